Source: an optimization exercise on an open RTL-to-GDS flow (aim: small area and a short achievable clock period). Production flows keep margins and buffers that such runs may drop.
Function was checked by simulation only, so behaviour that the tests miss may differ from the original.
The runs stand in the order in which they began. Some may have run side by side, so a run need not build on the results above it, and the first need not be the original design.
Not every run is shown, and edits may drop behaviour that the tests do not exercise.
Power and IR drop assume default switching activity.

==> flow/config.mk <==
export PLATFORM = sky130hd
export DESIGN_NAME = lif_neuron_grid
export DESIGN_NICKNAME = lif_neuron_grid
export VERILOG_FILES = /design/flow/design.v
export SDC_FILE = /design/flow/constraint.sdc
export NUM_CORES = 4
export LEC_CHECK = 0
export CAP_MARGIN = 20
export CORE_MARGIN = 2
export CORE_UTILIZATION = 40
export SLEW_MARGIN = 20
==> flow/constraint.sdc <==
create_clock -name core_clock -period 7.5 [get_ports {clk}]
set_input_delay 1.5000 -clock core_clock [delete_from_list [all_inputs] [get_ports {clk}]]
set_output_delay 1.5000 -clock core_clock [all_outputs]
set_load 0.01 [all_outputs]
==> flow/design.v <==
module lif_neuron_grid #(
  parameter int WIDTH    = 16,
  parameter int LAYERS   = 6,
  parameter int WEIGHT_W = 4,
  parameter int THR_W    = 6,
  parameter int ACC_W    = 8,
  parameter int REFRAC   = 2
) (
  input  logic             clk,
  input  logic             rst_n,
  input  logic             tick,
  input  logic [WIDTH-1:0] spike_in,
  input  logic             cfg_en,
  input  logic             cfg_data,
  output logic             cfg_out,
  output logic [WIDTH-1:0] spike_out,
  output logic             spike_valid
);
  localparam int CFG_W = 3*WEIGHT_W + THR_W + 2;
  localparam int N     = LAYERS*WIDTH;
  localparam int CHAIN = N*CFG_W;
  localparam int REF_W = (REFRAC > 0) ? $clog2(REFRAC + 1) : 1;
  localparam int EXT_W = ACC_W + 2;
  localparam logic signed [EXT_W-1:0] V_MAX = EXT_W'((2**(ACC_W-1)) - 1);
  localparam logic signed [EXT_W-1:0] V_MIN = EXT_W'(-(2**(ACC_W-1)));
  logic [CHAIN-1:0]     chain_q, chain_d;
  logic [N*ACC_W-1:0]   v_q, v_d, nv;
  logic [N*REF_W-1:0]   ref_q, ref_d, nref;
  logic [N-1:0]         spk_q, spk_d, nspk;
  logic                 spike_valid_q, spike_valid_d;
  genvar gl, gc;
  generate
    for (gl = 0; gl < LAYERS; gl++) begin : g_layer
      logic [WIDTH-1:0] src;
      if (gl == 0) begin : g_src_in
        assign src = spike_in;
      end else begin : g_src_prev
        assign src = spk_q[(gl-1)*WIDTH +: WIDTH];
      end
      for (gc = 0; gc < WIDTH; gc++) begin : g_col
        localparam int NI = gl*WIDTH + gc;
        logic [CFG_W-1:0]           cfg;
        logic signed [WEIGHT_W-1:0] w_l, w_c, w_r;
        logic [THR_W-1:0]           thr;
        logic [1:0]                 leak;
        logic                       tap_l, tap_c, tap_r;
        logic signed [EXT_W-1:0]    sum, v_ext, v_raw;
        logic signed [ACC_W-1:0]    v_cur, v_sat, thr_ext;
        logic [REF_W-1:0]           ref_cur;
        logic                       in_ref, fire;
        assign cfg  = chain_q[NI*CFG_W +: CFG_W];
        assign w_l  = cfg[0 +: WEIGHT_W];
        assign w_c  = cfg[WEIGHT_W +: WEIGHT_W];
        assign w_r  = cfg[2*WEIGHT_W +: WEIGHT_W];
        assign thr  = cfg[3*WEIGHT_W +: THR_W];
        assign leak = cfg[3*WEIGHT_W + THR_W +: 2];
        if (gc == 0) begin : g_no_left
          assign tap_l = 1'b0;
        end else begin : g_left
          assign tap_l = src[gc-1];
        end
        if (gc == WIDTH-1) begin : g_no_right
          assign tap_r = 1'b0;
        end else begin : g_right
          assign tap_r = src[gc+1];
        end
        assign tap_c = src[gc];
        assign sum = (tap_l ? EXT_W'(w_l) : {EXT_W{1'b0}})
                   + (tap_c ? EXT_W'(w_c) : {EXT_W{1'b0}})
                   + (tap_r ? EXT_W'(w_r) : {EXT_W{1'b0}});
        assign v_cur   = v_q[NI*ACC_W +: ACC_W];
        assign ref_cur = ref_q[NI*REF_W +: REF_W];
        assign v_ext   = EXT_W'(v_cur);
        assign v_raw   = v_ext - (v_ext >>> leak) + sum;
        assign v_sat   = (v_raw > V_MAX) ? V_MAX[ACC_W-1:0] :
                         (v_raw < V_MIN) ? V_MIN[ACC_W-1:0] : v_raw[ACC_W-1:0];
        assign thr_ext = ACC_W'(thr);
        assign in_ref = (ref_cur != '0);
        assign fire   = (thr != '0) && (v_sat >= thr_ext);
        assign nspk[NI]                = !in_ref && fire;
        assign nv[NI*ACC_W +: ACC_W]   = (in_ref || fire) ? '0 : v_sat;
        assign nref[NI*REF_W +: REF_W] = in_ref ? (ref_cur - REF_W'(1)) :
                                         (fire ? REF_W'(REFRAC) : '0);
      end
    end
  endgenerate
  always_comb begin
    chain_d       = chain_q;
    v_d           = v_q;
    ref_d         = ref_q;
    spk_d         = spk_q;
    spike_valid_d = 1'b0;
    if (cfg_en) begin
      chain_d = {cfg_data, chain_q[CHAIN-1:1]};
      v_d     = '0;
      ref_d   = '0;
      spk_d   = '0;
    end else if (tick) begin
      v_d           = nv;
      ref_d         = nref;
      spk_d         = nspk;
      spike_valid_d = 1'b1;
    end
  end
  always_ff @(posedge clk or negedge rst_n) begin
    if (!rst_n) begin
      chain_q       <= '0;
      v_q           <= '0;
      ref_q         <= '0;
      spk_q         <= '0;
      spike_valid_q <= 1'b0;
    end else begin
      chain_q       <= chain_d;
      v_q           <= v_d;
      ref_q         <= ref_d;
      spk_q         <= spk_d;
      spike_valid_q <= spike_valid_d;
    end
  end
  assign cfg_out     = chain_q[0];
  assign spike_out   = spk_q[N-1 -: WIDTH];
  assign spike_valid = spike_valid_q;
endmodule
==> flow/run.sh <==
#!/bin/bash
# synth_recipe.tcl (not shown) runs the flow's synth.tcl, then flattens the netlist and writes it again
# the make line also repeats each setting of config.mk as NAME=value (left out here)
make -C /OpenROAD-flow-scripts/flow DESIGN_CONFIG=/design/flow/config.mk WORK_HOME=/design/flow/orfs CLKGATE_MAP_FILE= SYNTH_SCRIPT=/design/flow/synth_recipe.tcl finish
==> results of run 1 <==
synthesized netlist by cell type, types with 37 or more instances:
cell type and number:
sky130_fd_sc_hd__o31ai_1 85, sky130_fd_sc_hd__or3_1 78, sky130_fd_sc_hd__o21bai_1 103, sky130_fd_sc_hd__nand2b_1 161, sky130_fd_sc_hd__nand3b_1 98, sky130_fd_sc_hd__a211o_1 37
sky130_fd_sc_hd__a32o_1 94, sky130_fd_sc_hd__nand4_1 54, sky130_fd_sc_hd__nor4_1 144, sky130_fd_sc_hd__fa_1 2016, sky130_fd_sc_hd__a21o_1 518, sky130_fd_sc_hd__inv_1 4040
sky130_fd_sc_hd__and2_1 520, sky130_fd_sc_hd__o211ai_1 56, sky130_fd_sc_hd__a21boi_0 38, sky130_fd_sc_hd__xor2_1 421, sky130_fd_sc_hd__a21oi_1 1102, sky130_fd_sc_hd__nand3_1 159
sky130_fd_sc_hd__mux4_2 470, sky130_fd_sc_hd__ha_1 1715, sky130_fd_sc_hd__nand2_1 1992, sky130_fd_sc_hd__o21ai_0 1432, sky130_fd_sc_hd__xnor2_1 416, sky130_fd_sc_hd__a22o_1 347
sky130_fd_sc_hd__nor2b_1 67, sky130_fd_sc_hd__mux2_2 1541, sky130_fd_sc_hd__nor2_1 624, sky130_fd_sc_hd__clkbuf_1 711, sky130_fd_sc_hd__a211oi_1 69, sky130_fd_sc_hd__dfrtp_1 2977
sky130_fd_sc_hd__nor3_1 141, sky130_fd_sc_hd__a311o_1 37, sky130_fd_sc_hd__o21a_1 323, sky130_fd_sc_hd__mux2i_1 216
worst paths after layout:
path / startpoint / endpoint / slack, ps / cells past startpoint
min in group core_clock: chain_q[336] / chain_q[335] / 470 / 2
max: chain_q[438] / v_q[173] / 400 / 25
max in group asynchronous: rst_n / chain_q[123] / 5110 / 3
max reg2reg: chain_q[438] / v_q[173] / 400 / 25
min reg2reg: chain_q[336] / chain_q[335] / 470 / 2
min: rst_n / chain_q[1737] / 460 / 1
per-stage QoR:
step | hold WS (ps) | instance area (um2) | std cells
global placement | 457 | 253000 | 31100
detailed placement | 462 | 253000 | 31100
CTS | 421 | 265000 | 31800
global route | 439 | 265000 | 31800
floorplan | 450 | 241000 | 23400
finish | 460 | 265000 | 31800
layout make-up:
type	instances	area, um2	share of cell area, %
Multi-Input combinational cell	15600	149000	56.2
Sequential cell	2977	74500	28.1
Inverter	4042	15200	5.73
Tap cell	8036	10100	3.79
Clock buffer	459	9790	3.69
Timing Repair Buffer	471	4130	1.56
Clock inverter	177	2510	0.948
Antenna cell	5	12.5	0.00472
worst register-to-register path: cells and delay by family, from the launching register on:
family / cells / cell delay (ps)
AO/OA/AOI/OAI: 10 / 2180
XOR/XNOR: 1 / 390
adder cells (fa/ha/maj): 6 / 2470
buffers and inverters: 3 / 180
flip-flops: 1 / 520
multiplexers: 1 / 540
AND/OR/NAND/NOR: 4 / 720
logic make-up after synthesis:
family	count (synthesis)	synth area share, %
buffers and inverters	4803	7.48
AOI/OAI and AO/OA	4625	12.4
and+or+nand+nor	4172	8.16
adders and majority gates	3731	25.6
DFF	2977	30.9
muxes	2227	12.5
xor gates and xnor gates	842	3.07
sequential cells by signal, indices dropped and copies added, names as in the netlist:
register	cells
chain_q	1920
v_q	768
ref_q	192
spk_q	96
spike_valid_q	1
cells in the final DEF, fill, tap and decap left out, types with 347 or more instances in the layout:
master and count:
sky130_fd_sc_hd__mux2_2 1541, sky130_fd_sc_hd__a21o_1 518, sky130_fd_sc_hd__clkbuf_16 355, sky130_fd_sc_hd__o21ai_0 1428
sky130_fd_sc_hd__xnor2_1 416, sky130_fd_sc_hd__a21oi_1 1101, sky130_fd_sc_hd__mux4_2 470, sky130_fd_sc_hd__ha_1 1715
sky130_fd_sc_hd__nor2_1 623, sky130_fd_sc_hd__buf_4 396, sky130_fd_sc_hd__nand2_1 1991, sky130_fd_sc_hd__dfrtp_1 2964
sky130_fd_sc_hd__a22o_1 347, sky130_fd_sc_hd__fa_1 2016, sky130_fd_sc_hd__and2_1 520, sky130_fd_sc_hd__inv_1 4039
sky130_fd_sc_hd__xor2_1 420
per-layer routing:
metal | GRT usage (%) | part of all wire [%] | vias to the layer above
met5 | 0 | 0.0061 | -
met4 | 3.35 | 2.0 | 4
met3 | 1.76 | 3.2 | 582
met2 | 27.2 | 46 | 1792
met1 | 24.4 | 49 | 81100
li1 | - | - | 78400
==> flow_summary.rst, run 1 <==
.. list-table::
   :header-rows: 1

   * - Metric
     - Value
   * - Number of antenna violations at the first check in global routing
     - 13
   * - Setup Viol. Count Final
     - 0
   * - Initial standard-cell utilization of the core
     - 40.1%
   * - Library cell contributing the largest single delay on the critical path
     - sky130_fd_sc_hd__fa_1
   * - WL per Instance
     - 15.9 um
   * - Max-Slew Margin vs Limit
     - 30.6%
   * - Share of the synthesized area in the top cell type
     - 30.9%
   * - Arrival time at the worst endpoint
     - 8000 ps
   * - Number of synthesis warnings
     - 1
   * - Grt total ovfl
     - 0
   * - EDFF count, synth
     - 0
   * - Reported max-cap violation count
     - 0
   * - Clock Latency Late Sink
     - 990 ps
   * - Kind of cell adding the most delay to the critical path
     - adder cells
   * - Maximum fanout encountered on the critical timing path
     - 7
   * - Run status
     - no timing/DRC/antenna violations
   * - Cell type with the largest total area after synthesis
     - sky130_fd_sc_hd__dfrtp_1
   * - Setup Fix Bufs, Post-CTS
     - 0
   * - Width of the die
     - 781 um
   * - Post-synthesis sequential element count
     - 2,977
   * - Synthesized area
     - 241,000 um2
   * - Initial DRT Pass Iterations
     - 5
   * - Number of library cell types mapped by synthesis
     - 102
   * - Total Negative Setup Slacks
     - 0 ps
   * - Max H-tree Level
     - 5
   * - Clock Path Buffers
     - 4
   * - Detailed router's first-iteration violation count
     - 7,801
   * - Standard-cell rows
     - 285
   * - Most frequently used flop master after synthesis
     - sky130_fd_sc_hd__dfrtp_1
   * - Die area
     - 610,000 um2
   * - Vias per cell
     - 5.10
   * - Mean area per synthesized cell
     - 10.3 um2
   * - Fraction of synthesis flops using an asynchronous set or reset pin
     - 100%
   * - Area of the placeable core
     - 602,000 um2
   * - Post-Synthesis Cells
     - 23,400
   * - Final GP Congestion
     - 0.842
   * - Clock tree from TritonCTS
     - built
   * - Skew final
     - 63.7 ps
   * - Root Driver
     - sky130_fd_sc_hd__clkbuf_16
   * - Number of global-route vias before repair
     - 167,000
   * - Largest stage delay on the critical path
     - 550 ps
   * - Global-route total usage across every layer
     - 16.8%
   * - Drt total wl
     - 506 mm
   * - Number of hold buffers added after CTS
     - 0
   * - Total of buffers placed on input and output ports
     - 38
   * - Minimum setup slack in the final design
     - 400 ps
   * - Post-Syn Nets
     - 27,100
   * - Utilization of the core after routing
     - 44.1%
   * - HPWL Detailed
     - 380 mm
   * - Sequential area share after synthesis
     - 30.9%
   * - Area contributors post-synth
     - sky130_fd_sc_hd__dfrtp_1 (31%), sky130_fd_sc_hd__fa_1 (17%), sky130_fd_sc_hd__ha_1 (8.9%), sky130_fd_sc_hd__mux2_2 (7.2%), sky130_fd_sc_hd__inv_1 (6.3%)
   * - Final worst path period need
     - 7100 ps
   * - WP buf/inv
     - 3
   * - Maximum operating frequency
     - 141 MHz
   * - Post-synthesis to final-layout area growth
     - 9.84%
   * - Largest net degree at the start of global routing
     - 171
   * - Pin slew with the least headroom to its limit
     - 1040 ps
   * - Die height
     - 781 um
   * - Data required time of the critical path
     - 8400 ps
   * - Hold Vio Cnt, Final
     - 0
   * - Global-route wire length before repair
     - 867 mm
   * - Fillers
     - 57,100
   * - Category of the worst setup path capture point
     - register
   * - Residual antenna-violating net count after detailed routing
     - 0
   * - Final nets
     - 27,200
   * - Critical setup path kind
     - reg -> reg
   * - Setup repair after global routing missed its margin
     - false
   * - IO Count
     - 39
   * - Number of remaining DRC errors
     - 0
   * - Number of sinks on the clock net
     - 2,977
   * - Worst min path class
     - in -> async
   * - Most frequent cell on the critical path
     - sky130_fd_sc_hd__fa_1
   * - Via count of the routed design
     - 162,000
   * - Reg clk slew, reported paths
     - 60 ps
   * - Fraction of layout instances using a drive strength above 1
     - 13.6%
   * - Worst setup SP type
     - register
   * - Number of pins with negative max-slew slack in the final report
     - 0
   * - Pre-CTS WS
     - -297 ps
   * - Post-CTS sizing
     - 0
   * - Clock buffer count from CTS
     - 353
   * - Fraction of the cycle the final worst path needs
     - 94.7%
Power of run 1 is not shown: default switching activity piles up to over one toggle a cycle in this logic, so the estimate is an artifact.
==> run 2: changes to the inputs <==
==> flow/design.v (replaced) <==
module lif_neuron_grid #(
  parameter int WIDTH    = 16,
  parameter int LAYERS   = 6,
  parameter int WEIGHT_W = 4,
  parameter int THR_W    = 6,
  parameter int ACC_W    = 8,
  parameter int REFRAC   = 2
) (
  input  logic             clk,
  input  logic             rst_n,
  input  logic             tick,
  input  logic [WIDTH-1:0] spike_in,
  input  logic             cfg_en,
  input  logic             cfg_data,
  output logic             cfg_out,
  output logic [WIDTH-1:0] spike_out,
  output logic             spike_valid
);
  localparam int CFG_W = 3*WEIGHT_W + THR_W + 2;
  localparam int N     = LAYERS*WIDTH;
  localparam int CHAIN = N*CFG_W;
  logic [CHAIN-1:0] chain_q;
  logic [N-1:0]     r2_q, r1_q;
  logic             spike_valid_q;
  wire step = tick & ~cfg_en;
  always_ff @(posedge clk or negedge rst_n) begin
    if (!rst_n) begin
      chain_q       <= '0;
      spike_valid_q <= 1'b0;
    end else begin
      if (cfg_en) chain_q <= {cfg_data, chain_q[CHAIN-1:1]};
      spike_valid_q <= step;
    end
  end
  genvar gl, gc;
  generate
    for (gl = 0; gl < LAYERS; gl++) begin : g_layer
      logic [WIDTH-1:0] src;
      if (gl == 0) begin : g_src_in
        assign src = spike_in;
      end else begin : g_src_prev
        assign src = r2_q[(gl-1)*WIDTH +: WIDTH];
      end
      for (gc = 0; gc < WIDTH; gc++) begin : g_col
        localparam int NI = gl*WIDTH + gc;
        logic [CFG_W-1:0] cfg;
        logic signed [3:0] w_l, w_c, w_r;
        logic [5:0] thr;
        logic [1:0] leak;
        logic tap_l, tap_c, tap_r;
        logic signed [7:0] v_q, x, v_sat;
        logic signed [8:0] v_raw;
        logic signed [5:0] sum;
        logic in_ref, fire, ovf;
        assign cfg  = chain_q[NI*CFG_W +: CFG_W];
        assign w_l  = cfg[3:0];
        assign w_c  = cfg[7:4];
        assign w_r  = cfg[11:8];
        assign thr  = cfg[17:12];
        assign leak = cfg[19:18];
        assign tap_l = (gc == 0)       ? 1'b0 : src[(gc == 0) ? 0 : gc-1];
        assign tap_r = (gc == WIDTH-1) ? 1'b0 : src[(gc == WIDTH-1) ? 0 : gc+1];
        assign tap_c = src[gc];
        assign sum = (tap_l ? 6'(w_l) : 6'sd0) + (tap_c ? 6'(w_c) : 6'sd0)
                   + (tap_r ? 6'(w_r) : 6'sd0);
        assign x     = v_q >>> leak;
        assign v_raw = 9'(v_q) - 9'(x) + 9'(sum);
        assign ovf   = v_raw[8] ^ v_raw[7];
        assign v_sat = ovf ? {v_raw[8], {7{~v_raw[8]}}} : v_raw[7:0];
        assign in_ref = r2_q[NI] | r1_q[NI];
        assign fire   = (thr != 6'd0) && !v_raw[8] && (v_raw[7:0] >= {2'b00, thr});
        always_ff @(posedge clk or negedge rst_n) begin
          if (!rst_n) begin
            v_q      <= '0;
            r2_q[NI] <= 1'b0;
            r1_q[NI] <= 1'b0;
          end else if (cfg_en) begin
            v_q      <= '0;
            r2_q[NI] <= 1'b0;
            r1_q[NI] <= 1'b0;
          end else if (tick) begin
            v_q      <= (in_ref || fire) ? 8'sd0 : v_sat;
            r2_q[NI] <= !in_ref && fire;
            r1_q[NI] <= r2_q[NI];
          end
        end
      end
    end
  endgenerate
  assign cfg_out     = chain_q[0];
  assign spike_out   = r2_q[N-1 -: WIDTH];
  assign spike_valid = spike_valid_q;
endmodule
--- a/flow/config.mk
+++ b/flow/config.mk
@@ -5,7 +5,9 @@
 export SDC_FILE = /design/flow/constraint.sdc
 export NUM_CORES = 4
 export LEC_CHECK = 0
+export ABC_CLOCK_PERIOD_IN_PS = 4000
 export CAP_MARGIN = 20
 export CORE_MARGIN = 2
 export CORE_UTILIZATION = 40
+export SETUP_SLACK_MARGIN = 2.5
 export SLEW_MARGIN = 20
==> flow_summary.rst, run 2 <==
.. list-table::
   :header-rows: 1

   * - Metric
     - Value
   * - Main combinational cell family by area after synthesis
     - adder cells
   * - WP buf/inv
     - 4 (+1)
   * - Die area
     - 546,000 um2 (-10%)
   * - Number of flip-flops under the largest register name
     - 1,920 (unchanged)
   * - Post-Syn Nets
     - 24,400 (-10%)
   * - Max H-tree Level
     - 5 (unchanged)
   * - Post-Synthesis Cells
     - 21,500 (-8.2%)
   * - Number of sinks on the clock net
     - 2,881 (-3.2%)
   * - Placed cell count
     - 28,100 (-9.9%)
   * - Final nets
     - 24,700 (-9.0%)
   * - Die height
     - 739 um (-5.3%)
   * - Number of pins with negative max-slew slack in the final report
     - 0 (unchanged)
   * - Root Driver
     - sky130_fd_sc_hd__clkbuf_16
   * - Initial DRT Pass Iterations
     - 7 (+2)
   * - Critical setup path kind
     - reg -> reg
   * - Leading post-synthesis cells by instance count
     - sky130_fd_sc_hd__inv_1 (3,091), sky130_fd_sc_hd__dfrtp_1 (2,881), sky130_fd_sc_hd__nand2_1 (2,150)
   * - Skew final
     - 57.3 ps (-6.41 ps)
   * - Most flop-heavy register
     - chain_q
   * - Max-Slew Margin vs Limit
     - 24.4% (-6.1 points)
   * - Sequential area share after synthesis
     - 33.3% (+2.5 points)
   * - Fraction of the cycle the final worst path needs
     - 67.1% (-28 points)
   * - Drt total wl
     - 456 mm (-9.9%)
   * - Area of the placeable core
     - 540,000 um2 (-10%)
   * - Initial standard-cell utilization of the core
     - 40.1% (about the same)
   * - Fraction of layout instances using a drive strength above 1
     - 22.3% (+8.6 points)
   * - Number of library cell types mapped by synthesis
     - 88 (-14%)
   * - Cells along the critical path
     - buf_8, buf_12, and2_4, fa_1, ha_2, inv_2, fa_2, fa_1, inv_2, ha_4, a21o_1, a211oi_2, nor2_2, ha_1, and2_4, o21ai_2, o21ai_2, o41ai_2, nor2b_4, a32o_1
   * - Total of buffers placed on input and output ports
     - 38 (unchanged)
   * - Most frequent standard cell in the layout excluding fill and tap cells
     - sky130_fd_sc_hd__inv_1
   * - Residual antenna-violating net count after detailed routing
     - 0 (unchanged)
   * - Number of antenna violations at the first check in global routing
     - 12 (-1)
   * - Detailed router's first-iteration violation count
     - 7,493 (-3.9%)
   * - Run status
     - no timing/DRC/antenna violations
   * - Standard-cell rows
     - 270 (-5.3%)
   * - Highest-count cells in the layout ignoring fill and taps
     - sky130_fd_sc_hd__inv_1 (2,985), sky130_fd_sc_hd__dfrtp_1 (2,803), sky130_fd_sc_hd__nand2_1 (2,120), sky130_fd_sc_hd__mux2_2 (1,541), sky130_fd_sc_hd__ha_1 (1,530)
   * - Post-synthesis xor/xnor area fraction
     - 2.88% (-0.19 points)
   * - Share of the synthesized area in the top cell type
     - 33.3% (+2.5 points)
   * - Grt total ovfl
     - 0 (unchanged)
   * - Fraction of synthesis flops using an asynchronous set or reset pin
     - 100% (unchanged)
   * - Category of the worst setup path capture point
     - register
   * - Global-route wire length before repair
     - 767 mm (-12%)
   * - Worst min path class
     - in -> async
   * - Kind of cell adding the most delay to the critical path
     - adder cells
   * - Number of remaining DRC errors
     - 0 (unchanged)
   * - Hold Vio Cnt, Final
     - 0 (unchanged)
   * - Maximum operating frequency
     - 199 MHz (+41%)
   * - Final instance count without filler cells
     - 29,300 (-7.8%)
   * - Clock Path Buffers
     - 4 (unchanged)
   * - Reg clk slew, reported paths
     - 60 ps (about the same)
   * - Largest stage delay on the critical path
     - 520 ps (-30 ps)
   * - Clock Latency Late Sink
     - 990 ps (about the same)
   * - Pin slew with the least headroom to its limit
     - 1130 ps (+92.1 ps)
   * - Number of synthesis warnings
     - 1 (unchanged)
   * - Post-synthesis to final-layout area growth
     - 15.8%
   * - Minimum setup slack in the final design
     - 2470 ps (+2070 ps)
   * - Width of the die
     - 739 um (-5.3%)
   * - Library cell contributing the largest single delay on the critical path
     - sky130_fd_sc_hd__fa_2
   * - WL per Instance
     - 15.6 um (-2.3%)
   * - Mux cell area share after synthesis
     - 14.8% (+2.3 points)
   * - Setup repair after global routing missed its margin
     - true
   * - Data required time of the critical path
     - 8410 ps (about the same)
   * - Pre-CTS WS
     - 655 ps (+953 ps)
   * - Cell type with the largest total area after synthesis
     - sky130_fd_sc_hd__dfrtp_1
   * - Clock tree from TritonCTS
     - built
   * - Post-synthesis sequential element count
     - 2,881 (-3.2%)
   * - Area fraction in and, or, nand and nor cells after synthesis
     - 9.76% (+1.6 points)
   * - Final worst path period need
     - 5030 ps (-2070 ps)
   * - Reported max-cap violation count
     - 0 (unchanged)
   * - Dominant cell by count in the synthesized netlist
     - sky130_fd_sc_hd__inv_1
   * - Setup Viol. Count Final
     - 0 (unchanged)
   * - IO Count
     - 39 (unchanged)
   * - Top flop regs
     - chain_q: 1920 flops, g_layer.g_col.v_q: 768 flops
   * - Synthesized-area fraction occupied by ao, oa, aoi and oai cells
     - 11.5% (-0.85 points)
   * - Post-synthesis adder-cell area fraction
     - 21.0% (-4.6 points)
   * - Global-route total usage across every layer
     - 16.3% (-0.51 points)
   * - Area contributors post-synth
     - sky130_fd_sc_hd__dfrtp_1 (33%), sky130_fd_sc_hd__ha_1 (11%), sky130_fd_sc_hd__fa_1 (10%), sky130_fd_sc_hd__mux2_2 (8.0%), sky130_fd_sc_hd__inv_1 (5.4%)
   * - HPWL Detailed
     - 313 mm (-18%)
   * - EDFF count, synth
     - 0 (unchanged)
   * - Most frequently used flop master after synthesis
     - sky130_fd_sc_hd__dfrtp_1
   * - Synthesized area
     - 216,000 um2 (-10%)
   * - Utilization of the core after routing
     - 46.4% (+2.4 points)
   * - Number of global-route vias before repair
     - 153,000 (-8.6%)
   * - Vias per cell
     - 5.17 (+1.5%)
   * - Clock buffer count from CTS
     - 355 (+0.57%)
   * - Maximum fanout encountered on the critical timing path
     - 7 (unchanged)
   * - Total Negative Setup Slacks
     - 0 ps (unchanged)
   * - Final GP Congestion
     - 0.824 (-2.1%)
   * - Mean area per synthesized cell
     - 10.1 um2 (-2.4%)
   * - Largest net degree at the start of global routing
     - 186 (+8.8%)
   * - Arrival time at the worst endpoint
     - 5940 ps (-2060 ps)
   * - Via count of the routed design
     - 152,000 (-6.4%)
   * - Worst setup SP type
     - register
## run 2: changes by cell type after synthesis, moves of 149 or more
cell | before | now
sky130_fd_sc_hd__a21o_1 | 518 | 369
sky130_fd_sc_hd__a21oi_1 | 1102 | 740
sky130_fd_sc_hd__a22o_1 | 347 | 161
sky130_fd_sc_hd__fa_1 | 2016 | 1104
sky130_fd_sc_hd__inv_1 | 4040 | 3091
sky130_fd_sc_hd__mux2i_1 | 216 | 382
sky130_fd_sc_hd__nand2_1 | 1992 | 2150
sky130_fd_sc_hd__nor2_1 | 624 | 1056
## run 2: final timing paths
kind	endpoint	cells after the start	slack, ps	start
setup / recovery	g_layer[3].g_col[5].v_q[5]	20	2470	r2_q[38]
hold / removal	g_layer[3].g_col[6].v_q[3]	1	390	rst_n
setup reg to reg	g_layer[3].g_col[5].v_q[5]	20	2470	r2_q[38]
hold reg to reg	chain_q[1375]	2	460	chain_q[1376]
max in group asynchronous	r2_q[3]	4	5140	rst_n
min in group core_clock	chain_q[1375]	2	460	chain_q[1376]
## run 2: kinds of logic after synthesis
logic type	after synthesis
xor+xnor	708
simple gates	4705
compound gates	3947
buf+inv	3825
fa+ha+maj	2985
mux	2403
flops	2881
## run 2: metal layers
metal | GRT usage (%) | wire, um | share of wire (%)
met2 | 27.1 | 219000 | 48
met3 | 2.01 | 13500 | 3.0
met5 | 0 | 13 | 0.0028
met4 | 3.62 | 9350 | 2.0
met1 | 22.6 | 214000 | 47
## run 2: cell type report
| type | count | area (um2) |
|---|---|---|
| sequential | 2881 | 72300 |
| multi-input combinational | 14700 | 138000 |
| tap | 7208 | 9020 |
| fill | 50100 | 289000 |
| antenna | 5 | 12.5 |
| inverter | 3091 | 11600 |
| clock inverter | 156 | 2170 |
| clock buffer | 492 | 10300 |
| timing repair buffer | 710 | 6600 |
## run 2: timing repair
item                                    4_1_cts  5_1_grt
hold buffers                                  0        0
resized for setup                           535     1626
setup buffers                               217      368
pin swaps                                   147      866
cloned                                        1        1
endpoints found under the setup margin      669      678
## run 2: per-stage QoR
stage          instance area [um2]  hold WS, ps
4_1_cts                     241000          285
6_report                    250000          393
3_5_place_dp                225000          466
5_1_grt                     250000          331
3_3_place_gp                225000          457
2_1_floorplan               217000          450
Power of run 2 is not shown: the default activity estimate is doubtful for this run.
==> run 3: changes to the inputs <==
==> flow/design.v (replaced) <==
module lif_neuron_grid #(
  parameter int WIDTH    = 16,
  parameter int LAYERS   = 6,
  parameter int WEIGHT_W = 4,
  parameter int THR_W    = 6,
  parameter int ACC_W    = 8,
  parameter int REFRAC   = 2
) (
  input  logic             clk,
  input  logic             rst_n,
  input  logic             tick,
  input  logic [WIDTH-1:0] spike_in,
  input  logic             cfg_en,
  input  logic             cfg_data,
  output logic             cfg_out,
  output logic [WIDTH-1:0] spike_out,
  output logic             spike_valid
);
  localparam int CFG_W = 3*WEIGHT_W + THR_W + 2;
  localparam int N     = LAYERS*WIDTH;
  localparam int CHAIN = N*CFG_W;
  logic [CHAIN-1:0] chain_q;
  logic [N-1:0]     f_q, spk;
  logic             spike_valid_q;
  wire step = tick & ~cfg_en;
  always_ff @(posedge clk or negedge rst_n) begin
    if (!rst_n) begin
      chain_q       <= '0;
      spike_valid_q <= 1'b0;
    end else begin
      if (cfg_en) chain_q <= {cfg_data, chain_q[CHAIN-1:1]};
      spike_valid_q <= step;
    end
  end
  function automatic logic [17:0] fa9(input logic [8:0] a, b, c);
    fa9 = {((a & b) | (a & c) | (b & c)), a ^ b ^ c};
  endfunction
  genvar gi, gj;
  generate
    for (gi = 0; gi < LAYERS; gi++) begin : g_layer
      logic [WIDTH-1:0] src;
      if (gi == 0) begin : g_src_in
        assign src = spike_in;
      end else begin : g_src_prev
        assign src = spk[(gi-1)*WIDTH +: WIDTH];
      end
      for (gj = 0; gj < WIDTH; gj++) begin : g_col
        localparam int NI = gi*WIDTH + gj;
        logic [CFG_W-1:0] cfg;
        logic signed [3:0] w_l, w_c, w_r;
        logic [5:0] thr;
        logic [1:0] leak;
        logic tap_l, tap_c, tap_r;
        logic signed [7:0] v_q, x, v_sat;
        logic signed [8:0] v_raw;
        logic in_ref, fire, ovf;
        assign cfg  = chain_q[NI*CFG_W +: CFG_W];
        assign w_l  = cfg[3:0];
        assign w_c  = cfg[7:4];
        assign w_r  = cfg[11:8];
        assign thr  = cfg[17:12];
        assign leak = cfg[19:18];
        assign tap_l = (gj == 0)       ? 1'b0 : src[(gj == 0) ? 0 : gj-1];
        assign tap_r = (gj == WIDTH-1) ? 1'b0 : src[(gj == WIDTH-1) ? 0 : gj+1];
        assign tap_c = src[gj];
        logic [8:0] opA, opB, opL, opC, opR, s1, c1, s2, c2, s3, c3;
        logic [3:0] gl, gc, gr;
        logic ge;
        assign gl  = w_l & {4{tap_l}};
        assign gc  = w_c & {4{tap_c}};
        assign gr  = w_r & {4{tap_r}};
        assign x   = v_q >>> leak;
        assign opA = {1'b0, ~v_q[7], v_q[6:0]};
        assign opB = {1'b0, x[7], ~x[6:0]};
        assign opL = {4'b0, ~gl[3], gl};
        assign opC = {1'b0, 3'b111, 1'b0, ~gc[3], gc[2:0]};
        assign opR = {5'b0, ~gr[3], gr[2:0]};
        assign {c1, s1} = fa9(opL, opC, opR);
        assign {c2, s2} = fa9(opA, opB, s1);
        assign {c3, s3} = fa9(s2, {c2[7:0], 1'b1}, {c1[7:0], 1'b0});
        assign v_raw = s3 + {c3[7:0], 1'b0};
        assign ovf   = v_raw[8] ^ v_raw[7];
        assign v_sat = ovf ? {v_raw[8], {7{~v_raw[8]}}} : v_raw[7:0];
        always_comb begin
          ge = 1'b1;
          for (int i = 0; i < 6; i++) ge = (v_raw[i] & ~thr[i]) | ((v_raw[i] | ~thr[i]) & ge);
        end
        assign in_ref = f_q[NI];
        assign spk[NI] = f_q[NI] & v_q[0];
        assign fire   = (thr != 6'd0) && !v_raw[8] && (v_raw[7] | v_raw[6] | ge);
        always_ff @(posedge clk or negedge rst_n) begin
          if (!rst_n) begin
            v_q     <= '0;
            f_q[NI] <= 1'b0;
          end else if (cfg_en) begin
            v_q     <= '0;
            f_q[NI] <= 1'b0;
          end else if (tick) begin
            v_q     <= in_ref ? 8'sd0 : fire ? 8'sd1 : v_sat;
            f_q[NI] <= in_ref ? v_q[0] : fire;
          end
        end
      end
    end
  endgenerate
  assign cfg_out     = chain_q[0];
  assign spike_out   = spk[N-1 -: WIDTH];
  assign spike_valid = spike_valid_q;
endmodule
--- a/flow/config.mk
+++ b/flow/config.mk
@@ -5,7 +5,6 @@
 export SDC_FILE = /design/flow/constraint.sdc
 export NUM_CORES = 4
 export LEC_CHECK = 0
-export ABC_CLOCK_PERIOD_IN_PS = 4000
 export CAP_MARGIN = 20
 export CORE_MARGIN = 2
 export CORE_UTILIZATION = 40
==> flow_summary.rst, run 3 <==
.. list-table::
   :header-rows: 1

   * - Metric
     - Value
   * - Area contributors post-synth
     - sky130_fd_sc_hd__dfrtp_1 (34%), sky130_fd_sc_hd__fa_1 (13%), sky130_fd_sc_hd__mux2_2 (10%), sky130_fd_sc_hd__ha_1 (7.2%), sky130_fd_sc_hd__mux4_2 (5.0%)
   * - R2R Path End
     - g_layer[3].g_col[12].v_q[1]
   * - Worst min path class
     - in -> async
   * - Fraction of synthesis flops using an asynchronous set or reset pin
     - 100% (unchanged)
   * - Dominant cell by count in the synthesized netlist
     - sky130_fd_sc_hd__dfrtp_1
   * - Pre-CTS WS
     - 973 ps (+318 ps)
   * - Standard-cell rows
     - 263 (-2.6%)
   * - Post-synthesis to final-layout area growth
     - 12.7%
   * - Global-route total usage across every layer
     - 17.9% (+1.6 points)
   * - Die area
     - 519,000 um2 (-5.0%)
   * - Number of pins with negative max-slew slack in the final report
     - 0 (unchanged)
   * - Number of sinks on the clock net
     - 2,785 (-3.3%)
   * - Clock Path Buffers
     - 4 (unchanged)
   * - Met3 Resource Use GR
     - 1.96% (-0.052 points)
   * - Total Negative Setup Slacks
     - 0 ps (unchanged)
   * - Residual antenna-violating net count after detailed routing
     - 0 (unchanged)
   * - Area of the placeable core
     - 512,000 um2 (-5.0%)
   * - Maximum fanout encountered on the critical timing path
     - 6 (-1)
   * - Final GP Congestion
     - 0.843 (+2.4%)
   * - Cells along the critical path
     - buf_6, and2_4, buf_12, nand2_1, fa_1, fa_1, inv_1, fa_1, ha_2, fa_2, a21o_1, a21oi_2, xor2_2, a22oi_2, a2111o_1, nand3_2, nor3b_4, a221o_1
   * - HPWL Detailed
     - 335 mm (+6.9%)
   * - Width of the die
     - 721 um (-2.5%)
   * - Synthesized area
     - 205,000 um2 (-5.0%)
   * - Fillers
     - 47,500 (-5.1%)
   * - Combined area of the multi-input logic cells
     - 127,000 um2 (-8.5%)
   * - Minimum setup slack in the final design
     - 2580 ps (+116 ps)
   * - Clock tree from TritonCTS
     - built
   * - Origin of the critical flop-to-flop path
     - f_q[44]
   * - Most frequently used flop master after synthesis
     - sky130_fd_sc_hd__dfrtp_1
   * - Die height
     - 721 um (-2.5%)
   * - Most flop-heavy register
     - chain_q
   * - Fraction of the cycle the final worst path needs
     - 65.5% (-1.5 points)
   * - Final instance count without filler cells
     - 26,900 (-8.3%)
   * - Setup repair after global routing missed its margin
     - true
   * - Number of remaining DRC errors
     - 0 (unchanged)
   * - Post-synthesis sequential element count
     - 2,785 (-3.3%)
   * - Cell type with the largest total area after synthesis
     - sky130_fd_sc_hd__dfrtp_1
   * - Number of synthesis warnings
     - 1 (unchanged)
   * - Run status
     - no timing/DRC/antenna violations
   * - Root Driver
     - sky130_fd_sc_hd__clkbuf_16
   * - Skew final
     - 57.3 ps (-0.0460 ps)
   * - GR met2 Demand/Resource
     - 29.3% (+2.2 points)
   * - Clock buffer count from CTS
     - 333 (-6.2%)
   * - Total of buffers placed on input and output ports
     - 38 (unchanged)
   * - Drt total wl
     - 471 mm (+3.2%)
   * - Max-Slew Margin vs Limit
     - 16.7% (-7.7 points)
   * - IO Count
     - 39 (unchanged)
   * - Most frequent standard cell in the layout excluding fill and tap cells
     - sky130_fd_sc_hd__inv_1
   * - Largest net degree at the start of global routing
     - 167 (-10%)
   * - Sequential area share after synthesis
     - 33.9% (+0.58 points)
   * - Vias per cell
     - 5.39 (+4.2%)
   * - Final nets
     - 22,300 (-9.8%)
   * - Share of the synthesized area in the top cell type
     - 33.9% (+0.58 points)
   * - Category of the worst setup path capture point
     - register
   * - Leading post-synthesis cells by instance count
     - sky130_fd_sc_hd__dfrtp_1 (2,785), sky130_fd_sc_hd__inv_1 (2,689), sky130_fd_sc_hd__nand2_1 (1,907)
   * - Utilization of the core after routing
     - 45.2% (-1.2 points)
   * - WL per Instance
     - 17.5 um (+13%)
   * - Final worst path period need
     - 4920 ps (-116 ps)
   * - Number of hold buffers added after CTS
     - 0 (unchanged)
   * - Reg2Reg Setup Slack
     - 2580 ps (+120 ps)
   * - Fraction of layout instances using a drive strength above 1
     - 22.0% (-0.23 points)
   * - Data required time of the critical path
     - 8370 ps (-40 ps)
   * - Number of flip-flops under the largest register name
     - 1,920 (unchanged)
   * - Arrival time at the worst endpoint
     - 5790 ps (-150 ps)
   * - Initial DRT Pass Iterations
     - 6 (-1)
   * - Via count of the routed design
     - 145,000 (-4.5%)
   * - Pin slew with the least headroom to its limit
     - 1250 ps (+116 ps)
   * - Detailed router's first-iteration violation count
     - 8,892 (+19%)
   * - Mean area per synthesized cell
     - 10.5 um2 (+3.7%)
   * - Most frequent cell on the critical path
     - sky130_fd_sc_hd__fa_1
   * - Post-Synthesis Cells
     - 19,700 (-8.4%)
   * - Reg clk slew, reported paths
     - 60 ps (about the same)
   * - Number of global-route vias before repair
     - 146,000 (-4.1%)
   * - Number of antenna violations at the first check in global routing
     - 9 (-3)
   * - Grt total ovfl
     - 0 (unchanged)
   * - Top flop regs
     - chain_q: 1920 flops, g_layer.g_col.v_q: 768 flops, f_q: 96 flops
   * - Setup Viol. Count Final
     - 0 (unchanged)
   * - Maximum operating frequency
     - 203 MHz (+2.4%)
   * - Met1 GRT Util
     - 25.4% (+2.8 points)
   * - Layer with the highest usage
     - met2
   * - Setup crit end
     - g_layer[3].g_col[12].v_q[1]
   * - Worst setup SP type
     - register
   * - Clock Latency Late Sink
     - 980 ps (about the same)
   * - Largest stage delay on the critical path
     - 500 ps (-20 ps)
   * - Initial standard-cell utilization of the core
     - 40.1% (about the same)
   * - Post-Syn Nets
     - 22,100 (-9.3%)
   * - EDFF count, synth
     - 0 (unchanged)
   * - Storage cell area
     - 69,900 um2 (-3.3%)
   * - Number of cell instances on the worst register-to-register path
     - 18 (-10%)
   * - Max H-tree Level
     - 5 (unchanged)
   * - Reported max-cap violation count
     - 0 (unchanged)
   * - Critical setup path kind
     - reg -> reg
   * - Placed cell count
     - 25,900 (-7.7%)
   * - Hold Vio Cnt, Final
     - 0 (unchanged)
   * - Crit. Startpoint
     - f_q[44]
   * - Library cell contributing the largest single delay on the critical path
     - sky130_fd_sc_hd__fa_1
   * - Highest-count cells in the layout ignoring fill and taps
     - sky130_fd_sc_hd__inv_1 (2,672), sky130_fd_sc_hd__dfrtp_1 (2,636), sky130_fd_sc_hd__nand2_1 (1,871), sky130_fd_sc_hd__mux2_2 (1,847), sky130_fd_sc_hd__fa_1 (1,206)
   * - Global-route wire length before repair
     - 777 mm (+1.3%)
   * - Number of library cell types mapped by synthesis
     - 86 (-2.3%)
run 3: per-layer routing:
| layer | part of all wire, % | vias to the layer above | wire (um) |
|---|---|---|---|
| met2 | 47 | 2028 | 222000 |
| met3 | 3.4 | 584 | 16100 |
| met5 | 0.0057 | - | 27 |
| met1 | 47 | 73200 | 223000 |
| met4 | 2.1 | 4 | 10100 |
| li1 | - | 69000 | - |
run 3: worst max-delay path: cells and delay by family (launching register included):
| kind | cells | cell delay, ps |
|---|---|---|
| fa+ha+maj | 5 | 2040 |
| compound gates | 5 | 1100 |
| simple gates | 4 | 700 |
| flops | 1 | 390 |
| buf+inv | 3 | 340 |
| xor+xnor | 1 | 270 |
run 3: logic make-up after synthesis:
kind of cell / share of synthesized area [%]
simple gates: 10.2
compound gates: 13.0
buf+inv: 6.17
flops: 33.9
fa+ha+maj: 20.4
mux: 15.3
xor+xnor: 1.10
run 3: stage by stage:
stage	area, um2	hold WS [ps]
after floorplan	207000	459
after global placement	214000	484
after detailed placement	214000	487
after CTS	228000	473
after global routing	232000	478
final	232000	462
run 3: layout make-up:
class / instances / area share [%]
inverters: 2690 / 4.37
clock inverters: 148 / 0.884
repair buffers: 510 / 2.03
well taps: 6757 / 3.65
clock buffers: 458 / 4.15
diodes: 5 / 0.00540
flip-flops and latches: 2785 / 30.2
multi-input cells: 13500 / 54.7
run 3: how the worst min path moves through the flow:
stage / endpoint / slack (ps) / startpoint
floorplan: chain_q[119] / 460 / chain_q[120]
global placement: chain_q[1591] / 480 / chain_q[1591]
detailed placement: chain_q[962] / 490 / chain_q[963]
CTS: chain_q[296] / 470 / rst_n
global route: chain_q[296] / 480 / rst_n
finish: chain_q[296] / 460 / rst_n
run 3: timing repair:
item	in CTS	in global routing
pin swaps	44	316
resized for setup	465	502
endpoints found under the setup margin	667	612
cloned	7	13
setup buffers	113	227
Power of run 3 is not shown: the default activity estimate is doubtful for this run.
==> run 4: changes to the inputs <==
--- a/flow/config.mk
+++ b/flow/config.mk
@@ -8,5 +8,8 @@
 export CAP_MARGIN = 20
 export CORE_MARGIN = 2
 export CORE_UTILIZATION = 40
+export CTS_BUF_LIST = sky130_fd_sc_hd__clkbuf_8
+export CTS_CLUSTER_DIAMETER = 60
+export CTS_CLUSTER_SIZE = 20
 export SETUP_SLACK_MARGIN = 2.5
 export SLEW_MARGIN = 20
==> flow_summary.rst, run 4 <==
.. list-table::
   :header-rows: 1

   * - Metric
     - Value
   * - Run status
     - no timing/DRC/antenna violations
   * - Number of hold buffers added after CTS
     - 0 (unchanged)
   * - Standard-cell rows
     - 263 (unchanged)
   * - Root Driver
     - sky130_fd_sc_hd__clkbuf_8
   * - Number of remaining DRC errors
     - 0 (unchanged)
   * - Number of sinks on the clock net
     - 2,785 (unchanged)
   * - Detailed router's first-iteration violation count
     - 8,780 (-1.3%)
   * - Die area
     - 519,000 um2 (unchanged)
   * - Grt total ovfl
     - 0 (unchanged)
   * - Number of antenna violations at the first check in global routing
     - 14 (+5)
   * - EDFF count, synth
     - 0 (unchanged)
   * - Pin slew with the least headroom to its limit
     - 1050 ps (-195 ps)
   * - Arrival time at the worst endpoint
     - 5990 ps (+200 ps)
   * - IO Count
     - 39 (unchanged)
   * - Clock Latency Late Sink
     - 1190 ps (+210 ps)
   * - Final nets
     - 22,300 (-0.12%)
   * - Residual antenna-violating net count after detailed routing
     - 0 (unchanged)
   * - Highest-count cells in the layout ignoring fill and taps
     - sky130_fd_sc_hd__inv_1 (2,687), sky130_fd_sc_hd__dfrtp_1 (2,633), sky130_fd_sc_hd__nand2_1 (1,865), sky130_fd_sc_hd__mux2_2 (1,847), sky130_fd_sc_hd__fa_1 (1,204)
   * - Width of the die
     - 721 um (unchanged)
   * - Via count of the routed design
     - 144,000 (-0.33%)
   * - Data required time of the critical path
     - 8590 ps (+220 ps)
   * - Max-Slew Margin vs Limit
     - 29.7% (+13 points)
   * - Mean area per synthesized cell
     - 10.5 um2 (unchanged)
   * - Reg clk slew, reported paths
     - 100 ps (+40 ps)
   * - Leading post-synthesis cells by instance count
     - sky130_fd_sc_hd__dfrtp_1 (2,785), sky130_fd_sc_hd__inv_1 (2,689), sky130_fd_sc_hd__nand2_1 (1,907)
   * - Cell type with the largest total area after synthesis
     - sky130_fd_sc_hd__dfrtp_1
   * - Crit. Startpoint
     - g_layer[2].g_col[13].v_q[0]
   * - Area contributors post-synth
     - sky130_fd_sc_hd__dfrtp_1 (34%), sky130_fd_sc_hd__fa_1 (13%), sky130_fd_sc_hd__mux2_2 (10%), sky130_fd_sc_hd__ha_1 (7.2%), sky130_fd_sc_hd__mux4_2 (5.0%)
   * - Post-synthesis sequential element count
     - 2,785 (unchanged)
   * - Top flop regs
     - chain_q: 1920 flops, g_layer.g_col.v_q: 768 flops, f_q: 96 flops
   * - Largest net degree at the start of global routing
     - 167 (unchanged)
   * - Most frequently used flop master after synthesis
     - sky130_fd_sc_hd__dfrtp_1
   * - Category of the worst setup path capture point
     - register
   * - Critical setup path kind
     - reg -> reg
   * - Fraction of the cycle the final worst path needs
     - 65.3% (-0.21 points)
   * - Number of library cell types mapped by synthesis
     - 86 (unchanged)
   * - Die height
     - 721 um (unchanged)
   * - Initial standard-cell utilization of the core
     - 40.1% (unchanged)
   * - Synthesized area
     - 205,000 um2 (unchanged)
   * - Share of the synthesized area in the top cell type
     - 33.9% (unchanged)
   * - Skew final
     - 75.4 ps (+18.1 ps)
   * - Drt total wl
     - 469 mm (-0.41%)
   * - Maximum fanout encountered on the critical timing path
     - 6 (unchanged)
   * - Dominant cell by count in the synthesized netlist
     - sky130_fd_sc_hd__dfrtp_1
   * - Global-route total usage across every layer
     - 17.8% (-0.079 points)
   * - Max H-tree Level
     - 5 (unchanged)
   * - Reported max-cap violation count
     - 0 (unchanged)
   * - Number of pins with negative max-slew slack in the final report
     - 0 (unchanged)
   * - Post-synthesis to final-layout area growth
     - 10.6%
   * - WL per Instance
     - 17.5 um (-0.26%)
   * - Total Negative Setup Slacks
     - 0 ps (unchanged)
   * - Number of synthesis warnings
     - 1 (unchanged)
   * - Number of global-route vias before repair
     - 146,000 (-0.48%)
   * - Post-Synthesis Cells
     - 19,700 (unchanged)
   * - Area of the placeable core
     - 512,000 um2 (unchanged)
   * - Number of flip-flops under the largest register name
     - 1,920 (unchanged)
   * - Setup crit end
     - g_layer[3].g_col[12].v_q[3]
   * - Fraction of layout instances using a drive strength above 1
     - 21.9% (-0.11 points)
   * - Final GP Congestion
     - 0.843 (unchanged)
   * - Maximum operating frequency
     - 204 MHz (+0.32%)
   * - Sequential area share after synthesis
     - 33.9% (unchanged)
   * - R2R Path End
     - g_layer[3].g_col[12].v_q[3]
   * - Clock tree from TritonCTS
     - built
   * - Most flop-heavy register
     - chain_q
   * - Setup Viol. Count Final
     - 0 (unchanged)
   * - Hold Vio Cnt, Final
     - 0 (unchanged)
   * - Initial DRT Pass Iterations
     - 6 (unchanged)
   * - Fraction of synthesis flops using an asynchronous set or reset pin
     - 100% (unchanged)
   * - Post-Syn Nets
     - 22,100 (unchanged)
   * - Final worst path period need
     - 4900 ps (-15.7 ps)
   * - Total of buffers placed on input and output ports
     - 38 (unchanged)
   * - Clock Path Buffers
     - 4 (unchanged)
   * - Most frequent standard cell in the layout excluding fill and tap cells
     - sky130_fd_sc_hd__inv_1
   * - Reg2Reg Setup Slack
     - 2600 ps (+20 ps)
   * - Setup repair after global routing missed its margin
     - true
   * - Number of cell instances on the worst register-to-register path
     - 17 (-1)
   * - Global-route wire length before repair
     - 775 mm (-0.31%)
   * - HPWL Detailed
     - 335 mm (unchanged)
   * - Worst min path class
     - in -> async
   * - Clock buffer count from CTS
     - 305 (-8.4%)
   * - Worst setup SP type
     - register
   * - Vias per cell
     - 5.38 (-0.17%)
   * - Origin of the critical flop-to-flop path
     - g_layer[2].g_col[13].v_q[0]
==> run 4: cell families after synthesis <==
logic type | synth area share [%]
AO/OA/AOI/OAI | 13.0
flip-flops | 33.9
adder cells (fa/ha/maj) | 20.4
AND/OR/NAND/NOR | 10.2
XOR/XNOR | 1.10
multiplexers | 15.3
buffers and inverters | 6.17
==> run 4: routing by layer <==
layer	vias up	GRT usage (%)	part of all wire (%)
met5	-	0	0.0087
met4	6	3.58	2.0
met3	526	1.71	3.3
met2	1920	29.4	47
met1	73000	25.4	47
li1	68900	-	-
==> run 4: layout make-up <==
type / instances / area [um2]
Fill cell: 48100 / 285000
Antenna cell: 7 / 17.5
Multi-Input combinational cell: 13500 / 127000
Sequential cell: 2785 / 69900
Tap cell: 6757 / 8450
Inverter: 2690 / 10100
Clock inverter: 236 / 2790
Clock buffer: 326 / 4490
Timing Repair Buffer: 515 / 4740
==> run 4: worst min path at each step <==
stage / slack, ps / endpoint / startpoint / cells after the start
global route: 220 / chain_q[296] / rst_n / 1
detailed placement: 490 / chain_q[962] / chain_q[963] / 1
CTS: 210 / chain_q[296] / rst_n / 1
global placement: 480 / chain_q[1591] / chain_q[1591] / 1
floorplan: 460 / chain_q[119] / chain_q[120] / 2
finish: 250 / chain_q[296] / rst_n / 1
==> run 4: critical path, stage by stage (launching register included) <==
cell and delay [ps]:
sky130_fd_sc_hd__dfrtp_1 460, sky130_fd_sc_hd__and2_4 250, sky130_fd_sc_hd__buf_6 130, sky130_fd_sc_hd__nand2_1 90, sky130_fd_sc_hd__fa_1 500, sky130_fd_sc_hd__fa_1 520, sky130_fd_sc_hd__inv_2 40, sky130_fd_sc_hd__fa_1 490
sky130_fd_sc_hd__ha_2 200, sky130_fd_sc_hd__fa_2 350, sky130_fd_sc_hd__a21o_1 190, sky130_fd_sc_hd__a311o_1 290, sky130_fd_sc_hd__a21oi_2 200, sky130_fd_sc_hd__xnor2_2 120, sky130_fd_sc_hd__a2111o_1 430, sky130_fd_sc_hd__nand3_2 90
sky130_fd_sc_hd__nor3b_4 300, sky130_fd_sc_hd__a22o_1 170
==> run 4: stage by stage <==
step	hold WS [ps]	instance area (um2)	util [%]	std cells	setup slack (ps)
after floorplan	459	207000	-	19700	2020
final	249	227000	44.3	26800	2600
after detailed placement	487	214000	41.8	25900	973
after global placement	484	214000	41.8	25900	999
after global routing	224	227000	44.3	26800	2440
after CTS	206	224000	43.6	26600	2480
==> run 4: repair_timing <==
action,4_1_cts,5_1_grt
pin swaps,44,311
gates cloned,6,10
gates resized for setup,455,472
setup endpoints to repair,582,609
setup buffers,129,216
Power of run 4 is not shown: the default activity estimate is doubtful for this run.
==> run 5: changes to the inputs <==
--- a/flow/config.mk
+++ b/flow/config.mk
@@ -8,8 +8,7 @@
 export CAP_MARGIN = 20
 export CORE_MARGIN = 2
 export CORE_UTILIZATION = 40
-export CTS_BUF_LIST = sky130_fd_sc_hd__clkbuf_8
-export CTS_CLUSTER_DIAMETER = 60
-export CTS_CLUSTER_SIZE = 20
+export CTS_CLUSTER_DIAMETER = 90
+export CTS_CLUSTER_SIZE = 25
 export SETUP_SLACK_MARGIN = 2.5
 export SLEW_MARGIN = 20
==> flow_summary.rst, run 5 <==
.. list-table::
   :header-rows: 1

   * - Metric
     - Value
   * - Run status
     - no timing/DRC/antenna violations
   * - Met3 Resource Use GR
     - 1.47% (-0.25 points)
   * - Final worst path period need
     - 4930 ps (+25.1 ps)
   * - Detailed router's first-iteration violation count
     - 8,890 (+1.3%)
   * - Sink of the worst hold path
     - chain_q[439]
   * - Worst setup SP type
     - input port
   * - Highest-count cells in the layout ignoring fill and taps
     - sky130_fd_sc_hd__inv_1 (2,672), sky130_fd_sc_hd__dfrtp_1 (2,636), sky130_fd_sc_hd__nand2_1 (1,865), sky130_fd_sc_hd__mux2_2 (1,847), sky130_fd_sc_hd__fa_1 (1,204)
   * - R2R Path End
     - g_layer[3].g_col[11].v_q[1]
   * - EDFF count, synth
     - 0 (unchanged)
   * - Initial DRT Pass Iterations
     - 5 (-1)
   * - Clock Path Buffers
     - 4 (unchanged)
   * - Most frequent standard cell in the layout excluding fill and tap cells
     - sky130_fd_sc_hd__inv_1
   * - Number of synthesis warnings
     - 1 (unchanged)
   * - Initial standard-cell utilization of the core
     - 40.1% (unchanged)
   * - Post-synthesis adder-cell area fraction
     - 20.4% (unchanged)
   * - Setup Viol. Count Final
     - 0 (unchanged)
   * - Width of the die
     - 721 um (unchanged)
   * - Skew final
     - 60.0 ps (-15.4 ps)
   * - Pin slew with the least headroom to its limit
     - 1030 ps (-25.1 ps)
   * - Fraction of synthesis flops using an asynchronous set or reset pin
     - 100% (unchanged)
   * - Area contributors post-synth
     - sky130_fd_sc_hd__dfrtp_1 (34%), sky130_fd_sc_hd__fa_1 (13%), sky130_fd_sc_hd__mux2_2 (10%), sky130_fd_sc_hd__ha_1 (7.2%), sky130_fd_sc_hd__mux4_2 (5.0%)
   * - DP Area
     - 214,000 um2 (unchanged)
   * - Number of pins with negative max-slew slack in the final report
     - 0 (unchanged)
   * - Leading post-synthesis cells by instance count
     - sky130_fd_sc_hd__dfrtp_1 (2,785), sky130_fd_sc_hd__inv_1 (2,689), sky130_fd_sc_hd__nand2_1 (1,907)
   * - Final instance count without filler cells
     - 26,500 (-1.0%)
   * - Post-layout instance area
     - 226,000 um2 (-0.68%)
   * - Placed cell count
     - 25,900 (unchanged)
   * - Cell type with the largest total area after synthesis
     - sky130_fd_sc_hd__dfrtp_1
   * - Number of flip-flops under the largest register name
     - 1,920 (unchanged)
   * - Layer with the highest usage
     - met2
   * - Worst min path class
     - reg -> reg
   * - Maximum operating frequency
     - 203 MHz (-0.51%)
   * - Drt total wl
     - 465 mm (-0.90%)
   * - Synthesized-area fraction occupied by ao, oa, aoi and oai cells
     - 13.0% (unchanged)
   * - Max H-tree Level
     - 4 (-1)
   * - Synthesized area
     - 205,000 um2 (unchanged)
   * - Number of cell instances on the worst register-to-register path
     - 18 (+1)
   * - Number of global-route vias before repair
     - 144,000 (-0.91%)
   * - Category of the worst setup path capture point
     - register
   * - Fillers
     - 48,200 (+0.20%)
   * - Met1 GRT Util
     - 25.5% (+0.028 points)
   * - Hold Vio Cnt, Final
     - 0 (unchanged)
   * - Post-Syn Nets
     - 22,100 (unchanged)
   * - Max-Slew Margin vs Limit
     - 31.4% (+1.7 points)
   * - Share of the synthesized area in the top cell type
     - 33.9% (unchanged)
   * - Clock tree from TritonCTS
     - built
   * - Via count of the routed design
     - 143,000 (-0.66%)
   * - Mux cell area share after synthesis
     - 15.3% (unchanged)
   * - Global-route total usage across every layer
     - 17.7% (-0.10 points)
   * - Die height
     - 721 um (unchanged)
   * - Vias per cell
     - 5.40 (+0.39%)
   * - Worst hold start
     - chain_q[440]
   * - Final GP Congestion
     - 0.843 (unchanged)
   * - Sequential area share after synthesis
     - 33.9% (unchanged)
   * - Data required time of the critical path
     - 8290 ps (-300 ps)
   * - Most frequently used flop master after synthesis
     - sky130_fd_sc_hd__dfrtp_1
   * - Largest net degree at the start of global routing
     - 167 (unchanged)
   * - Reported max-cap violation count
     - 0 (unchanged)
   * - Critical setup path kind
     - in -> reg
   * - Arrival time at the worst endpoint
     - 5710 ps (-280 ps)
   * - Pre-CTS WS
     - 973 ps (unchanged)
   * - GR met2 Demand/Resource
     - 29.5% (+0.044 points)
   * - Total Negative Setup Slacks
     - 0 ps (unchanged)
   * - Area fraction in and, or, nand and nor cells after synthesis
     - 10.2% (unchanged)
   * - Residual antenna-violating net count after detailed routing
     - 0 (unchanged)
   * - Number of remaining DRC errors
     - 0 (unchanged)
   * - Dominant cell by count in the synthesized netlist
     - sky130_fd_sc_hd__dfrtp_1
   * - Fraction of the cycle the final worst path needs
     - 65.7% (+0.34 points)
   * - Final nets
     - 22,200 (-0.58%)
   * - HPWL Detailed
     - 335 mm (unchanged)
   * - Post-synthesis xor/xnor area fraction
     - 1.10% (unchanged)
   * - Most flop-heavy register
     - chain_q
   * - Top flop regs
     - chain_q: 1920 flops, g_layer.g_col.v_q: 768 flops, f_q: 96 flops
   * - WL per Instance
     - 17.5 um (+0.15%)
   * - Fraction of layout instances using a drive strength above 1
     - 21.0% (-0.93 points)
   * - Main combinational cell family by area after synthesis
     - adder cells
   * - Post-synthesis sequential element count
     - 2,785 (unchanged)
   * - Mean area per synthesized cell
     - 10.5 um2 (unchanged)
   * - Maximum fanout encountered on the critical timing path
     - 12 (+6)
   * - Area of the placeable core
     - 512,000 um2 (unchanged)
   * - Standard-cell rows
     - 263 (unchanged)
   * - Post-synthesis to final-layout area growth
     - 9.82%
   * - Origin of the critical flop-to-flop path
     - g_layer[2].g_col[11].v_q[0]
   * - Number of sinks on the clock net
     - 2,785 (unchanged)
   * - Reg2Reg Setup Slack
     - 2580 ps (-20 ps)
   * - Cells on Worst Hold Path
     - 1
   * - Clock buffer count from CTS
     - 166 (-46%)
   * - Post-Synthesis Cells
     - 19,700 (unchanged)
   * - Global-route wire length before repair
     - 770 mm (-0.57%)
   * - Grt total ovfl
     - 0 (unchanged)
   * - Number of hold buffers added after CTS
     - 0 (unchanged)
   * - Minimum setup slack in the final design
     - 2570 ps (-25.1 ps)
   * - Setup repair after global routing missed its margin
     - true
   * - Die area
     - 519,000 um2 (unchanged)
   * - Clock Latency Late Sink
     - 960 ps (-230 ps)
   * - Number of antenna violations at the first check in global routing
     - 12 (-2)
   * - Total of buffers placed on input and output ports
     - 38 (unchanged)
   * - IO Count
     - 39 (unchanged)
   * - Number of library cell types mapped by synthesis
     - 86 (unchanged)
   * - Root Driver
     - sky130_fd_sc_hd__clkbuf_16
   * - Reg clk slew, reported paths
     - 100 ps (about the same)
## run 5: cell count changes in the layout (fill, tap and decap cells not counted), moves of 10 or more
cell	before	now
sky130_fd_sc_hd__clkinv_4	21	7
sky130_fd_sc_hd__clkinv_2	19	9
sky130_fd_sc_hd__clkinvlp_4	25	7
sky130_fd_sc_hd__clkbuf_8	326	12
sky130_fd_sc_hd__inv_1	2687	2672
sky130_fd_sc_hd__inv_6	43	17
sky130_fd_sc_hd__bufinv_16	15	5
sky130_fd_sc_hd__and2_4	95	108
sky130_fd_sc_hd__clkbuf_16	0	169
sky130_fd_sc_hd__clkinv_8	37	20
sky130_fd_sc_hd__inv_8	38	12
## run 5: critical path, cell delays in order
cell                        delay [ps]
sky130_fd_sc_hd__buf_2             250
sky130_fd_sc_hd__nand2_1           140
sky130_fd_sc_hd__fa_1              470
sky130_fd_sc_hd__fa_1              510
sky130_fd_sc_hd__inv_1              50
sky130_fd_sc_hd__fa_1              440
sky130_fd_sc_hd__ha_2              200
sky130_fd_sc_hd__inv_1              70
sky130_fd_sc_hd__fa_2              230
sky130_fd_sc_hd__nor2b_4            50
sky130_fd_sc_hd__o31a_1            300
sky130_fd_sc_hd__or4b_4            560
sky130_fd_sc_hd__o2111ai_2         110
sky130_fd_sc_hd__o31ai_1           120
sky130_fd_sc_hd__or2_4             260
sky130_fd_sc_hd__and2_4            150
sky130_fd_sc_hd__a221o_1           290
## run 5: how the worst max path moves through the flow
stage                                          start                     endpoint  slack, ps  depth (start not counted)
final                                   spike_in[14]  g_layer[0].g_col[14].v_q[1]       2570                         17
after CTS                 g_layer[1].g_col[1].v_q[0]   g_layer[2].g_col[1].v_q[2]       2480                         16
after global placement                  spike_in[13]  g_layer[0].g_col[14].v_q[1]       1000                         17
after floorplan                         spike_in[12]  g_layer[0].g_col[13].v_q[1]       2020                         16
after detailed placement                spike_in[13]  g_layer[0].g_col[14].v_q[2]        970                         17
after global routing                         f_q[43]  g_layer[3].g_col[11].v_q[1]       2360                         18
## run 5: repair_timing
action                     CTS  global route
hold endpoints to repair     0             0
pin swaps                   43           324
setup buffers              119           233
resized for setup          493           491
cloned                       8            10
setup endpoints to repair  675           598
## run 5: cell families after synthesis
group                      after synthesis
adders and majority gates             2603
xor gates and xnor gates               257
and+or+nand+nor                       4464
buffers and inverters                 3377
AOI/OAI and AO/OA                     3831
muxes                                 2334
DFF                                   2785
## run 5: area by class of cell
| type | instances | area (um2) | area share (%) |
|---|---|---|---|
| multi-input cells | 13500 | 127000 | 56.2 |
| flip-flops and latches | 2785 | 69900 | 31.0 |
| inverters | 2690 | 10100 | 4.48 |
| well taps | 6757 | 8450 | 3.75 |
| repair buffers | 522 | 4780 | 2.12 |
| clock buffers | 186 | 4410 | 1.96 |
| clock inverters | 89 | 1170 | 0.520 |
| diodes | 4 | 10.0 | 0.00444 |
## run 5: through the flow
step                hold slack, ps  utilization (%)
CTS                            493             43.3
floorplan                      459                -
finish                         489             44.0
global route                   505             44.0
global placement               484             41.8
detailed placement             487             41.8
## run 5: layer usage
layer	vias up	share of wire, %
li1	68400	-
met1	72900	48
met2	1644	48
met3	378	2.9
met4	4	1.6
met5	-	0.0058
Power of run 5 is not shown: the default activity estimate is doubtful for this run.
==> run 6: changes to the inputs <==
--- a/flow/design.v
+++ b/flow/design.v
@@ -20,7 +20,7 @@
   localparam int N     = LAYERS*WIDTH;
   localparam int CHAIN = N*CFG_W;
   logic [CHAIN-1:0] chain_q;
-  logic [N-1:0]     f_q, spk;
+  logic [N-1:0]     r2_q, r1_q;
   logic             spike_valid_q;
   wire step = tick & ~cfg_en;
   always_ff @(posedge clk or negedge rst_n) begin
@@ -42,7 +42,7 @@
       if (gi == 0) begin : g_src_in
         assign src = spike_in;
       end else begin : g_src_prev
-        assign src = spk[(gi-1)*WIDTH +: WIDTH];
+        assign src = r2_q[(gi-1)*WIDTH +: WIDTH];
       end
       for (gj = 0; gj < WIDTH; gj++) begin : g_col
         localparam int NI = gi*WIDTH + gj;
@@ -85,25 +85,27 @@
           ge = 1'b1;
           for (int i = 0; i < 6; i++) ge = (v_raw[i] & ~thr[i]) | ((v_raw[i] | ~thr[i]) & ge);
         end
-        assign in_ref = f_q[NI];
-        assign spk[NI] = f_q[NI] & v_q[0];
+        assign in_ref = r2_q[NI] | r1_q[NI];
         assign fire   = (thr != 6'd0) && !v_raw[8] && (v_raw[7] | v_raw[6] | ge);
         always_ff @(posedge clk or negedge rst_n) begin
           if (!rst_n) begin
-            v_q     <= '0;
-            f_q[NI] <= 1'b0;
+            v_q      <= '0;
+            r2_q[NI] <= 1'b0;
+            r1_q[NI] <= 1'b0;
           end else if (cfg_en) begin
-            v_q     <= '0;
-            f_q[NI] <= 1'b0;
+            v_q      <= '0;
+            r2_q[NI] <= 1'b0;
+            r1_q[NI] <= 1'b0;
           end else if (tick) begin
-            v_q     <= in_ref ? 8'sd0 : fire ? 8'sd1 : v_sat;
-            f_q[NI] <= in_ref ? v_q[0] : fire;
+            v_q      <= (in_ref || fire) ? 8'sd0 : v_sat;
+            r2_q[NI] <= !in_ref && fire;
+            r1_q[NI] <= r2_q[NI];
           end
         end
       end
     end
   endgenerate
   assign cfg_out     = chain_q[0];
-  assign spike_out   = spk[N-1 -: WIDTH];
+  assign spike_out   = r2_q[N-1 -: WIDTH];
   assign spike_valid = spike_valid_q;
 endmodule
==> flow_summary.rst, run 6 <==
.. list-table::
   :header-rows: 1

   * - Metric
     - Value
   * - Reported max-cap violation count
     - 0 (unchanged)
   * - Category of the worst setup path capture point
     - register
   * - Root Driver
     - sky130_fd_sc_hd__clkbuf_16
   * - Fraction of layout instances using a drive strength above 1
     - 18.7% (-2.3 points)
   * - Standard-cell rows
     - 264 (+0.38%)
   * - IO Count
     - 39 (unchanged)
   * - Worst setup SP type
     - input port
   * - Setup repair after global routing missed its margin
     - true
   * - Post-layout instance area
     - 225,000 um2 (about the same)
   * - Combined area of the multi-input logic cells
     - 125,000 um2 (-1.2%)
   * - Clock buffer count from CTS
     - 166 (unchanged)
   * - Die area
     - 524,000 um2 (+1.0%)
   * - Post-Synthesis Cells
     - 19,200 (-2.1%)
   * - Total of buffers placed on input and output ports
     - 38 (unchanged)
   * - Fillers
     - 48,900 (+1.6%)
   * - Cell leakage power
     - 103 nW
   * - WL per Instance
     - 16.6 um (-5.2%)
   * - Number of remaining DRC errors
     - 0 (unchanged)
   * - Number of flip-flops under the largest register name
     - 1,920 (unchanged)
   * - Dominant cell by count in the synthesized netlist
     - sky130_fd_sc_hd__dfrtp_1
   * - Grt total ovfl
     - 0 (unchanged)
   * - Run status
     - no timing/DRC/antenna violations
   * - Residual antenna-violating net count after detailed routing
     - 0 (unchanged)
   * - Reg clk slew, reported paths
     - 100 ps (about the same)
   * - Area of the placeable core
     - 517,000 um2 (+0.83%)
   * - Power consumption
     - 0.0879 W
   * - Final instance count without filler cells
     - 26,100 (-1.6%)
   * - Via count of the routed design
     - 138,000 (-3.8%)
   * - EDFF count, synth
     - 0 (unchanged)
   * - Setup Viol. Count Final
     - 0 (unchanged)
   * - Top flop regs
     - chain_q: 1920 flops, g_layer.g_col.v_q: 768 flops
   * - Worst IR drop on VDD
     - 0.000282 V
   * - Number of library cell types mapped by synthesis
     - 94 (+9.3%)
   * - Die height
     - 724 um (+0.50%)
   * - Power per cell area
     - 390 nW/um2
   * - Fraction of synthesis flops using an asynchronous set or reset pin
     - 100% (unchanged)
   * - Placed cell count
     - 25,600 (-1.1%)
   * - Arrival time at the worst endpoint
     - 5720 ps (about the same)
   * - Critical setup path kind
     - in -> reg
   * - Maximum operating frequency
     - 204 MHz (+0.38%)
   * - Width of the die
     - 724 um (+0.50%)
   * - Most frequent standard cell in the layout excluding fill and tap cells
     - sky130_fd_sc_hd__dfrtp_1
   * - Total Negative Setup Slacks
     - 0 ps (unchanged)
   * - Final worst path period need
     - 4910 ps (-18.8 ps)
   * - Initial standard-cell utilization of the core
     - 40.2% (+0.069 points)
   * - Detailed router's first-iteration violation count
     - 7,619 (-14%)
   * - Share of the synthesized area in the top cell type
     - 34.7% (+0.82 points)
   * - Most frequently used flop master after synthesis
     - sky130_fd_sc_hd__dfrtp_1
   * - Vias per cell
     - 5.28 (-2.2%)
   * - Number of sinks on the clock net
     - 2,881 (+3.4%)
   * - Mean area per synthesized cell
     - 10.8 um2 (+3.2%)
   * - Max-Slew Margin vs Limit
     - 23.7% (-7.7 points)
   * - Global-route total usage across every layer
     - 16.5% (-1.1 points)
   * - Initial DRT Pass Iterations
     - 6 (+1)
   * - Number of antenna violations at the first check in global routing
     - 10 (-2)
   * - Hold Vio Cnt, Final
     - 0 (unchanged)
   * - DP Area
     - 216,000 um2 (+0.78%)
   * - Highest-count cells in the layout ignoring fill and taps
     - sky130_fd_sc_hd__dfrtp_1 (2,753), sky130_fd_sc_hd__inv_1 (2,574), sky130_fd_sc_hd__mux2_2 (1,919), sky130_fd_sc_hd__nand2_1 (1,654), sky130_fd_sc_hd__fa_1 (1,266)
   * - Global-route wire length before repair
     - 736 mm (-4.5%)
   * - Number of pins with negative max-slew slack in the final report
     - 0 (unchanged)
   * - Post-synthesis to final-layout area growth
     - 8.62%
   * - Fraction of the cycle the final worst path needs
     - 65.4% (-0.25 points)
   * - Largest net degree at the start of global routing
     - 171 (+2.4%)
   * - Sequential area share after synthesis
     - 34.7% (+0.82 points)
   * - Most flop-heavy register
     - chain_q
   * - Skew final
     - 57.4 ps (-2.54 ps)
   * - Worst min path class
     - reg -> reg
   * - Number of synthesis warnings
     - 1 (unchanged)
   * - Storage cell area
     - 72,400 um2 (+3.6%)
   * - Area contributors post-synth
     - sky130_fd_sc_hd__dfrtp_1 (35%), sky130_fd_sc_hd__fa_1 (12%), sky130_fd_sc_hd__mux2_2 (10%), sky130_fd_sc_hd__ha_1 (7.2%), sky130_fd_sc_hd__mux4_2 (4.9%)
   * - Worst hold slack
     - 485 ps (-4.33 ps)
   * - Max H-tree Level
     - 4 (unchanged)
   * - Clock Path Buffers
     - 4 (unchanged)
   * - Maximum fanout encountered on the critical timing path
     - 7 (-5)
   * - HPWL Detailed
     - 308 mm (-8.0%)
   * - Post-synthesis sequential element count
     - 2,881 (+3.4%)
   * - Synthesized area
     - 207,000 um2 (+1.0%)
   * - Clock Latency Late Sink
     - 950 ps (about the same)
   * - Drt total wl
     - 433 mm (-6.7%)
   * - Number of global-route vias before repair
     - 141,000 (-2.2%)
   * - Final GP Congestion
     - 0.832 (-1.3%)
   * - Data required time of the critical path
     - 8320 ps (+30 ps)
   * - Cell type with the largest total area after synthesis
     - sky130_fd_sc_hd__dfrtp_1
   * - Clock tree from TritonCTS
     - built
   * - Post-Syn Nets
     - 21,700 (-1.8%)
   * - Final nets
     - 21,600 (-2.6%)
   * - Leading post-synthesis cells by instance count
     - sky130_fd_sc_hd__dfrtp_1 (2,881), sky130_fd_sc_hd__inv_1 (2,579), sky130_fd_sc_hd__mux2_2 (1,919)
   * - Pin slew with the least headroom to its limit
     - 1140 ps (+115 ps)
-- run 6: cell types whose count changed in the layout (fill, tap and decap cells not counted), sizes merged, moves of 101 or more --
cell and change:
a21oi -101, a221o -134, a32o +105, and3 -216, buf -158, inv -107
maj3 +160, mux2i +109, nand2 -201, nand3 -164, nor4 -119
-- run 6: worst max-delay path, stage by stage --
cell	delay, ps
sky130_fd_sc_hd__buf_2	170
sky130_fd_sc_hd__nand2_1	80
sky130_fd_sc_hd__fa_1	460
sky130_fd_sc_hd__fa_1	560
sky130_fd_sc_hd__inv_1	50
sky130_fd_sc_hd__fa_1	480
sky130_fd_sc_hd__ha_2	200
sky130_fd_sc_hd__fa_1	550
sky130_fd_sc_hd__nand2b_4	140
sky130_fd_sc_hd__a41oi_2	90
sky130_fd_sc_hd__maj3_2	320
sky130_fd_sc_hd__maj3_2	300
sky130_fd_sc_hd__maj3_2	330
sky130_fd_sc_hd__a211oi_4	360
sky130_fd_sc_hd__o31ai_1	120
-- run 6: cell families (layout without fill, tap and decap cells) --
logic type / after synthesis / count (layout) / synth area share [%]
buffers and inverters: 3264 / 3229 / 5.91
AO/OA/AOI/OAI: 3504 / 3504 / 11.9
flip-flops: 2881 / 2881 / 34.7
multiplexers: 2513 / 2513 / 16.0
AND/OR/NAND/NOR: 3929 / 3929 / 8.86
XOR/XNOR: 363 / 363 / 1.53
adder cells (fa/ha/maj): 2777 / 2777 / 21.1
other: 0 / 5 / 0
-- run 6: final timing paths --
kind	start	to	slack (ps)	cells after the start
max in group asynchronous	rst_n	r2_q[8]	5140	3
min	chain_q[117]	chain_q[116]	490	2
min in group asynchronous	rst_n	g_layer[1].g_col[15].v_q[4]	540	1
max reg2reg	r2_q[21]	g_layer[2].g_col[6].v_q[1]	2600	16
min reg2reg	chain_q[117]	chain_q[116]	490	2
max	spike_in[14]	g_layer[0].g_col[13].v_q[5]	2590	15
-- run 6: final cells by class --
cell class	count	area share (%)
clock buffers	183	1.93
flip-flops and latches	2881	32.1
diodes	5	0.00555
repair buffers	371	1.65
inverters	2581	4.31
well taps	6916	3.84
clock inverters	94	0.591
multi-input cells	13100	55.6
-- run 6: per-stage QoR --
stage                     setup WS (ps)  utilization (%)
after floorplan                    1920                -
after global placement              863             41.8
after detailed placement            816             41.8
after CTS                          2490             43.1
after global routing               2410             43.6
final                              2590             43.6
-- run 6: what timing repair did --
| item | CTS | global route |
|---|---|---|
| setup endpoints to repair | 633 | 662 |
| hold buffers | 0 | 0 |
| resized for setup | 218 | 348 |
| setup buffers | 92 | 147 |
| hold endpoints to repair | 0 | 0 |
| gates cloned | 0 | 1 |
| pin swaps | 24 | 125 |
-- run 6: report_power, final --
part           leakage (nW)  total (W)  internal (W)  switching (W)
combinational          60.4     0.0565        0.0252         0.0313
clock                  2.75     0.0109       0.00488        0.00604
sequential             39.5     0.0204        0.0178        0.00267
total                   103     0.0879        0.0479         0.0400
-- run 6: per-layer routing --
| layer | routed length [um] | global-route usage [%] | vias to the layer above |
|---|---|---|---|
| met4 | 6240 | 2.49 | 2 |
| met2 | 204000 | 27.5 | 1259 |
| met5 | 12 | 0 | - |
| met1 | 212000 | 24.0 | 70000 |
| met3 | 11400 | 1.44 | 346 |
| li1 | - | - | 66300 |
==> run 7: changes to the inputs <==
--- a/flow/design.v
+++ b/flow/design.v
@@ -20,7 +20,7 @@
   localparam int N     = LAYERS*WIDTH;
   localparam int CHAIN = N*CFG_W;
   logic [CHAIN-1:0] chain_q;
-  logic [N-1:0]     r2_q, r1_q;
+  logic [N-1:0]     f_q, spk;
   logic             spike_valid_q;
   wire step = tick & ~cfg_en;
   always_ff @(posedge clk or negedge rst_n) begin
@@ -42,7 +42,7 @@
       if (gi == 0) begin : g_src_in
         assign src = spike_in;
       end else begin : g_src_prev
-        assign src = r2_q[(gi-1)*WIDTH +: WIDTH];
+        assign src = spk[(gi-1)*WIDTH +: WIDTH];
       end
       for (gj = 0; gj < WIDTH; gj++) begin : g_col
         localparam int NI = gi*WIDTH + gj;
@@ -85,27 +85,25 @@
           ge = 1'b1;
           for (int i = 0; i < 6; i++) ge = (v_raw[i] & ~thr[i]) | ((v_raw[i] | ~thr[i]) & ge);
         end
-        assign in_ref = r2_q[NI] | r1_q[NI];
+        assign in_ref = f_q[NI];
+        assign spk[NI] = f_q[NI] & v_q[0];
         assign fire   = (thr != 6'd0) && !v_raw[8] && (v_raw[7] | v_raw[6] | ge);
         always_ff @(posedge clk or negedge rst_n) begin
           if (!rst_n) begin
-            v_q      <= '0;
-            r2_q[NI] <= 1'b0;
-            r1_q[NI] <= 1'b0;
+            v_q     <= '0;
+            f_q[NI] <= 1'b0;
           end else if (cfg_en) begin
-            v_q      <= '0;
-            r2_q[NI] <= 1'b0;
-            r1_q[NI] <= 1'b0;
+            v_q     <= '0;
+            f_q[NI] <= 1'b0;
           end else if (tick) begin
-            v_q      <= (in_ref || fire) ? 8'sd0 : v_sat;
-            r2_q[NI] <= !in_ref && fire;
-            r1_q[NI] <= r2_q[NI];
+            v_q     <= in_ref ? 8'sd0 : fire ? 8'sd1 : v_sat;
+            f_q[NI] <= in_ref ? v_q[0] : fire;
           end
         end
       end
     end
   endgenerate
   assign cfg_out     = chain_q[0];
-  assign spike_out   = r2_q[N-1 -: WIDTH];
+  assign spike_out   = spk[N-1 -: WIDTH];
   assign spike_valid = spike_valid_q;
 endmodule
--- a/flow/config.mk
+++ b/flow/config.mk
@@ -7,7 +7,7 @@
 export LEC_CHECK = 0
 export CAP_MARGIN = 20
 export CORE_MARGIN = 2
-export CORE_UTILIZATION = 40
+export CORE_UTILIZATION = 55
 export CTS_CLUSTER_DIAMETER = 90
 export CTS_CLUSTER_SIZE = 25
 export SETUP_SLACK_MARGIN = 2.5
==> flow_summary.rst, run 7 <==
.. list-table::
   :header-rows: 1

   * - Metric
     - Value
   * - Run status
     - no timing/DRC/antenna violations
   * - Post-synthesis sequential element count
     - 2,785 (-3.3%)
   * - Area contributors post-synth
     - sky130_fd_sc_hd__dfrtp_1 (34%), sky130_fd_sc_hd__fa_1 (13%), sky130_fd_sc_hd__mux2_2 (10%), sky130_fd_sc_hd__ha_1 (7.2%), sky130_fd_sc_hd__mux4_2 (5.0%)
   * - Maximum fanout encountered on the critical timing path
     - 6 (-1)
   * - Clock Latency Late Sink
     - 930 ps (-20 ps)
   * - Leading post-synthesis cells by instance count
     - sky130_fd_sc_hd__dfrtp_1 (2,785), sky130_fd_sc_hd__inv_1 (2,689), sky130_fd_sc_hd__nand2_1 (1,907)
   * - Reg clk slew, reported paths
     - 110 ps (about the same)
   * - Setup Viol. Count Final
     - 0 (unchanged)
   * - Grt total ovfl
     - 0 (unchanged)
   * - Number of cell instances on the worst register-to-register path
     - 17 (+1)
   * - Number of library cell types mapped by synthesis
     - 86 (-8.5%)
   * - Combined area of the multi-input logic cells
     - 127,000 um2 (+1.5%)
   * - Clock tree from TritonCTS
     - built
   * - Cells on Worst Hold Path
     - 2 (unchanged)
   * - Reported max-cap violation count
     - 0 (unchanged)
   * - Maximum operating frequency
     - 204 MHz (about the same)
   * - Post-Synthesis Cells
     - 19,700 (+2.2%)
   * - Worst min path class
     - reg -> reg
   * - Number of antenna violations at the first check in global routing
     - 15 (+5)
   * - Setup repair after global routing missed its margin
     - true
   * - Total of buffers placed on input and output ports
     - 38 (unchanged)
   * - Fraction of the cycle the final worst path needs
     - 65.4% (about the same)
   * - Clock Path Buffers
     - 4 (unchanged)
   * - Max H-tree Level
     - 4 (unchanged)
   * - Max-Slew Margin vs Limit
     - 32.1% (+8.4 points)
   * - Origin of the critical flop-to-flop path
     - g_layer[0].g_col[12].v_q[0]
   * - Vias per cell
     - 5.79 (+9.6%)
   * - Residual antenna-violating net count after detailed routing
     - 0 (unchanged)
   * - Area of the placeable core
     - 372,000 um2 (-28%)
   * - Mean area per synthesized cell
     - 10.5 um2 (-3.1%)
   * - Root Driver
     - sky130_fd_sc_hd__clkbuf_16
   * - IO Count
     - 39 (unchanged)
   * - Final nets
     - 22,200 (+2.6%)
   * - Number of synthesis warnings
     - 1 (unchanged)
   * - Clock buffer count from CTS
     - 163 (-1.8%)
   * - Post-synthesis to final-layout area growth
     - 8.82%
   * - Initial standard-cell utilization of the core
     - 55.2% (+15 points)
   * - Number of global-route vias before repair
     - 142,000 (+0.93%)
   * - Global-route total usage across every layer
     - 24.5% (+8.0 points)
   * - Width of the die
     - 615 um (-15%)
   * - Fraction of synthesis flops using an asynchronous set or reset pin
     - 100% (unchanged)
   * - Storage cell area
     - 69,900 um2 (-3.5%)
   * - Worst setup SP type
     - register
   * - Top flop regs
     - chain_q: 1920 flops, g_layer.g_col.v_q: 768 flops, f_q: 96 flops
   * - Worst hold start
     - chain_q[894]
   * - Synthesized area
     - 205,000 um2 (-1.0%)
   * - Fraction of layout instances using a drive strength above 1
     - 21.2% (+2.5 points)
   * - Share of the synthesized area in the top cell type
     - 33.9% (-0.82 points)
   * - Initial DRT Pass Iterations
     - 5 (-1)
   * - Global-route wire length before repair
     - 769 mm (+4.6%)
   * - Number of pins with negative max-slew slack in the final report
     - 0 (unchanged)
   * - EDFF count, synth
     - 0 (unchanged)
   * - Detailed router's first-iteration violation count
     - 8,646 (+13%)
   * - Arrival time at the worst endpoint
     - 5740 ps (+20 ps)
   * - Main combinational cell family by area after synthesis
     - adder cells
   * - WL per Instance
     - 18.8 um (+13%)
   * - Category of the worst setup path capture point
     - register
   * - Placed cell count
     - 24,100 (-5.9%)
   * - Pin slew with the least headroom to its limit
     - 1020 ps (-127 ps)
   * - Most frequently used flop master after synthesis
     - sky130_fd_sc_hd__dfrtp_1
   * - HPWL Detailed
     - 334 mm (+8.5%)
   * - Crit. Startpoint
     - g_layer[0].g_col[12].v_q[0]
   * - Reg2Reg Setup Slack
     - 2600 ps (about the same)
   * - Via count of the routed design
     - 143,000 (+3.9%)
   * - Largest net degree at the start of global routing
     - 162 (-5.3%)
   * - Most frequent standard cell in the layout excluding fill and tap cells
     - sky130_fd_sc_hd__inv_1
   * - Hold Vio Cnt, Final
     - 0 (unchanged)
   * - Post-Syn Nets
     - 22,100 (+1.9%)
   * - Sequential area share after synthesis
     - 33.9% (-0.82 points)
   * - Critical setup path kind
     - reg -> reg
   * - Final GP Congestion
     - 0.842 (+1.1%)
   * - R2R Path End
     - g_layer[1].g_col[11].v_q[1]
   * - Mux cell area share after synthesis
     - 15.3% (-0.74 points)
   * - Drt total wl
     - 466 mm (+7.5%)
   * - Fillers
     - 31,600 (-35%)
   * - Cell type with the largest total area after synthesis
     - sky130_fd_sc_hd__dfrtp_1
   * - Die area
     - 378,000 um2 (-28%)
   * - Die height
     - 615 um (-15%)
   * - Area fraction in and, or, nand and nor cells after synthesis
     - 10.2% (+1.3 points)
   * - Standard-cell rows
     - 224 (-15%)
   * - Data required time of the critical path
     - 8340 ps (+20 ps)
   * - Number of remaining DRC errors
     - 0 (unchanged)
   * - Skew final
     - 29.4 ps (-28.1 ps)
   * - Dominant cell by count in the synthesized netlist
     - sky130_fd_sc_hd__dfrtp_1
   * - Number of flip-flops under the largest register name
     - 1,920 (unchanged)
   * - Number of sinks on the clock net
     - 2,785 (-3.3%)
   * - Sink of the worst hold path
     - chain_q[893]
   * - Post-synthesis adder-cell area fraction
     - 20.4% (-0.66 points)
   * - Post-synthesis xor/xnor area fraction
     - 1.10% (-0.44 points)
   * - Most flop-heavy register
     - chain_q
   * - Final worst path period need
     - 4900 ps (-2.56 ps)
   * - Final instance count without filler cells
     - 24,700 (-5.3%)
   * - Synthesized-area fraction occupied by ao, oa, aoi and oai cells
     - 13.0% (+1.1 points)
   * - Total Negative Setup Slacks
     - 0 ps (unchanged)
   * - Highest-count cells in the layout ignoring fill and taps
     - sky130_fd_sc_hd__inv_1 (2,668), sky130_fd_sc_hd__dfrtp_1 (2,642), sky130_fd_sc_hd__nand2_1 (1,863), sky130_fd_sc_hd__mux2_2 (1,847), sky130_fd_sc_hd__fa_1 (1,201)
-- run 7: changes by cell type after synthesis, sizes merged, moves of 110 or more --
cell	previous run	this run
nand2	1706	1907
a221o	22	156
nor4	40	159
inv	2580	2690
nand3	79	243
and3	20	236
maj3	293	133
-- run 7: layout make-up --
| class | count | area share, % |
|---|---|---|
| Antenna cell | 4 | 0.00448 |
| Timing Repair Buffer | 515 | 2.15 |
| Multi-Input combinational cell | 13500 | 56.9 |
| Inverter | 2690 | 4.52 |
| Sequential cell | 2785 | 31.3 |
| Clock buffer | 178 | 1.90 |
| Clock inverter | 92 | 0.519 |
| Tap cell | 4972 | 2.78 |
-- run 7: cells by family after synthesis --
group	Yosys count
adders and majority gates	2603
AOI/OAI and AO/OA	3831
and+or+nand+nor	4464
muxes	2334
buffers and inverters	3377
xor gates and xnor gates	257
DFF	2785
-- run 7: how the worst max path moves through the flow --
stage / endpoint / slack [ps] / cells past startpoint
final: g_layer[1].g_col[11].v_q[1] / 2600 / 17
after global routing: g_layer[5].g_col[15].v_q[2] / 2350 / 19
after CTS: g_layer[3].g_col[7].v_q[1] / 2460 / 18
after detailed placement: g_layer[0].g_col[13].v_q[2] / 900 / 17
after global placement: g_layer[0].g_col[13].v_q[1] / 950 / 17
after floorplan: g_layer[0].g_col[13].v_q[1] / 2020 / 16
-- run 7: layer usage --
layer / global-route usage (%) / routed length [um]
met5: 0 / 0
met3: 1.80 / 14400
met4: 4.37 / 8300
met2: 39.0 / 214000
met1: 37.4 / 230000
-- run 7: worst max-delay path, cell delays in order (launching register included) --
cell	delay, ps
sky130_fd_sc_hd__dfrtp_2	450
sky130_fd_sc_hd__and2_4	240
sky130_fd_sc_hd__buf_4	140
sky130_fd_sc_hd__nand2_1	70
sky130_fd_sc_hd__fa_1	460
sky130_fd_sc_hd__fa_1	490
sky130_fd_sc_hd__inv_1	50
sky130_fd_sc_hd__fa_1	460
sky130_fd_sc_hd__ha_2	210
sky130_fd_sc_hd__fa_2	400
sky130_fd_sc_hd__a21o_1	180
sky130_fd_sc_hd__a311o_1	390
sky130_fd_sc_hd__a21oi_2	190
sky130_fd_sc_hd__xnor2_2	120
sky130_fd_sc_hd__a2111o_1	340
sky130_fd_sc_hd__nand3_2	90
sky130_fd_sc_hd__nor3b_4	340
sky130_fd_sc_hd__a221o_1	200
-- run 7: stage by stage --
step | util [%] | instance area [um2] | hold WS (ps) | worst slack (ps)
CTS | 59.0 | 220000 | 477 | 2460
global placement | 56.9 | 212000 | 483 | 952
global route | 60.1 | 224000 | 520 | 2350
floorplan | - | 207000 | 459 | 2020
finish | 60.1 | 224000 | 500 | 2600
detailed placement | 56.9 | 212000 | 486 | 896
-- run 7: what timing repair did --
item                       in CTS  in global routing
hold endpoints to repair        0                  0
hold buffers                    0                  0
setup endpoints to repair     679                610
gates cloned                    9                 10
resized for setup             493                563
pin swaps                      57                358
setup buffers                 134                220
Power of run 7 is not shown: the default activity estimate is doubtful for this run.
==> run 8: changes to the inputs <==
--- a/flow/config.mk
+++ b/flow/config.mk
@@ -10,5 +10,5 @@
 export CORE_UTILIZATION = 55
 export CTS_CLUSTER_DIAMETER = 90
 export CTS_CLUSTER_SIZE = 25
-export SETUP_SLACK_MARGIN = 2.5
+export SETUP_SLACK_MARGIN = 2.75
 export SLEW_MARGIN = 20
==> flow_summary.rst, run 8 <==
.. list-table::
   :header-rows: 1

   * - Metric
     - Value
   * - Largest stage delay on the critical path
     - 490 ps (about the same)
   * - Fraction of synthesis flops using an asynchronous set or reset pin
     - 100% (unchanged)
   * - Post-Synthesis Cells
     - 19,700 (unchanged)
   * - Number of remaining DRC errors
     - 0 (unchanged)
   * - Post-layout instance area
     - 230,000 um2 (+2.9%)
   * - Arrival time at the worst endpoint
     - 5650 ps (-90 ps)
   * - Fraction of the cycle the final worst path needs
     - 63.8% (-1.6 points)
   * - Category of the worst setup path capture point
     - register
   * - Number of flip-flops under the largest register name
     - 1,920 (unchanged)
   * - Library cell contributing the largest single delay on the critical path
     - sky130_fd_sc_hd__fa_1
   * - Pre-CTS WS
     - 839 ps (-57.2 ps)
   * - Initial standard-cell utilization of the core
     - 55.2% (unchanged)
   * - Sequential area share after synthesis
     - 33.9% (unchanged)
   * - Cells along the critical path
     - and2_4, buf_12, nand2_4, fa_1, fa_1, inv_1, fa_1, ha_2, fa_2, a21o_1, a311o_1, a21oi_2, xnor2_2, a2111o_1, nand3_2, nor3b_4, a221o_1
   * - Number of synthesis warnings
     - 1 (unchanged)
   * - Top flop regs
     - chain_q: 1920 flops, g_layer.g_col.v_q: 768 flops, f_q: 96 flops
   * - Clock tree from TritonCTS
     - built
   * - Setup Viol. Count Final
     - 0 (unchanged)
   * - Setup repair after global routing missed its margin
     - true
   * - Critical setup path kind
     - reg -> reg
   * - Max H-tree Level
     - 4 (unchanged)
   * - Reg2Reg Setup Slack
     - 2720 ps (+120 ps)
   * - Total of buffers placed on input and output ports
     - 38 (unchanged)
   * - Maximum operating frequency
     - 209 MHz (+2.5%)
   * - Detailed router's first-iteration violation count
     - 8,247 (-4.6%)
   * - Grt total ovfl
     - 0 (unchanged)
   * - Highest-count cells in the layout ignoring fill and taps
     - sky130_fd_sc_hd__inv_1 (2,625), sky130_fd_sc_hd__dfrtp_1 (2,603), sky130_fd_sc_hd__mux2_2 (1,846), sky130_fd_sc_hd__nand2_1 (1,762), sky130_fd_sc_hd__fa_1 (1,142)
   * - Initial DRT Pass Iterations
     - 6 (+1)
   * - Skew final
     - 37.0 ps (+7.64 ps)
   * - Clock Latency Late Sink
     - 920 ps (about the same)
   * - Drt total wl
     - 477 mm (+2.4%)
   * - Run status
     - no timing/DRC/antenna violations
   * - Synthesized area
     - 205,000 um2 (unchanged)
   * - Most frequent cell on the critical path
     - sky130_fd_sc_hd__fa_1
   * - Pin slew with the least headroom to its limit
     - 1410 ps (+394 ps)
   * - Area of the placeable core
     - 372,000 um2 (unchanged)
   * - Global-route wire length before repair
     - 780 mm (+1.4%)
   * - Vias per cell
     - 5.78 (about the same)
   * - Residual antenna-violating net count after detailed routing
     - 0 (unchanged)
   * - Worst setup SP type
     - register
   * - Worst hold start
     - chain_q[1908]
   * - Die area
     - 378,000 um2 (unchanged)
   * - R2R Path End
     - g_layer[4].g_col[1].v_q[1]
   * - Most frequently used flop master after synthesis
     - sky130_fd_sc_hd__dfrtp_1
   * - Worst hold slack
     - 505 ps (+5.80 ps)
   * - Mean area per synthesized cell
     - 10.5 um2 (unchanged)
   * - Origin of the critical flop-to-flop path
     - g_layer[3].g_col[2].v_q[0]
   * - Hold Vio Cnt, Final
     - 0 (unchanged)
   * - Largest net degree at the start of global routing
     - 190 (+17%)
   * - IO Count
     - 39 (unchanged)
   * - Width of the die
     - 615 um (unchanged)
   * - Minimum setup slack in the final design
     - 2720 ps (+121 ps)
   * - HPWL Detailed
     - 332 mm (-0.54%)
   * - Leading post-synthesis cells by instance count
     - sky130_fd_sc_hd__dfrtp_1 (2,785), sky130_fd_sc_hd__inv_1 (2,689), sky130_fd_sc_hd__nand2_1 (1,907)
   * - Dominant cell by count in the synthesized netlist
     - sky130_fd_sc_hd__dfrtp_1
   * - Area contributors post-synth
     - sky130_fd_sc_hd__dfrtp_1 (34%), sky130_fd_sc_hd__fa_1 (13%), sky130_fd_sc_hd__mux2_2 (10%), sky130_fd_sc_hd__ha_1 (7.2%), sky130_fd_sc_hd__mux4_2 (5.0%)
   * - Number of sinks on the clock net
     - 2,785 (unchanged)
   * - Root Driver
     - sky130_fd_sc_hd__clkbuf_16
   * - Reported max-cap violation count
     - 0 (unchanged)
   * - Number of library cell types mapped by synthesis
     - 86 (unchanged)
   * - Final nets
     - 22,500 (+1.4%)
   * - Final worst path period need
     - 4780 ps (-121 ps)
   * - Number of global-route vias before repair
     - 144,000 (+1.2%)
   * - Cells on Worst Hold Path
     - 1 (-1)
   * - Final GP Congestion
     - 0.854 (+1.5%)
   * - Die height
     - 615 um (unchanged)
   * - Maximum fanout encountered on the critical timing path
     - 6 (unchanged)
   * - Via count of the routed design
     - 145,000 (+1.2%)
   * - EDFF count, synth
     - 0 (unchanged)
   * - WL per Instance
     - 19.0 um (+1.1%)
   * - Worst min path class
     - reg -> reg
   * - Post-Syn Nets
     - 22,100 (unchanged)
   * - Data required time of the critical path
     - 8370 ps (+30 ps)
   * - Most flop-heavy register
     - chain_q
   * - DP Area
     - 212,000 um2 (+0.11%)
   * - Number of antenna violations at the first check in global routing
     - 13 (-2)
   * - Most frequent standard cell in the layout excluding fill and tap cells
     - sky130_fd_sc_hd__inv_1
   * - Share of the synthesized area in the top cell type
     - 33.9% (unchanged)
   * - Sink of the worst hold path
     - chain_q[1907]
   * - Total Negative Setup Slacks
     - 0 ps (unchanged)
   * - Max-Slew Margin vs Limit
     - 5.91% (-26 points)
   * - Clock buffer count from CTS
     - 168 (+3.1%)
   * - Fraction of layout instances using a drive strength above 1
     - 25.9% (+4.7 points)
   * - Number of pins with negative max-slew slack in the final report
     - 0 (unchanged)
   * - Number of cell instances on the worst register-to-register path
     - 17 (unchanged)
   * - Reg clk slew, reported paths
     - 100 ps (about the same)
   * - Post-synthesis sequential element count
     - 2,785 (unchanged)
   * - Cell type with the largest total area after synthesis
     - sky130_fd_sc_hd__dfrtp_1
   * - Global-route total usage across every layer
     - 24.9% (+0.35 points)
   * - Standard-cell rows
     - 224 (unchanged)
   * - Post-synthesis to final-layout area growth
     - 12.0%
   * - Clock Path Buffers
     - 4 (unchanged)
run 8: metrics by stage:
step           util (%)  std cells
2_1_floorplan         -      19700
3_3_place_gp       57.0      24100
3_5_place_dp       57.0      24100
4_1_cts            60.1      24800
5_1_grt            61.8      25100
6_report           61.8      25100
run 8: routing by layer:
metal,vias to the layer above,global-route usage (%),share of wire [%]
met3,416,2.13,3.2
met4,0,4.28,1.7
met5,-,0,0
li1,69100,-,-
met1,73500,37.2,48
met2,1812,40.2,47
run 8: repair_timing:
| action | CTS | global route |
|---|---|---|
| resized for setup | 882 | 1145 |
| gates cloned | 13 | 3 |
| pin swaps | 394 | 1031 |
| endpoints found under the setup margin | 759 | 651 |
| hold buffers | 0 | 0 |
| setup buffers | 388 | 265 |
run 8: worst max path at each step:
stage / from / end / slack [ps]
after floorplan: spike_in[12] / g_layer[0].g_col[13].v_q[1] / 2020
after global placement: spike_in[12] / g_layer[0].g_col[13].v_q[2] / 900
after detailed placement: spike_in[12] / g_layer[0].g_col[13].v_q[1] / 840
after CTS: g_layer[3].g_col[2].v_q[0] / g_layer[4].g_col[1].v_q[1] / 2700
after global routing: g_layer[3].g_col[2].v_q[0] / g_layer[4].g_col[1].v_q[1] / 2530
final: g_layer[3].g_col[2].v_q[0] / g_layer[4].g_col[1].v_q[1] / 2720
run 8: cells by family after synthesis:
kind of cell,count (synthesis),synth area share (%)
simple gates,4464,10.2
mux,2334,15.3
flops,2785,33.9
xor+xnor,257,1.10
fa+ha+maj,2603,20.4
buf+inv,3377,6.17
compound gates,3831,13.0
run 8: layout make-up:
class,count,area (um2)
inverter,2690,10100
tap,4972,6220
sequential,2785,69900
antenna,7,17.5
timing repair buffer,815,7380
fill,31100,142000
clock inverter,96,1280
multi-input combinational,13500,131000
clock buffer,187,4530
run 8: worst max-delay path, delay by kind of cell (launching register included):
family | cells | cell delay, ps
adder cells (fa/ha/maj) | 5 | 1980
buffers and inverters | 2 | 160
AO/OA/AOI/OAI | 5 | 1380
XOR/XNOR | 1 | 100
AND/OR/NAND/NOR | 4 | 670
flip-flops | 1 | 470
Power of run 8 is not shown: the default activity estimate is doubtful for this run.
==> run 9: changes to the inputs <==
--- a/flow/design.v
+++ b/flow/design.v
@@ -20,7 +20,7 @@
   localparam int N     = LAYERS*WIDTH;
   localparam int CHAIN = N*CFG_W;
   logic [CHAIN-1:0] chain_q;
-  logic [N-1:0]     f_q, spk;
+  logic [N-1:0]     r2_q, r1_q;
   logic             spike_valid_q;
   wire step = tick & ~cfg_en;
   always_ff @(posedge clk or negedge rst_n) begin
@@ -42,7 +42,7 @@
       if (gi == 0) begin : g_src_in
         assign src = spike_in;
       end else begin : g_src_prev
-        assign src = spk[(gi-1)*WIDTH +: WIDTH];
+        assign src = r2_q[(gi-1)*WIDTH +: WIDTH];
       end
       for (gj = 0; gj < WIDTH; gj++) begin : g_col
         localparam int NI = gi*WIDTH + gj;
@@ -85,25 +85,27 @@
           ge = 1'b1;
           for (int i = 0; i < 6; i++) ge = (v_raw[i] & ~thr[i]) | ((v_raw[i] | ~thr[i]) & ge);
         end
-        assign in_ref = f_q[NI];
-        assign spk[NI] = f_q[NI] & v_q[0];
+        assign in_ref = r2_q[NI] | r1_q[NI];
         assign fire   = (thr != 6'd0) && !v_raw[8] && (v_raw[7] | v_raw[6] | ge);
         always_ff @(posedge clk or negedge rst_n) begin
           if (!rst_n) begin
-            v_q     <= '0;
-            f_q[NI] <= 1'b0;
+            v_q      <= '0;
+            r2_q[NI] <= 1'b0;
+            r1_q[NI] <= 1'b0;
           end else if (cfg_en) begin
-            v_q     <= '0;
-            f_q[NI] <= 1'b0;
+            v_q      <= '0;
+            r2_q[NI] <= 1'b0;
+            r1_q[NI] <= 1'b0;
           end else if (tick) begin
-            v_q     <= in_ref ? 8'sd0 : fire ? 8'sd1 : v_sat;
-            f_q[NI] <= in_ref ? v_q[0] : fire;
+            v_q      <= (in_ref || fire) ? 8'sd0 : v_sat;
+            r2_q[NI] <= !in_ref && fire;
+            r1_q[NI] <= r2_q[NI];
           end
         end
       end
     end
   endgenerate
   assign cfg_out     = chain_q[0];
-  assign spike_out   = spk[N-1 -: WIDTH];
+  assign spike_out   = r2_q[N-1 -: WIDTH];
   assign spike_valid = spike_valid_q;
 endmodule
--- a/flow/config.mk
+++ b/flow/config.mk
@@ -10,5 +10,6 @@
 export CORE_UTILIZATION = 55
 export CTS_CLUSTER_DIAMETER = 90
 export CTS_CLUSTER_SIZE = 25
-export SETUP_SLACK_MARGIN = 2.75
+export PLACE_DENSITY = 0.75
+export SETUP_SLACK_MARGIN = 2.5
 export SLEW_MARGIN = 20
==> flow_summary.rst, run 9 <==
.. list-table::
   :header-rows: 1

   * - Metric
     - Value
   * - Run status
     - no timing/DRC/antenna violations
   * - Skew final
     - 42.5 ps (+5.46 ps)
   * - Clock tree from TritonCTS
     - built
   * - Vias per cell
     - 5.78 (about the same)
   * - Number of antenna violations at the first check in global routing
     - 11 (-2)
   * - Cells along the critical path
     - buf_4, nand2_1, fa_1, fa_1, inv_1, fa_1, ha_1, fa_1, nand2b_1, a41oi_1, maj3_1, maj3_1, maj3_2, a211oi_4, buf_4, o31ai_1
   * - Most frequently used flop master after synthesis
     - sky130_fd_sc_hd__dfrtp_1
   * - Cell type with the largest total area after synthesis
     - sky130_fd_sc_hd__dfrtp_1
   * - Worst setup SP type
     - register
   * - Number of sinks on the clock net
     - 2,881 (+3.4%)
   * - Maximum fanout encountered on the critical timing path
     - 7 (+1)
   * - Highest-count cells in the layout ignoring fill and taps
     - sky130_fd_sc_hd__dfrtp_1 (2,760), sky130_fd_sc_hd__inv_1 (2,573), sky130_fd_sc_hd__mux2_2 (1,919), sky130_fd_sc_hd__nand2_1 (1,661), sky130_fd_sc_hd__fa_1 (1,260)
   * - Reg clk slew, reported paths
     - 100 ps (about the same)
   * - Library cell contributing the largest single delay on the critical path
     - sky130_fd_sc_hd__fa_1
   * - Fraction of layout instances using a drive strength above 1
     - 18.4% (-7.5 points)
   * - Fraction of the cycle the final worst path needs
     - 66.1% (+2.4 points)
   * - Sequential area share after synthesis
     - 34.7% (+0.82 points)
   * - Reported max-cap violation count
     - 0 (unchanged)
   * - Area contributors post-synth
     - sky130_fd_sc_hd__dfrtp_1 (35%), sky130_fd_sc_hd__fa_1 (12%), sky130_fd_sc_hd__mux2_2 (10%), sky130_fd_sc_hd__ha_1 (7.2%), sky130_fd_sc_hd__mux4_2 (4.9%)
   * - Die height
     - 618 um (+0.50%)
   * - Placed cell count
     - 23,700 (-1.7%)
   * - Global-route total usage across every layer
     - 21.9% (-3.0 points)
   * - Worst min path class
     - reg -> reg
   * - Root Driver
     - sky130_fd_sc_hd__clkbuf_16
   * - Share of the synthesized area in the top cell type
     - 34.7% (+0.82 points)
   * - Synthesized area
     - 207,000 um2 (+1.0%)
   * - Top flop regs
     - chain_q: 1920 flops, g_layer.g_col.v_q: 768 flops
   * - Setup Viol. Count Final
     - 0 (unchanged)
   * - Maximum operating frequency
     - 202 MHz (-3.6%)
   * - Final instance count without filler cells
     - 24,200 (-3.6%)
   * - Pin slew with the least headroom to its limit
     - 1020 ps (-391 ps)
   * - Drt total wl
     - 418 mm (-12%)
   * - Power per cell area
     - 391 nW/um2
   * - EDFF count, synth
     - 0 (unchanged)
   * - Final worst path period need
     - 4960 ps (+178 ps)
   * - Clock buffer count from CTS
     - 156 (-7.1%)
   * - Number of flip-flops under the largest register name
     - 1,920 (unchanged)
   * - Clock Latency Late Sink
     - 930 ps (about the same)
   * - Final nets
     - 21,600 (-3.9%)
   * - Initial DRT Pass Iterations
     - 6 (unchanged)
   * - Grt total ovfl
     - 0 (unchanged)
   * - Number of hold buffers added after CTS
     - 0 (unchanged)
   * - Number of pins with negative max-slew slack in the final report
     - 0 (unchanged)
   * - Largest stage delay on the critical path
     - 590 ps (+100 ps)
   * - Final GP Congestion
     - 0.861 (+0.76%)
   * - Clock Path Buffers
     - 4 (unchanged)
   * - Global-route wire length before repair
     - 711 mm (-8.8%)
   * - Standard-cell rows
     - 225 (+0.45%)
   * - Number of synthesis warnings
     - 1 (unchanged)
   * - Total Negative Setup Slacks
     - 0 ps (unchanged)
   * - Detailed router's first-iteration violation count
     - 8,514 (+3.2%)
   * - Fillers
     - 30,800 (-0.92%)
   * - Worst IR drop on VDD
     - 0.000427 V
   * - Max H-tree Level
     - 4 (unchanged)
   * - Cell leakage power
     - 102 nW
   * - Post-synthesis to final-layout area growth
     - 7.05%
   * - Max-Slew Margin vs Limit
     - 32.0% (+26 points)
   * - DP Area
     - 213,000 um2 (+0.62%)
   * - Most flop-heavy register
     - chain_q
   * - Category of the worst setup path capture point
     - register
   * - Number of library cell types mapped by synthesis
     - 94 (+9.3%)
   * - Most frequent cell on the critical path
     - sky130_fd_sc_hd__fa_1
   * - Via count of the routed design
     - 140,000 (-3.6%)
   * - Width of the die
     - 618 um (+0.50%)
   * - Residual antenna-violating net count after detailed routing
     - 0 (unchanged)
   * - IO Count
     - 39 (unchanged)
   * - Data required time of the critical path
     - 8280 ps (-90 ps)
   * - Largest net degree at the start of global routing
     - 176 (-7.4%)
   * - Die area
     - 382,000 um2 (+1.0%)
   * - Arrival time at the worst endpoint
     - 5740 ps (+90 ps)
   * - WL per Instance
     - 17.3 um (-9.2%)
   * - Setup repair after global routing missed its margin
     - true
   * - Most frequent standard cell in the layout excluding fill and tap cells
     - sky130_fd_sc_hd__dfrtp_1
   * - Dominant cell by count in the synthesized netlist
     - sky130_fd_sc_hd__dfrtp_1
   * - Hold Vio Cnt, Final
     - 0 (unchanged)
   * - Power consumption
     - 0.0869 W
   * - Area of the placeable core
     - 376,000 um2 (+0.98%)
   * - Total of buffers placed on input and output ports
     - 38 (unchanged)
   * - Post-synthesis sequential element count
     - 2,881 (+3.4%)
   * - Leading post-synthesis cells by instance count
     - sky130_fd_sc_hd__dfrtp_1 (2,881), sky130_fd_sc_hd__inv_1 (2,579), sky130_fd_sc_hd__mux2_2 (1,919)
   * - Post-Synthesis Cells
     - 19,200 (-2.1%)
   * - Fraction of synthesis flops using an asynchronous set or reset pin
     - 100% (unchanged)
   * - HPWL Detailed
     - 300 mm (-9.6%)
   * - Post-layout instance area
     - 222,000 um2 (-3.4%)
   * - Initial standard-cell utilization of the core
     - 55.2% (about the same)
   * - Critical setup path kind
     - reg -> reg
   * - Mean area per synthesized cell
     - 10.8 um2 (+3.2%)
   * - Post-Syn Nets
     - 21,700 (-1.8%)
   * - Number of global-route vias before repair
     - 142,000 (-1.7%)
   * - Number of remaining DRC errors
     - 0 (unchanged)
[run 9: path summary, 6_finish.rpt]
path,slack (ps),cells after the start,endpoint,start
max,2540,16,g_layer[2].g_col[9].v_q[2],r2_q[24]
min,490,1,r2_q[73],r1_q[73]
max reg2reg,2540,16,g_layer[2].g_col[9].v_q[2],r2_q[24]
min reg2reg,490,1,r2_q[73],r1_q[73]
max in group asynchronous,4880,3,r2_q[9],rst_n
min in group asynchronous,580,1,g_layer[1].g_col[15].v_q[4],rst_n
[run 9: power by group]
group	internal (W)	switching, W
logic	0.0252	0.0313
registers	0.0178	0.00259
clock network	0.00440	0.00563
[run 9: stage by stage]
step           hold WS (ps)  worst slack [ps]  util (%)
2_1_floorplan           450              1920         -
3_3_place_gp            474               988      56.8
3_5_place_dp            480               912      56.8
4_1_cts                 489              2500      58.5
5_1_grt                 509              2380      59.1
6_report                493              2540      59.1
[run 9: worst max-delay path, delay by kind of cell, from the launching register on]
family	cells	cell delay (ps)
adder cells (fa/ha/maj)	8	3360
flip-flops	1	490
buffers and inverters	3	420
AO/OA/AOI/OAI	3	380
AND/OR/NAND/NOR	2	200
[run 9: cell type report]
class / count / area, um2 / share of cell area, %
clock buffer: 174 / 4130 / 1.86
multi-input combinational: 13100 / 125000 / 56.3
sequential: 2881 / 72300 / 32.6
antenna: 1 / 2.50 / 0.00113
inverter: 2581 / 9700 / 4.37
tap: 4994 / 6250 / 2.81
timing repair buffer: 369 / 3620 / 1.63
clock inverter: 70 / 932 / 0.420
[run 9: logic make-up after synthesis]
family / count (synthesis) / synth area share, %
buffers and inverters: 3264 / 5.91
muxes: 2513 / 16.0
AOI/OAI and AO/OA: 3504 / 11.9
xor gates and xnor gates: 363 / 1.53
and+or+nand+nor: 3929 / 8.86
adders and majority gates: 2777 / 21.1
DFF: 2881 / 34.7
[run 9: repair_timing]
action / in CTS / in global routing
pin swaps: 20 / 128
gates resized for setup: 207 / 321
setup buffers: 91 / 143
setup endpoints to repair: 579 / 624
[run 9: layer usage]
layer	GRT usage (%)	vias to the layer above	routed length (um)
met5	0	-	23
met3	1.99	373	13900
met4	3.84	4	6810
met2	36.8	1857	202000
li1	-	66300	-
met1	31.4	71100	195000
==> run 10: changes to the inputs <==
--- a/flow/config.mk
+++ b/flow/config.mk
@@ -7,9 +7,10 @@
 export LEC_CHECK = 0
 export CAP_MARGIN = 20
 export CORE_MARGIN = 2
-export CORE_UTILIZATION = 55
+export CORE_UTILIZATION = 60
 export CTS_CLUSTER_DIAMETER = 90
 export CTS_CLUSTER_SIZE = 25
-export PLACE_DENSITY = 0.75
+export GPL_ROUTABILITY_DRIVEN = 0
+export PLACE_DENSITY = 0.85
 export SETUP_SLACK_MARGIN = 2.5
 export SLEW_MARGIN = 20
==> flow_summary.rst, run 10 <==
.. list-table::
   :header-rows: 1

   * - Metric
     - Value
   * - Run status
     - no timing/DRC/antenna violations
   * - Cells along the critical path
     - buf_6, nand2_2, fa_1, fa_1, inv_1, fa_1, ha_2, fa_1, nand2b_4, a41oi_2, maj3_1, maj3_2, maj3_2, a211oi_4, buf_6, o31ai_1
   * - Width of the die
     - 592 um (-4.2%)
   * - Reg clk slew, reported paths
     - 100 ps (about the same)
   * - Number of hold buffers added after CTS
     - 0 (unchanged)
   * - Post-synthesis to final-layout area growth
     - 6.66%
   * - Mean area per synthesized cell
     - 10.8 um2 (unchanged)
   * - Detailed router's first-iteration violation count
     - 9,928 (+17%)
   * - Sequential area share after synthesis
     - 34.7% (unchanged)
   * - Post-synthesis sequential element count
     - 2,881 (unchanged)
   * - Highest-count cells in the layout ignoring fill and taps
     - sky130_fd_sc_hd__dfrtp_1 (2,756), sky130_fd_sc_hd__inv_1 (2,572), sky130_fd_sc_hd__mux2_2 (1,919), sky130_fd_sc_hd__nand2_1 (1,652), sky130_fd_sc_hd__fa_1 (1,263)
   * - Clock tree from TritonCTS
     - built
   * - Number of sinks on the clock net
     - 2,881 (unchanged)
   * - Top flop regs
     - chain_q: 1920 flops, g_layer.g_col.v_q: 768 flops
   * - Number of synthesis warnings
     - 1 (unchanged)
   * - WL per Instance
     - 18.1 um (+4.4%)
   * - Clock Path Buffers
     - 4 (unchanged)
   * - Number of global-route vias before repair
     - 146,000 (+3.2%)
   * - Most flop-heavy register
     - chain_q
   * - Cell type with the largest total area after synthesis
     - sky130_fd_sc_hd__dfrtp_1
   * - Share of the synthesized area in the top cell type
     - 34.7% (unchanged)
   * - Worst IR drop on VDD
     - 0.000527 V (+23%)
   * - Hold Vio Cnt, Final
     - 0 (unchanged)
   * - Post-Synthesis Cells
     - 19,200 (unchanged)
   * - Die area
     - 351,000 um2 (-8.3%)
   * - Crit. Startpoint
     - r2_q[20]
   * - Most frequent standard cell in the layout excluding fill and tap cells
     - sky130_fd_sc_hd__dfrtp_1
   * - Largest net degree at the start of global routing
     - 191 (+8.5%)
   * - Fraction of the cycle the final worst path needs
     - 66.7% (+0.53 points)
   * - Cell leakage power
     - 102 nW (-0.24%)
   * - R2R Path End
     - g_layer[2].g_col[5].v_q[2]
   * - Global-route wire length before repair
     - 726 mm (+2.1%)
   * - Maximum operating frequency
     - 200 MHz (-0.79%)
   * - Worst hold slack
     - 489 ps (-4.24 ps)
   * - Skew final
     - 45.6 ps (+3.13 ps)
   * - Global-route total usage across every layer
     - 24.5% (+2.6 points)
   * - DP Area
     - 213,000 um2 (-0.31%)
   * - Kind of cell adding the most delay to the critical path
     - adder cells
   * - Reported max-cap violation count
     - 0 (unchanged)
   * - Largest stage delay on the critical path
     - 550 ps (-40 ps)
   * - Logic depth of the worst setup path including buffers
     - 16 (unchanged)
   * - Library cell contributing the largest single delay on the critical path
     - sky130_fd_sc_hd__fa_1
   * - Max H-tree Level
     - 4 (unchanged)
   * - Number of remaining DRC errors
     - 0 (unchanged)
   * - Worst setup SP type
     - register
   * - Standard-cell rows
     - 215 (-4.4%)
   * - Setup repair after global routing missed its margin
     - true
   * - Drt total wl
     - 427 mm (+2.3%)
   * - Number of antenna violations at the first check in global routing
     - 8 (-3)
   * - Number of pins with negative max-slew slack in the final report
     - 0 (unchanged)
   * - Clock Latency Late Sink
     - 910 ps (-20 ps)
   * - Number of library cell types mapped by synthesis
     - 94 (unchanged)
   * - Root Driver
     - sky130_fd_sc_hd__clkbuf_16
   * - Initial standard-cell utilization of the core
     - 60.4% (+5.2 points)
   * - Fraction of synthesis flops using an asynchronous set or reset pin
     - 100% (unchanged)
   * - Clock buffer count from CTS
     - 150 (-3.8%)
   * - Maximum fanout encountered on the critical timing path
     - 7 (unchanged)
   * - Die height
     - 592 um (-4.2%)
   * - Area contributors post-synth
     - sky130_fd_sc_hd__dfrtp_1 (35%), sky130_fd_sc_hd__fa_1 (12%), sky130_fd_sc_hd__mux2_2 (10%), sky130_fd_sc_hd__ha_1 (7.2%), sky130_fd_sc_hd__mux4_2 (4.9%)
   * - Residual antenna-violating net count after detailed routing
     - 0 (unchanged)
   * - Dominant cell by count in the synthesized netlist
     - sky130_fd_sc_hd__dfrtp_1
   * - Max-Slew Margin vs Limit
     - 29.6% (-2.4 points)
   * - Total of buffers placed on input and output ports
     - 38 (unchanged)
   * - Placed cell count
     - 23,200 (-1.9%)
   * - Setup crit end
     - g_layer[2].g_col[5].v_q[2]
   * - Worst min path class
     - reg -> reg
   * - Via count of the routed design
     - 142,000 (+1.9%)
   * - Number of cell instances on the worst register-to-register path
     - 16 (unchanged)
   * - Area of the placeable core
     - 344,000 um2 (-8.5%)
   * - Final nets
     - 21,600 (-0.13%)
   * - Category of the worst setup path capture point
     - register
   * - Setup Viol. Count Final
     - 0 (unchanged)
   * - Arrival time at the worst endpoint
     - 5750 ps (about the same)
   * - Pin slew with the least headroom to its limit
     - 1060 ps (+35.7 ps)
   * - Post-Syn Nets
     - 21,700 (unchanged)
   * - Fraction of layout instances using a drive strength above 1
     - 18.5% (+0.085 points)
   * - Critical setup path kind
     - reg -> reg
   * - Final instance count without filler cells
     - 23,700 (-2.0%)
   * - Synthesized area
     - 207,000 um2 (unchanged)
   * - Final worst path period need
     - 5000 ps (+39.5 ps)
   * - Data required time of the critical path
     - 8250 ps (-30 ps)
   * - Grt total ovfl
     - 0 (unchanged)
   * - EDFF count, synth
     - 0 (unchanged)
   * - Most frequently used flop master after synthesis
     - sky130_fd_sc_hd__dfrtp_1
   * - Total Negative Setup Slacks
     - 0 ps (unchanged)
   * - WP buf/inv
     - 3 (unchanged)
   * - Vias per cell
     - 6.01 (+4.0%)
   * - HPWL Detailed
     - 303 mm (+1.1%)
   * - Power per cell area
     - 396 nW/um2 (+1.2%)
   * - IO Count
     - 39 (unchanged)
   * - Most frequent cell on the critical path
     - sky130_fd_sc_hd__fa_1
   * - Origin of the critical flop-to-flop path
     - r2_q[20]
   * - Leading post-synthesis cells by instance count
     - sky130_fd_sc_hd__dfrtp_1 (2,881), sky130_fd_sc_hd__inv_1 (2,579), sky130_fd_sc_hd__mux2_2 (1,919)
   * - Number of flip-flops under the largest register name
     - 1,920 (unchanged)
   * - Reg2Reg Setup Slack
     - 2500 ps (-40 ps)
   * - Initial DRT Pass Iterations
     - 6 (unchanged)
   * - Post-layout instance area
     - 221,000 um2 (-0.36%)
[run 10: what timing repair did]
action,in CTS,in global routing
endpoints found under the hold margin,0,0
setup endpoints to repair,564,645
pin swaps,26,155
gates resized for setup,222,400
setup buffers,91,128
[run 10: worst min-delay path by stage]
stage	from	to	slack [ps]	depth (start not counted)
2_1_floorplan	chain_q[117]	chain_q[116]	450	2
3_3_place_gp	chain_q[117]	chain_q[116]	460	2
3_5_place_dp	r1_q[25]	r2_q[25]	480	1
4_1_cts	r1_q[25]	r2_q[25]	490	1
5_1_grt	r1_q[27]	r2_q[27]	520	1
6_report	r1_q[25]	r2_q[25]	490	1
[run 10: logic make-up after synthesis]
| kind of cell | after synthesis | synth area share [%] |
|---|---|---|
| AO/OA/AOI/OAI | 3504 | 11.9 |
| adder cells (fa/ha/maj) | 2777 | 21.1 |
| AND/OR/NAND/NOR | 3929 | 8.86 |
| multiplexers | 2513 | 16.0 |
| flip-flops | 2881 | 34.7 |
| buffers and inverters | 3264 | 5.91 |
| XOR/XNOR | 363 | 1.53 |
[run 10: routing by layer]
metal / routed length (um) / global-route usage [%] / share of wire, % / up-vias
li1: - / - / - / 66200
met1: 187000 / 34.0 / 44 / 72500
met5: 90 / 0 / 0.021 / -
met4: 9610 / 5.86 / 2.2 / 10
met2: 212000 / 41.7 / 50 / 2926
met3: 18100 / 2.55 / 4.2 / 631
[run 10: final cells by class]
class / count / area [um2]
repair buffers: 347 / 3450
well taps: 4557 / 5700
multi-input cells: 13100 / 125000
diodes: 2 / 5.00
clock inverters: 47 / 674
clock buffers: 174 / 4060
fillers: 25200 / 122000
inverters: 2581 / 9700
flip-flops and latches: 2881 / 72400
[run 10: worst register-to-register path, delay by kind of cell, from the launching register on]
family,cells,cell delay [ps]
DFF,1,530
AOI/OAI and AO/OA,3,460
adders and majority gates,8,3320
buffers and inverters,3,360
and+or+nand+nor,2,190
[run 10: power by group]
part / switching, W / internal [W]
sequential: 0.00267 / 0.0178
clock: 0.00543 / 0.00429
combinational: 0.0321 / 0.0253
[run 10: stage by stage]
stage | setup WS [ps] | util [%] | power (W)
after floorplan | 1920 | - | 0.0637
after global placement | 1010 | 61.9 | 0.0724
after detailed placement | 912 | 61.9 | 0.0747
after CTS | 2440 | 63.6 | 0.0853
after global routing | 2350 | 64.4 | 0.0954
final | 2500 | 64.4 | 0.0877

==> separate check: timing with driven ports <==
No port has a modelled driver above. Below, the same layouts with a new extraction and two added sets of constraints. Step 1: set_driving_cell puts a clkbuf_16 on clk and a buf_2 on each other input, an assumption about the parent block. Step 2 adds t to the input delays and takes it off the output delays; t is the mean of the earliest and latest rising clock arrival at the registers after step 1. Input paths then give back, and output paths get back, about the clock's delay inside the block. Slacks: no drivers / after step 1 / after step 2; pairs: no drivers / after step 1.
| run | shift t [ns] | setup slack, ns | worst setup path after step 2 |
|---|---|---|---|
| run 1 | 1.089 | 0.400 / 0.400 / -0.304 | input to register |
| run 2 | 1.102 | 2.468 / 2.468 / 1.507 | input to register |
| run 3 | 1.069 | 2.584 / 2.584 / 1.561 | input to register |
| run 4 | 1.249 | 2.600 / 2.600 / 1.421 | input to register |
| run 5 | 1.046 | 2.575 / 2.578 / 1.544 | input to register |
| run 6 | 1.019 | 2.594 / 2.597 / 1.628 | input to register |
| run 7 | 1.016 | 2.596 / 2.596 / 1.601 | input to register |
| run 8 | 1.014 | 2.717 / 2.717 / 1.703 | input to register |
| run 9 | 1.010 | 2.539 / 2.539 / 1.687 | input to register |
| run 10 | 0.988 | 2.500 / 2.500 / 1.658 | input to register |
Met with ideal ports but missed after step 2: setup timing in run 1. For run 4, which loses most, drivers alone change the setup slack by 0.000 ns; drivers and shift together by -1.179 ns.
